From an optimization exercise on the open Yosys and OpenROAD flow, aimed at small area, a short achievable clock period and few clock cycles per item; shortcuts taken in it are not production practice. Where RTL was checked, it was by simulation tests only, not by an equivalence proof against the original. The runs stand in the order in which they began. Some may have run side by side, so a run need not build on the results above it, and the first need not be the original design. Not every run is shown, and edits may drop behaviour that the tests do not exercise. For runs 3 to 5, only the layout was checked, not whether the RTL still works.

<file path="flow/run.sh">
#!/bin/bash
# synth_recipe.tcl (not shown) runs the flow's synth.tcl, then flattens the netlist and writes it again
# the make line also repeats each setting of config.mk as NAME=value (left out here)
make -C /OpenROAD-flow-scripts/flow DESIGN_CONFIG=/design/flow/config.mk WORK_HOME=/design/flow/orfs CLKGATE_MAP_FILE= SYNTH_SCRIPT=/design/flow/synth_recipe.tcl finish
</file>
<file path="flow/config.mk">
export PLATFORM = sky130hd
export DESIGN_NAME = mult_div_unit
export DESIGN_NICKNAME = mult_div_unit
export VERILOG_FILES = /design/flow/design.v
export SDC_FILE = /design/flow/constraint.sdc
export NUM_CORES = 4
export LEC_CHECK = 0
export CAP_MARGIN = 20
export CORE_MARGIN = 2
export CORE_UTILIZATION = 40
export SLEW_MARGIN = 20
</file>
<file path="flow/constraint.sdc">
create_clock -name core_clock -period 11.0 [get_ports {clk}]
set_input_delay 2.2000 -clock core_clock [delete_from_list [all_inputs] [get_ports {clk}]]
set_output_delay 2.2000 -clock core_clock [all_outputs]
set_load 0.01 [all_outputs]
</file>
<file path="flow/design.v">
package md_pkg;
   localparam int MD_WIDTH = 32;
   localparam logic [1:0] NO_MULT_DIV = 2'b00;
   localparam logic [1:0] MULT        = 2'b01;
   localparam logic [1:0] DIV         = 2'b10;
   typedef enum logic [1:0] {
      ST_IDLE = 2'b00,
      ST_MUL  = 2'b01,
      ST_DIV  = 2'b10,
      ST_FIX  = 2'b11
   } md_state_e;
endpackage
module md_divider_core #(
   parameter int WIDTH = 32
) (
   input  logic [WIDTH-1:0] rem_i,
   input  logic [WIDTH-1:0] quot_i,
   input  logic [WIDTH-1:0] divisor_i,
   output logic [WIDTH-1:0] rem_o,
   output logic [WIDTH-1:0] quot_o
);
   logic [WIDTH:0]   rem_shift_s;
   logic [WIDTH-1:0] diff_s;
   logic             fits_s;
   assign rem_shift_s = {rem_i, quot_i[WIDTH-1]};
   assign fits_s      = (rem_shift_s >= {1'b0, divisor_i});
   assign diff_s      = rem_shift_s[WIDTH-1:0] - divisor_i;
   assign rem_o  = fits_s ? diff_s : rem_shift_s[WIDTH-1:0];
   assign quot_o = {quot_i[WIDTH-2:0], fits_s};
endmodule
import md_pkg::*;
module mult_div_unit
#(
   parameter int WIDTH      = MD_WIDTH,
   parameter int MUL_CYCLES = 2
) (
   input  logic             clk,
   input  logic             rst,
   input  logic             mult_en_e,
   input  logic             div_en_e,
   input  logic             unsigned_instr_e,
   input  logic             hi_write_e,
   input  logic             lo_write_e,
   input  logic [1:0]       hi_src_e,
   input  logic [1:0]       lo_src_e,
   input  logic [WIDTH-1:0] src_a_e,
   input  logic [WIDTH-1:0] src_b_e,
   output logic [WIDTH-1:0] hi_out,
   output logic [WIDTH-1:0] lo_out,
   output logic             busy,
   output logic             done
);
   localparam int CNT_W = $clog2((WIDTH > MUL_CYCLES) ? WIDTH : MUL_CYCLES) + 1;
   md_pkg::md_state_e state_q, state_d;
   logic [CNT_W-1:0] cnt_q, cnt_d;
   logic [WIDTH:0]   op_a_q, op_a_d;
   logic [WIDTH:0]   op_b_q, op_b_d;
   logic [WIDTH-1:0] rem_q, rem_d;
   logic [WIDTH-1:0] quot_q, quot_d;
   logic             neg_quot_q, neg_quot_d;
   logic             neg_rem_q, neg_rem_d;
   logic             div0_q, div0_d;
   logic [WIDTH-1:0] hi_q, hi_d;
   logic [WIDTH-1:0] lo_q, lo_d;
   logic             busy_q, busy_d;
   logic             done_q, done_d;
   logic             neg_a_s, neg_b_s;
   logic [WIDTH-1:0] abs_a_s, abs_b_s;
   logic [2*WIDTH-1:0] mul_a_s, mul_b_s, mul_prod_s;
   logic [WIDTH-1:0] core_rem_s, core_quot_s;
   assign neg_a_s = ~unsigned_instr_e & src_a_e[WIDTH-1];
   assign neg_b_s = ~unsigned_instr_e & src_b_e[WIDTH-1];
   assign abs_a_s = neg_a_s ? ({WIDTH{1'b0}} - src_a_e) : src_a_e;
   assign abs_b_s = neg_b_s ? ({WIDTH{1'b0}} - src_b_e) : src_b_e;
   assign mul_a_s    = {{(WIDTH-1){op_a_q[WIDTH]}}, op_a_q};
   assign mul_b_s    = {{(WIDTH-1){op_b_q[WIDTH]}}, op_b_q};
   assign mul_prod_s = mul_a_s * mul_b_s;
   md_divider_core #(.WIDTH(WIDTH)) u_div_core (
      .rem_i     (rem_q),
      .quot_i    (quot_q),
      .divisor_i (op_b_q[WIDTH-1:0]),
      .rem_o     (core_rem_s),
      .quot_o    (core_quot_s)
   );
   always_comb begin
      state_d    = state_q;
      cnt_d      = cnt_q;
      op_a_d     = op_a_q;
      op_b_d     = op_b_q;
      rem_d      = rem_q;
      quot_d     = quot_q;
      neg_quot_d = neg_quot_q;
      neg_rem_d  = neg_rem_q;
      div0_d     = div0_q;
      hi_d       = hi_q;
      lo_d       = lo_q;
      busy_d     = busy_q;
      done_d     = 1'b0;
      case (state_q)
         ST_IDLE: begin
            if (mult_en_e) begin
               op_a_d  = {~unsigned_instr_e & src_a_e[WIDTH-1], src_a_e};
               op_b_d  = {~unsigned_instr_e & src_b_e[WIDTH-1], src_b_e};
               cnt_d   = CNT_W'(MUL_CYCLES - 1);
               busy_d  = 1'b1;
               state_d = ST_MUL;
            end else if (div_en_e) begin
               op_a_d     = {1'b0, abs_a_s};
               op_b_d     = {1'b0, abs_b_s};
               rem_d      = {WIDTH{1'b0}};
               quot_d     = abs_a_s;
               neg_quot_d = neg_a_s ^ neg_b_s;
               neg_rem_d  = neg_a_s;
               div0_d     = (src_b_e == {WIDTH{1'b0}});
               cnt_d      = CNT_W'(WIDTH - 1);
               busy_d     = 1'b1;
               state_d    = ST_DIV;
            end else begin
               busy_d = 1'b0;
               if (hi_write_e && (hi_src_e == NO_MULT_DIV)) begin
                  hi_d = src_a_e;
               end else begin
                  hi_d = hi_q;
               end
               if (lo_write_e && (lo_src_e == NO_MULT_DIV)) begin
                  lo_d = src_a_e;
               end else begin
                  lo_d = lo_q;
               end
            end
         end
         ST_MUL: begin
            if (cnt_q == {CNT_W{1'b0}}) begin
               hi_d    = mul_prod_s[2*WIDTH-1:WIDTH];
               lo_d    = mul_prod_s[WIDTH-1:0];
               busy_d  = 1'b0;
               done_d  = 1'b1;
               state_d = ST_IDLE;
            end else begin
               cnt_d = cnt_q - CNT_W'(1);
            end
         end
         ST_DIV: begin
            rem_d  = core_rem_s;
            quot_d = core_quot_s;
            if (cnt_q == {CNT_W{1'b0}}) begin
               state_d = ST_FIX;
            end else begin
               cnt_d = cnt_q - CNT_W'(1);
            end
         end
         ST_FIX: begin
            if (div0_q) begin
               lo_d = {WIDTH{1'b1}};
               hi_d = neg_rem_q ? ({WIDTH{1'b0}} - op_a_q[WIDTH-1:0]) : op_a_q[WIDTH-1:0];
            end else begin
               lo_d = neg_quot_q ? ({WIDTH{1'b0}} - quot_q) : quot_q;
               hi_d = neg_rem_q ? ({WIDTH{1'b0}} - rem_q) : rem_q;
            end
            busy_d  = 1'b0;
            done_d  = 1'b1;
            state_d = ST_IDLE;
         end
         default: begin
            busy_d  = 1'b0;
            state_d = ST_IDLE;
         end
      endcase
   end
   always_ff @(posedge clk or posedge rst) begin
      if (rst) begin
         state_q    <= ST_IDLE;
         cnt_q      <= {CNT_W{1'b0}};
         op_a_q     <= {(WIDTH+1){1'b0}};
         op_b_q     <= {(WIDTH+1){1'b0}};
         rem_q      <= {WIDTH{1'b0}};
         quot_q     <= {WIDTH{1'b0}};
         neg_quot_q <= 1'b0;
         neg_rem_q  <= 1'b0;
         div0_q     <= 1'b0;
         hi_q       <= {WIDTH{1'b0}};
         lo_q       <= {WIDTH{1'b0}};
         busy_q     <= 1'b0;
         done_q     <= 1'b0;
      end else begin
         state_q    <= state_d;
         cnt_q      <= cnt_d;
         op_a_q     <= op_a_d;
         op_b_q     <= op_b_d;
         rem_q      <= rem_d;
         quot_q     <= quot_d;
         neg_quot_q <= neg_quot_d;
         neg_rem_q  <= neg_rem_d;
         div0_q     <= div0_d;
         hi_q       <= hi_d;
         lo_q       <= lo_d;
         busy_q     <= busy_d;
         done_q     <= done_d;
      end
   end
   assign hi_out = hi_q;
   assign lo_out = lo_q;
   assign busy   = busy_q;
   assign done   = done_q;
endmodule
</file>
==> flow_summary.yaml, run 1 <==
grt:
  grt_use_total_pct: 25.84
  grt_pass1_vias: 43270
  grt_pass1_wl_um: 267000
  grt-ovfl-total: 0
  antenna_found_initial: 8
  grt_max_degree: 97
clock_tree:
  ctsHtreeMaxLevel: 1
  path_clk_slew_ns: 0.06
  clockBufferDepth: 3
  cts_buffers: 27
  hold_buffers: 0
  cts_tree: "done"
  clock_sinks: 207
  post_cts_buffers: 0
  cts_root_buf: "clkbuf_16"
  worstSkewPairLatency_ns: 0.58
  cts_resized: 0
worst_hold_path:
  hp-class: "reg -> reg"
  min_from: "op_b_q[18]$_DFFE_PP0P_"
placement:
  dpl.cell_count: 7637
  pre_cts_slack_ns: 1.977
  gp_congestion: 0.9633
  io_buffers: 140
  place_hpwl_um: 138100
setup_path:
  critPathArrivalTime_ns: 9.70
  worstPathCellList: "and2_1, fa_1, fa_1, fa_1, fa_1, inv_1, fa_1, inv_1, fa_1, fa_1, inv_1, fa_1, inv_1, ha_1, a21oi_1, o21ai_0, nor2_1, nand2_1, a211oi_2, o31a_2, a311oi_1, or3_1, a21bo_1, a31oi_1"
  critPathBufInv: 4
  path_delay_family: "adder cells"
  start_kind: "register"
  critPathMaxFanout: 24
  rr_startpoint: "op_b_q[4]$_DFFE_PP0P_"
  cp_slowest_stage_delay_ns: 1.02
  crit_path_top_delay_cell: "dfrtp_1"
  crit_start: "op_b_q[4]$_DFFE_PP0P_"
  r2r_slack_ns: 1.81
  critPathKind: "reg -> reg"
  cp-end-kind: "register"
  required_ns: 11.50
  timing.critical_path.mode_cell: "fa_1"
synthesis:
  syn-num-nets: 7473
  syn-cell-area_um2: 52950
  ys_seq_area_share_pct: 9.784
  async_reset_ff_share_pct: 100.0
  avgSynthCellArea_um2: 8.802
  yosysUniqueCellTypes: 88
  syn_inst: 6015
  synth_compound_area_share_pct: 9.056
  synth_commonest_cells: "inv_1, fa_1, nand2_1"
  synth_ff_type: "dfrtp_1"
  post-synth-top-area-fraction_pct: 42.57
  synth-simple-area-share_pct: 16.37
  synth.area.mux_share_pct: 0.3852
  synth_comb_area_leader: "adder cells"
  synth-seq-cells: 207
  synth_edf_count: 0
  synth_adder_area_share_pct: 48.65
  synth.largest_area_cell: "fa_1"
  synthXorXnorAreaFrac_pct: 4.566
  synth.area.top_cells: "fa_1, dfrtp_1, inv_1"
  synth.most_common_cell: "inv_1"
  ys.warnings.count: 1
die:
  core-area_um2: 131500
  rows: 133
  die_area_um2: 135300
  die_h_um: 367.8
  dieWidth_um: 367.8
  io_pins: 141
  start_util_pct: 40.27
routing:
  wire_per_inst_um: 22.44
  drt_first_pass_iters: 10
  vias: 41540
  drc_errors: 0
  ant_nets: 0
  drtIter0Drc: 3416
  finalWirelength_um: 172500
  viasPerCell: 5.402
timing:
  fin_crit_sh_pct: 83.58
  finClkSkew_ns: 0.02604
  tightest_slew_ns: 1.105
  rsz0062_at_grt: "no"
  finalHoldViolCount: 0
  fin_crit_ns: 9.194
  worst_slack_ns: 1.806
  max_slew_margin_pct: 26.32
  fin_tns_setup_ns: 0
  finalMaxSlewViolations: 0
  fmax_ghz: 0.1088
  report.final.setup_viol: 0
final_layout:
  seq_area_um2: 5189
  multi_input_area_um2: 41880
  area_growth_pct: 7.420
  fillers: 13070
  layoutNonFillerInstCount: 7689
  layout.nets: 7370
  final_layout_size_suffix_gt1_share_pct: 3.422
run_status:
  status: "no timing/DRC/antenna violations"
run:
  max_cap_violations: 0
-- per-stage QoR --
stage	util, %	hold WS (ns)	area [um2]
after floorplan	-	0.4729	52950
after global placement	42.49	0.4637	55860
after detailed placement	42.49	0.4713	55860
after CTS	43.24	0.4851	56840
after global routing	43.26	0.5183	56870
final	43.26	0.4883	56870
-- cells by family after synthesis --
| group | Yosys count |
|---|---|
| multiplexers | 19 |
| XOR/XNOR | 276 |
| flip-flops | 207 |
| buffers and inverters | 1552 |
| adder cells (fa/ha/maj) | 1383 |
| AO/OA/AOI/OAI | 779 |
| AND/OR/NAND/NOR | 1799 |
-- state kept, by name, indices dropped and copies added, names as in the netlist, 2 cells and up --
| name | cells |
|---|---|
| op_a_q | 33 |
| hi_q | 32 |
| op_b_q | 33 |
| rem_q | 32 |
| lo_q | 32 |
| state_q | 2 |
| quot_q | 32 |
| cnt_q | 6 |
-- final cells by class --
class,count,area share (%)
Sequential cell,207,9.123
Tap cell,1755,3.861
Clock inverter,13,0.3828
Multi-Input combinational cell,4256,73.64
Antenna cell,1,0.004400
Inverter,1183,7.821
Clock buffer,37,1.342
Timing Repair Buffer,237,3.823
-- metal layers --
metal  track usage, %  vias up  wire [um]
met4            7.692        6       6202
met5                0        -         37
met3            3.798      294      13220
li1                 -    17970          -
met1            36.13    21610      72630
met2            41.56     1662      80420
-- worst paths after layout --
| check | cells past startpoint | to |
|---|---|---|
| max in group asynchronous | 4 | op_a_q[15]$_DFFE_PP0P_ |
| setup reg to reg | 24 | hi_q[31]$_DFFE_PP0P_ |
| hold / removal | 2 | op_b_q[18]$_DFFE_PP0P_ |
| hold reg to reg | 2 | op_b_q[18]$_DFFE_PP0P_ |
| setup / recovery | 24 | hi_q[31]$_DFFE_PP0P_ |
| min in group asynchronous | 2 | busy_q$_DFFE_PP0P_ |
-- worst register-to-register path, stage by stage (launching register included) --
cell and delay (ns):
dfrtp_1 1.02, and2_1 0.31, fa_1 0.49, fa_1 0.57
fa_1 0.67, fa_1 0.90, inv_1 0.41, fa_1 0.60
inv_1 0.05, fa_1 0.50, fa_1 0.49, inv_1 0.05
fa_1 0.47, inv_1 0.04, ha_1 0.34, a21oi_1 0.20
o21ai_0 0.14, nor2_1 0.21, nand2_1 0.10, a211oi_2 0.36
o31a_2 0.33, a311oi_1 0.15, or3_1 0.37, a21bo_1 0.21
a31oi_1 0.16
-- layout by cell type, fill, tap and decap left out, drive strengths merged, types with 24 or more instances in the layout --
cell type	Yosys	final
a31oi	41	41
and2	507	507
a221oi	30	30
o31ai	44	44
nor3	34	34
buf	24	97
or3	26	26
xnor2	167	167
dfrtp	207	207
nor2b	41	41
nand2b	33	33
fa	1126	1126
nor2	214	214
o21ai	291	291
nand3	24	24
ha	257	257
clkbuf	345	37
xor2	109	109
a21o	44	44
nand2	847	847
a21oi	177	177
clkdlybuf4s50	0	140
inv	1181	1183
Testbench counts, summed over its fixed seeds: cycles 35,480, ops 2,400.
Power of run 1 is left out: the tool's default activity adds up to more than one toggle a clock period on the data nets, which glitch-free logic cannot reach.
==> inputs of run 2 (changes only) <==
==> flow/design.v (replaced) <==
package md_pkg;
   localparam int MD_WIDTH = 32;
   localparam logic [1:0] NO_MULT_DIV = 2'b00;
   localparam logic [1:0] MULT        = 2'b01;
   localparam logic [1:0] DIV         = 2'b10;
   typedef enum logic [1:0] {
      ST_IDLE = 2'b00,
      ST_MUL  = 2'b01,
      ST_DIV  = 2'b10,
      ST_FIX  = 2'b11
   } md_state_e;
endpackage
module md_bitlen #(
   parameter int WIDTH = 32,
   parameter int LW    = 6
) (
   input  logic [WIDTH-1:0] val_i,
   output logic [LW-1:0]    len_o
);
   always_comb begin
      len_o = '0;
      for (int i = 0; i < WIDTH; i++) begin
         if (val_i[i]) len_o = LW'(i + 1);
      end
   end
endmodule
import md_pkg::*;
module mult_div_unit
#(
   parameter int WIDTH = MD_WIDTH
) (
   input  logic             clk,
   input  logic             rst,
   input  logic             mult_en_e,
   input  logic             div_en_e,
   input  logic             unsigned_instr_e,
   input  logic             hi_write_e,
   input  logic             lo_write_e,
   input  logic [1:0]       hi_src_e,
   input  logic [1:0]       lo_src_e,
   input  logic [WIDTH-1:0] src_a_e,
   input  logic [WIDTH-1:0] src_b_e,
   output logic [WIDTH-1:0] hi_out,
   output logic [WIDTH-1:0] lo_out,
   output logic             busy,
   output logic             done
);
   localparam int AW   = WIDTH + 5;           
   localparam int LW   = $clog2(WIDTH) + 1;   
   localparam int SKIP = 8;                   
   logic             op_mul_q,  op_mul_d;     
   logic             op_mulc_q, op_mulc_d;    
   logic             op_dpre_q, op_dpre_d;    
   logic             op_skip_q, op_skip_d;    
   logic             op_step_q, op_step_d;    
   logic             op_dcor_q, op_dcor_d;    
   logic             op_dnq_q,  op_dnq_d;     
   logic             op_dnr_q,  op_dnr_d;     
   logic [WIDTH-1:0] hi_q, hi_d;
   logic [WIDTH-1:0] lo_q, lo_d;
   logic             busy_q, busy_d;
   logic             done_q, done_d;
   logic [WIDTH:0]   m_q, m_d;         
   logic             ext_q, ext_d;     
   logic [LW-1:0]    cnt_q, cnt_d;     
   logic [LW-1:0]    n_q, n_d;         
   logic             sa_q, sa_d;       
   logic             cf_q, cf_d;       
   logic             negq_q, negq_d;   
   logic             negr_q, negr_d;   
   logic             one0_q, one0_d, two0_q, two0_d, neg0_q, neg0_d;
   logic             one1_q, one1_d, two1_q, two1_d, neg1_q, neg1_d;
   logic             cin_q, cin_d;
   logic             sb;
   assign sb = m_q[WIDTH];
   function automatic logic [2:0] booth(input logic b2, input logic b1, input logic b0);
      booth[0] = b1 ^ b0;
      booth[1] = (b2 & ~b1 & ~b0) | (~b2 & b1 & b0);
      booth[2] = b2 & ~(b1 & b0);
   endfunction
   logic [AW-1:0] add_x, msx, pp0, pp1, op_c, csa_s, csa_c, sum;
   logic          rneg;
   assign msx = {{(AW-WIDTH-1){m_q[WIDTH]}}, m_q};
   always_comb begin
      if (op_step_q)
         add_x = {{(AW-WIDTH-1){ext_q}}, hi_q, lo_q[WIDTH-1]};
      else if (op_dpre_q || op_dnq_q)
         add_x = ~{{(AW-WIDTH){1'b0}}, lo_q};
      else if (op_dnr_q)
         add_x = ~{{(AW-WIDTH){1'b0}}, hi_q};
      else
         add_x = {{(AW-WIDTH){ext_q}}, hi_q};
   end
   assign pp0  = (two0_q ? {msx[AW-2:0], 1'b0} : (one0_q ? msx : '0)) ^ {AW{neg0_q}};
   assign pp1  = (two1_q ? {msx[AW-2:0], 1'b0} : (one1_q ? msx : '0)) ^ {AW{neg1_q}};
   assign op_c = {pp1[AW-3:0], neg1_q, neg1_q};
   assign csa_s = add_x ^ pp0 ^ op_c;
   assign csa_c = {(add_x[AW-2:0] & pp0[AW-2:0]) | (add_x[AW-2:0] & op_c[AW-2:0]) |
                   (pp0[AW-2:0] & op_c[AW-2:0]), neg1_q};
   assign sum   = csa_s + csa_c + AW'(cin_q);
   assign rneg  = sum[AW-1];
   logic [LW-1:0] len_a, len_b;
   logic [LW:0]   la, lb;
   logic          fast;
   logic          div0;
   logic [LW:0]   nsteps;
   md_bitlen #(.WIDTH(WIDTH), .LW(LW)) u_len_a (
      .val_i (lo_q ^ {WIDTH{sa_q}}),
      .len_o (len_a)
   );
   md_bitlen #(.WIDTH(WIDTH), .LW(LW)) u_len_b (
      .val_i (m_q[WIDTH-1:0] ^ {WIDTH{sb}}),
      .len_o (len_b)
   );
   assign la     = {1'b0, len_a} + (LW+1)'(sa_q);
   assign lb     = {1'b0, len_b[LW-1:1], len_b[0] | (sb & (len_b == '0))};
   assign fast   = (la < lb);
   assign div0   = (len_b == '0) & ~sb;
   assign nsteps = div0 ? (LW+1)'(WIDTH) : (la - lb + (LW+1)'(1));
   logic       idle;
   logic [2:0] bd0, bd1;
   assign idle = ~(op_mul_q | op_mulc_q | op_dpre_q | op_skip_q | op_step_q |
                   op_dcor_q | op_dnq_q | op_dnr_q);
   always_comb begin
      op_mul_d  = 1'b0;
      op_mulc_d = 1'b0;
      op_dpre_d = 1'b0;
      op_skip_d = 1'b0;
      op_step_d = 1'b0;
      op_dcor_d = 1'b0;
      op_dnq_d  = 1'b0;
      op_dnr_d  = 1'b0;
      hi_d   = hi_q;
      lo_d   = lo_q;
      busy_d = busy_q;
      done_d = 1'b0;
      m_d    = m_q;
      ext_d  = ext_q;
      cnt_d  = cnt_q;
      n_d    = n_q;
      sa_d   = sa_q;
      cf_d   = cf_q;
      negq_d = negq_q;
      negr_d = negr_q;
      one0_d = 1'b0;
      two0_d = 1'b0;
      neg0_d = 1'b0;
      one1_d = 1'b0;
      two1_d = 1'b0;
      neg1_d = 1'b0;
      cin_d  = 1'b1;
      bd0 = booth(lo_q[5], lo_q[4], lo_q[3]);
      bd1 = booth(lo_q[7], lo_q[6], lo_q[5]);
      if (idle) begin
         if (mult_en_e || div_en_e) begin
            lo_d   = src_a_e;
            hi_d   = '0;
            ext_d  = 1'b0;
            m_d    = {~unsigned_instr_e & src_b_e[WIDTH-1], src_b_e};
            sa_d   = ~unsigned_instr_e & src_a_e[WIDTH-1];
            cf_d   = unsigned_instr_e & src_a_e[WIDTH-1];
            cnt_d  = LW'(WIDTH / 4);
            busy_d = 1'b1;
            if (mult_en_e) begin
               op_mul_d = 1'b1;
               bd0 = booth(src_a_e[1], src_a_e[0], 1'b0);
               bd1 = booth(src_a_e[3], src_a_e[2], src_a_e[1]);
               {neg0_d, two0_d, one0_d} = bd0;
               {neg1_d, two1_d, one1_d} = bd1;
               cin_d = bd0[2];
            end else begin
               op_dpre_d = 1'b1;
            end
         end else begin
            if (hi_write_e && (hi_src_e == NO_MULT_DIV)) hi_d = src_a_e;
            if (lo_write_e && (lo_src_e == NO_MULT_DIV)) lo_d = src_a_e;
         end
      end
      if (op_mul_q) begin
         hi_d  = sum[WIDTH+3:4];
         ext_d = sum[AW-1];
         lo_d  = {sum[3:0], lo_q[WIDTH-1:4]};
         cnt_d = cnt_q - LW'(1);
         if (cnt_q == LW'(1)) begin
            if (cf_q) begin
               op_mulc_d = 1'b1;
               one0_d    = 1'b1;
               cin_d     = 1'b0;
            end else begin
               busy_d = 1'b0;
               done_d = 1'b1;
            end
         end else begin
            op_mul_d = 1'b1;
            {neg0_d, two0_d, one0_d} = bd0;
            {neg1_d, two1_d, one1_d} = bd1;
            cin_d = bd0[2];
         end
      end
      if (op_mulc_q) begin
         hi_d   = sum[WIDTH-1:0];
         busy_d = 1'b0;
         done_d = 1'b1;
      end
      if (op_dpre_q) begin
         negq_d = (sa_q ^ sb) & ~div0;
         negr_d = sa_q;
         n_d    = nsteps[LW-1:0];
         cnt_d  = LW'(WIDTH);
         if (fast) begin
            hi_d   = lo_q;
            lo_d   = '0;
            busy_d = 1'b0;
            done_d = 1'b1;
         end else begin
            if (sa_q) lo_d = sum[WIDTH-1:0];
            if (nsteps <= (LW+1)'(WIDTH - SKIP)) op_skip_d = 1'b1;
            else                                 op_step_d = 1'b1;
            one0_d = 1'b1;
            neg0_d = ~sb;
            cin_d  = ~sb;
         end
      end
      if (op_skip_q) begin
         {hi_d, lo_d} = {hi_q, lo_q} << SKIP;
         cnt_d = cnt_q - LW'(SKIP);
         if ({1'b0, cnt_q} >= ({1'b0, n_q} + (LW+1)'(2 * SKIP))) op_skip_d = 1'b1;
         else                                                   op_step_d = 1'b1;
         one0_d = 1'b1;
         neg0_d = ~sb;
         cin_d  = ~sb;
      end
      if (op_step_q) begin
         hi_d  = sum[WIDTH-1:0];
         ext_d = rneg;
         lo_d  = {lo_q[WIDTH-2:0], ~rneg};
         cnt_d = cnt_q - LW'(1);
         if (cnt_q == LW'(1)) begin
            if (rneg) begin
               op_dcor_d = 1'b1;
               one0_d    = 1'b1;
               neg0_d    = sb;
               cin_d     = sb;
            end else if (negq_q) begin
               op_dnq_d = 1'b1;
            end else if (negr_q) begin
               op_dnr_d = 1'b1;
            end else begin
               busy_d = 1'b0;
               done_d = 1'b1;
            end
         end else begin
            op_step_d = 1'b1;
            one0_d    = 1'b1;
            neg0_d    = ~(sb ^ rneg);
            cin_d     = ~(sb ^ rneg);
         end
      end
      if (op_dcor_q) begin
         hi_d  = sum[WIDTH-1:0];
         ext_d = 1'b0;
         if (negq_q) begin
            op_dnq_d = 1'b1;
         end else if (negr_q) begin
            op_dnr_d = 1'b1;
         end else begin
            busy_d = 1'b0;
            done_d = 1'b1;
         end
      end
      if (op_dnq_q) begin
         lo_d = sum[WIDTH-1:0];
         if (negr_q) begin
            op_dnr_d = 1'b1;
         end else begin
            busy_d = 1'b0;
            done_d = 1'b1;
         end
      end
      if (op_dnr_q) begin
         hi_d   = sum[WIDTH-1:0];
         busy_d = 1'b0;
         done_d = 1'b1;
      end
   end
   always_ff @(posedge clk or posedge rst) begin
      if (rst) begin
         op_mul_q  <= 1'b0;
         op_mulc_q <= 1'b0;
         op_dpre_q <= 1'b0;
         op_skip_q <= 1'b0;
         op_step_q <= 1'b0;
         op_dcor_q <= 1'b0;
         op_dnq_q  <= 1'b0;
         op_dnr_q  <= 1'b0;
         hi_q      <= '0;
         lo_q      <= '0;
         busy_q    <= 1'b0;
         done_q    <= 1'b0;
      end else begin
         op_mul_q  <= op_mul_d;
         op_mulc_q <= op_mulc_d;
         op_dpre_q <= op_dpre_d;
         op_skip_q <= op_skip_d;
         op_step_q <= op_step_d;
         op_dcor_q <= op_dcor_d;
         op_dnq_q  <= op_dnq_d;
         op_dnr_q  <= op_dnr_d;
         hi_q      <= hi_d;
         lo_q      <= lo_d;
         busy_q    <= busy_d;
         done_q    <= done_d;
      end
   end
   always_ff @(posedge clk) begin
      m_q    <= m_d;
      ext_q  <= ext_d;
      cnt_q  <= cnt_d;
      n_q    <= n_d;
      sa_q   <= sa_d;
      cf_q   <= cf_d;
      negq_q <= negq_d;
      negr_q <= negr_d;
      one0_q <= one0_d;
      two0_q <= two0_d;
      neg0_q <= neg0_d;
      one1_q <= one1_d;
      two1_q <= two1_d;
      neg1_q <= neg1_d;
      cin_q  <= cin_d;
   end
   assign hi_out = hi_q;
   assign lo_out = lo_q;
   assign busy   = busy_q;
   assign done   = done_q;
endmodule
==> flow_summary.yaml, run 2 <==
placement:
  io_buffers: 140
  place_hpwl_um: 43190
  gp_congestion: 0.9185
grt:
  grt-ovfl-total: 0
  grt_use_total_pct: 30.45
  grt_pass1_wl_um: 89520
  antenna_found_initial: 2
  grt_pass1_vias: 14520
  grt_max_degree: 86
clock_tree:
  cts_resized: 0
  worstSkewPairLatency_ns: 0.46
  cts_root_buf: "clkbuf_16"
  cts_tree: "done"
  clock_sinks: 131
  cts_buffers: 17
  clockBufferDepth: 2
  post_cts_buffers: 0
  ctsHtreeMaxLevel: 4
  hold_buffers: 0
  path_clk_slew_ns: 0.07
routing:
  viasPerCell: 6.134
  wire_per_inst_um: 23.57
  vias: 15510
  drtIter0Drc: 1718
  finalWirelength_um: 59600
  drc_errors: 0
  drt_first_pass_iters: 8
  ant_nets: 0
synthesis:
  syn-num-nets: 2175
  syn-cell-area_um2: 15090
  synth_commonest_cells: "nand2_1, o21ai_0, clkbuf_1"
  synth.most_common_cell: "nand2_1"
  syn_inst: 1997
  synth_edf_count: 49
  ys.warnings.count: 2
  synth.largest_area_cell: "dfrtp_1"
  async_reset_ff_share_pct: 56.49
  synth.area.top_cells: "dfrtp_1, edfxtp_1, nand2_1"
  synth-seq-cells: 131
  synth_ff_type: "dfrtp_1"
  yosysUniqueCellTypes: 87
  ys_seq_area_share_pct: 23.09
  post-synth-top-area-fraction_pct: 12.27
  avgSynthCellArea_um2: 7.555
timing:
  finalHoldViolCount: 0
  fmax_ghz: 0.1502
  finClkSkew_ns: 0.01590
  report.final.setup_viol: 0
  fin_crit_ns: 6.659
  tightest_slew_ns: 1.161
  fin_crit_sh_pct: 60.54
  fin_tns_setup_ns: 0
  max_slew_margin_pct: 21.97
  rsz0062_at_grt: "no"
  finalMaxSlewViolations: 0
setup_path:
  critPathArrivalTime_ns: 7.03
  cp-end-kind: "register"
  required_ns: 11.37
  cp_slowest_stage_delay_ns: 0.93
  start_kind: "register"
  timing.critical_path.mode_cell: "buf_4"
  crit_path_top_delay_cell: "nor3_1"
  critPathMaxFanout: 33
  worstPathCellList: "buf_4, or3_1, nand2_1, a221o_1, a221oi_1, a21oi_1, o22ai_1, a32oi_1, o211ai_1, o31ai_1, ha_1, and3_1, o311a_1, ha_1, o211ai_1, a21bo_2, and3_1, buf_4, nor3_1, a31oi_2, buf_4, o22ai_1"
  reg2reg_depth: 22
  critPathKind: "reg -> reg"
final_layout:
  regMostFlops: "m_q"
  reg_top3: "m_q: 33 flops, hi_q: 32 flops, lo_q: 32 flops"
  antenna_cells: 0
  area_growth_pct: 14.57
  multi_input_area_um2: 10470
  fillers: 3726
  final_cell_mix: "nand2_1, o21ai_0, clkdlybuf4s50_1"
  seq_area_um2: 3498
  final_common_cell: "nand2_1"
  final_layout_size_suffix_gt1_share_pct: 5.847
  layout.nets: 2183
  largest_reg_flops: 33
  final_util_pct: 46.22
die:
  die_area_um2: 39290
  dieWidth_um: 198.2
  die_h_um: 198.2
  core-area_um2: 37400
  io_pins: 141
  rows: 71
  start_util_pct: 40.34
run:
  max_cap_violations: 0
worst_hold_path:
  hp-class: "reg -> reg"
  timing.hold.worst_path_depth: 1
run_status:
  status: "no timing/DRC/antenna violations"
-- run 2: cell types whose count changed after synthesis, moves of 133 or more --
cell      before  now
dfrtp_1      207   74
and2_1       506    4
inv_1       1180  118
ha_1         257   64
fa_1        1126   39
clkbuf_1     335  148
nand2_1      845  268
-- run 2: per-layer routing --
layer	routed length, um	GRT usage, %
met5	11	0
met3	5359	4.752
met1	25790	42.03
met2	26060	46.85
met4	2373	13.70
-- run 2: final timing paths --
kind                                       start                  to  slack, ns
worst max-delay path              sa_q$_DFFE_PP_  lo_q[31]$_DFF_PP0_       4.34
worst min-delay path            negq_q$_DFFE_PP_  op_dnq_q$_DFF_PP0_       0.58
worst max register to register    sa_q$_DFFE_PP_  lo_q[31]$_DFF_PP0_       4.34
worst min register to register  negq_q$_DFFE_PP_  op_dnq_q$_DFF_PP0_       0.58
max in group asynchronous                    rst  op_dnr_q$_DFF_PP0_       7.78
min in group asynchronous                    rst   lo_q[5]$_DFF_PP0_       2.09
-- run 2: kinds of logic (layout without fill, tap and decap cells) --
group | after synthesis | count (layout) | share of synthesized area, %
muxes | 68 | 68 | 4.578
AOI/OAI and AO/OA | 650 | 650 | 27.81
xor gates and xnor gates | 146 | 146 | 8.526
adders and majority gates | 103 | 103 | 10.48
other | 1 | 1 | 0.02486
DFF | 131 | 131 | 23.09
and+or+nand+nor | 595 | 595 | 17.77
buffers and inverters | 303 | 324 | 7.721
-- run 2: critical path: cells and delay by family, from the launching register on --
kind | cells | cell delay, ns
fa+ha+maj | 2 | 0.57
simple gates | 5 | 1.51
flops | 1 | 0.81
buf+inv | 3 | 1.06
compound gates | 12 | 2.59
-- run 2: area by class of cell --
class,instances,share of cell area (%)
flip-flops and latches,131,20.24
multi-input cells,1563,60.57
inverters,119,2.591
repair buffers,173,9.540
clock inverters,15,0.8976
clock buffers,17,2.461
well taps,511,3.699
-- run 2: through the flow --
| stage | area (um2) | setup slack, ns | hold slack (ns) | cells |
|---|---|---|---|---|
| after detailed placement | 16700 | 4.433 | 0.5662 | 2497 |
| after global routing | 17290 | 4.014 | 0.6086 | 2529 |
| final | 17290 | 4.341 | 0.5806 | 2529 |
| after floorplan | 15090 | 5.912 | 0.5106 | 1997 |
| after global placement | 16690 | 4.611 | 0.5662 | 2496 |
| after CTS | 17280 | 4.412 | 0.5837 | 2529 |
Testbench counts for the RTL of run 2, summed over its fixed seeds: cycles 24,854, ops 2,400.
Power of run 2 is not shown: the default activity estimate is doubtful for this run.
==> inputs of run 3 (changes only) <==
--- a/flow/design.v
+++ b/flow/design.v
@@ -11,16 +11,30 @@
    } md_state_e;
 endpackage
-module md_bitlen #(
+module md_lzc #(
    parameter int WIDTH = 32,
-   parameter int LW    = 6
+   parameter int CW    = $clog2(WIDTH)
 ) (
    input  logic [WIDTH-1:0] val_i,
-   output logic [LW-1:0]    len_o
+   output logic [CW-1:0]    cnt_o,
+   output logic             zero_o
 );
-   always_comb begin
-      len_o = '0;
-      for (int i = 0; i < WIDTH; i++) begin
-         if (val_i[i]) len_o = LW'(i + 1);
-      end
+   if (WIDTH == 2) begin : g_leaf
+      assign zero_o   = ~(val_i[1] | val_i[0]);
+      assign cnt_o[0] = ~val_i[1];
+   end else begin : g_node
+      logic [CW-2:0] cnt_h, cnt_l;
+      logic          zero_h, zero_l;
+      md_lzc #(.WIDTH(WIDTH / 2)) u_h (
+         .val_i  (val_i[WIDTH-1:WIDTH/2]),
+         .cnt_o  (cnt_h),
+         .zero_o (zero_h)
+      );
+      md_lzc #(.WIDTH(WIDTH / 2)) u_l (
+         .val_i  (val_i[WIDTH/2-1:0]),
+         .cnt_o  (cnt_l),
+         .zero_o (zero_l)
+      );
+      assign zero_o = zero_h & zero_l;
+      assign cnt_o  = zero_h ? {1'b1, cnt_l} : {1'b0, cnt_h};
    end
 endmodule
@@ -100,22 +114,26 @@
    assign sum   = csa_s + csa_c + AW'(cin_q);
    assign rneg  = sum[AW-1];
-   logic [LW-1:0] len_a, len_b;
-   logic [LW:0]   la, lb;
+   logic [LW-2:0] lzc_a, lzc_b;
+   logic          zero_a, zero_b;
+   logic [LW-1:0] lz_a, lz_b;
    logic          fast;
    logic          div0;
    logic [LW:0]   nsteps;
-   md_bitlen #(.WIDTH(WIDTH), .LW(LW)) u_len_a (
-      .val_i (lo_q ^ {WIDTH{sa_q}}),
-      .len_o (len_a)
+   md_lzc #(.WIDTH(WIDTH)) u_lzc_a (
+      .val_i  (lo_q ^ {WIDTH{sa_q}}),
+      .cnt_o  (lzc_a),
+      .zero_o (zero_a)
    );
-   md_bitlen #(.WIDTH(WIDTH), .LW(LW)) u_len_b (
-      .val_i (m_q[WIDTH-1:0] ^ {WIDTH{sb}}),
-      .len_o (len_b)
+   md_lzc #(.WIDTH(WIDTH)) u_lzc_b (
+      .val_i  (m_q[WIDTH-1:0] ^ {WIDTH{sb}}),
+      .cnt_o  (lzc_b),
+      .zero_o (zero_b)
    );
-   assign la     = {1'b0, len_a} + (LW+1)'(sa_q);
-   assign lb     = {1'b0, len_b[LW-1:1], len_b[0] | (sb & (len_b == '0))};
-   assign fast   = (la < lb);
-   assign div0   = (len_b == '0) & ~sb;
-   assign nsteps = div0 ? (LW+1)'(WIDTH) : (la - lb + (LW+1)'(1));
+   assign lz_a   = zero_a ? LW'(WIDTH) : {1'b0, lzc_a};
+   assign lz_b   = zero_b ? (sb ? LW'(WIDTH - 1) : LW'(WIDTH)) : {1'b0, lzc_b};
+   assign fast   = ({1'b0, lz_b} + (LW+1)'(sa_q)) < {1'b0, lz_a};
+   assign div0   = zero_b & ~sb;
+   assign nsteps = div0 ? (LW+1)'(WIDTH) :
+                   ({1'b0, lz_b} - {1'b0, lz_a} + (LW+1)'(sa_q) + (LW+1)'(1));
    logic       idle;
    logic [2:0] bd0, bd1;
--- a/flow/config.mk
+++ b/flow/config.mk
@@ -9,3 +9,5 @@
 export CORE_MARGIN = 2
 export CORE_UTILIZATION = 40
+export SETUP_SLACK_MARGIN = 5
 export SLEW_MARGIN = 20
+export TNS_END_PERCENT = 100
==> flow_summary.yaml, run 3 <==
grt:
  antenna_found_initial: 0
  grt_pass1_wl_um: 93630
  grtUsageMet1_pct: 43.15
  busiest_layer: "met2"
  grt_use_met3_pct: 7.529
  grt-ovfl-total: 0
  grt_pass1_vias: 14860
  grt_use_total_pct: 31.95
  use_met2_pct: 50.05
  grt_max_degree: 90
routing:
  drt_first_pass_iters: 6
  drtIter0Drc: 1762
  viasPerCell: 6.456
  finalWirelength_um: 62340
  vias: 15610
  wire_per_inst_um: 25.78
  ant_nets: 0
  drc_errors: 0
clock_tree:
  worstSkewPairLatency_ns: 0.45
  clockBufferDepth: 2
  path_clk_slew_ns: 0.07
  cts_root_buf: "clkbuf_16"
  hold_buffers: 0
  ctsHtreeMaxLevel: 4
  clock_sinks: 131
  cts_tree: "done"
  cts_buffers: 17
synthesis:
  synth-seq-cells: 131
  synth_ff_type: "dfrtp_1"
  async_reset_ff_share_pct: 56.49
  synth_commonest_cells: "nand2_1, a21oi_1, o21ai_0"
  yosysUniqueCellTypes: 92
  synth_edf_count: 49
  syn_inst: 1910
  syn-cell-area_um2: 15000
  synth.largest_area_cell: "dfrtp_1"
  synth.most_common_cell: "nand2_1"
  post-synth-top-area-fraction_pct: 12.34
  synth.area.top_cells: "dfrtp_1, edfxtp_1, a21oi_1"
  ys_seq_area_share_pct: 23.22
  ys.warnings.count: 1
  avgSynthCellArea_um2: 7.854
  syn-num-nets: 2090
timing:
  fin_crit_ns: 5.661
  fin_crit_sh_pct: 51.47
  finalHoldViolCount: 0
  rsz0062_at_grt: "no"
  worst_slack_ns: 5.339
  max_slew_margin_pct: 25.67
  report.final.setup_viol: 0
  fmax_ghz: 0.1766
  finClkSkew_ns: 0.01373
  fin_tns_setup_ns: 0
  tightest_slew_ns: 1.115
  finalMaxSlewViolations: 0
die:
  core-area_um2: 36790
  start_util_pct: 40.78
  rows: 70
  dieWidth_um: 197.7
  die_h_um: 197.7
  io_pins: 141
  die_area_um2: 39070
final_layout:
  final_cell_area_um2: 17370
  regMostFlops: "m_q"
  final_common_cell: "nand2_1"
  layout.nets: 2117
  antenna_cells: 0
  fillers: 3644
  area_growth_pct: 15.81
  final_layout_size_suffix_gt1_share_pct: 7.538
  largest_reg_flops: 33
  final_cell_mix: "nand2_1, a21oi_1, o21ai_0"
  reg_top3: "m_q: 33 flops, hi_q: 32 flops, lo_q: 32 flops"
setup_path:
  cp-end-kind: "register"
  critPathKind: "reg -> reg"
  critPathArrivalTime_ns: 6.01
  required_ns: 11.35
  start_kind: "register"
  critPathMaxFanout: 47
worst_hold_path:
  hp-class: "reg -> reg"
run_status:
  status: "no timing/DRC/antenna violations"
placement:
  placedInstanceArea_um2: 16560
  io_buffers: 140
  place_hpwl_um: 45720
  gp_congestion: 0.9468
  pre_cts_slack_ns: 4.381
run:
  max_cap_violations: 0
==> run 3: cells by family after synthesis <==
logic type      Yosys count  share of synthesized area (%)
mux                      57                          3.854
fa+ha+maj               105                          10.71
flops                   131                          23.22
compound gates          696                          30.78
xor+xnor                144                          8.408
buf+inv                 271                          7.140
simple gates            506                          15.89
==> run 3: path summary, 6_finish.rpt <==
path	from	end	slack, ns	cells past startpoint
max	m_q[32]$_DFFE_PP_	hi_q[22]$_DFF_PP0_	5.34	21
min	busy_q$_DFF_PP0_	busy_q$_DFF_PP0_	0.53	2
max reg2reg	m_q[32]$_DFFE_PP_	hi_q[22]$_DFF_PP0_	5.34	21
min reg2reg	busy_q$_DFF_PP0_	busy_q$_DFF_PP0_	0.53	2
max in group asynchronous	rst	op_step_q$_DFF_PP0_	7.71	3
min in group asynchronous	rst	lo_q[25]$_DFF_PP0_	2.10	2
==> run 3: worst max-delay path, stage by stage, from the launching register on <==
cell	delay [ns]
edfxtp_1	0.38
buf_6	0.23
or4_1	0.55
o22a_1	0.26
nor2_2	0.20
nand3_1	0.15
a311oi_2	0.28
a21oi_1	0.14
ha_1	0.24
ha_1	0.25
and4_1	0.17
nor4b_2	0.26
ha_1	0.28
a21o_1	0.18
a21oi_1	0.21
nor3b_4	0.35
nand2_1	0.15
o211ai_4	0.35
nand2_2	0.28
nand3_1	0.32
o21ai_0	0.13
a21o_1	0.19
==> run 3: what timing repair did <==
item                                    in CTS  in global routing
setup buffers                                2                  7
pin swaps                                    1                  2
resized for setup                            7                 22
cloned                                       1                  1
endpoints found under the setup margin      70                 68
==> run 3: cell type report <==
class	count	area, um2	share of cell area (%)
well taps	468	585.6	3.371
inverters	91	342.8	1.973
repair buffers	186	1758	10.12
flip-flops and latches	131	3493	20.11
multi-input cells	1510	10580	60.89
clock buffers	23	533.0	3.068
clock inverters	9	81.33	0.4682
==> run 3: through the flow <==
step                std cells  hold WS, ns  util (%)
floorplan                1910       0.4769         -
global placement         2375       0.4887     45.03
detailed placement       2375       0.5201     45.03
CTS                      2410       0.5345     46.82
global route             2418       0.5417     47.22
finish                   2418       0.5293     47.22
==> run 3: per-layer routing <==
layer / routed length [um] / vias up
met3: 6771 / 122
met1: 25430 / 7537
met4: 2032 / 0
met5: 0 / -
li1: - / 7018
met2: 28100 / 934
Power of run 3 is not shown: the default activity estimate is doubtful for this run.
==> inputs of run 4 (changes only) <==
--- a/flow/design.v
+++ b/flow/design.v
@@ -71,4 +71,5 @@
    logic             op_dnq_q,  op_dnq_d;     
    logic             op_dnr_q,  op_dnr_d;     
+   logic             op_fast_q, op_fast_d;    
    logic [WIDTH-1:0] hi_q, hi_d;
    logic [WIDTH-1:0] lo_q, lo_d;
@@ -99,5 +100,5 @@
       if (op_step_q)
          add_x = {{(AW-WIDTH-1){ext_q}}, hi_q, lo_q[WIDTH-1]};
-      else if (op_dpre_q || op_dnq_q)
+      else if (op_dpre_q || op_dnq_q || op_fast_q)
          add_x = ~{{(AW-WIDTH){1'b0}}, lo_q};
       else if (op_dnr_q)
@@ -139,5 +140,5 @@
    logic [2:0] bd0, bd1;
    assign idle = ~(op_mul_q | op_mulc_q | op_dpre_q | op_skip_q | op_step_q |
-                   op_dcor_q | op_dnq_q | op_dnr_q);
+                   op_dcor_q | op_dnq_q | op_dnr_q | op_fast_q);
    always_comb begin
       op_mul_d  = 1'b0;
@@ -149,4 +150,5 @@
       op_dnq_d  = 1'b0;
       op_dnr_d  = 1'b0;
+      op_fast_d = 1'b0;
       hi_d   = hi_q;
       lo_d   = lo_q;
@@ -226,11 +228,8 @@
          n_d    = nsteps[LW-1:0];
          cnt_d  = LW'(WIDTH);
+         if (sa_q) lo_d = sum[WIDTH-1:0];
          if (fast) begin
-            hi_d   = lo_q;
-            lo_d   = '0;
-            busy_d = 1'b0;
-            done_d = 1'b1;
+            op_fast_d = 1'b1;
          end else begin
-            if (sa_q) lo_d = sum[WIDTH-1:0];
             if (nsteps <= (LW+1)'(WIDTH - SKIP)) op_skip_d = 1'b1;
             else                                 op_step_d = 1'b1;
@@ -240,4 +239,10 @@
          end
       end
+      if (op_fast_q) begin
+         hi_d   = negr_q ? sum[WIDTH-1:0] : lo_q;
+         lo_d   = '0;
+         busy_d = 1'b0;
+         done_d = 1'b1;
+      end
       if (op_skip_q) begin
          {hi_d, lo_d} = {hi_q, lo_q} << SKIP;
@@ -312,4 +317,5 @@
          op_dnq_q  <= 1'b0;
          op_dnr_q  <= 1'b0;
+         op_fast_q <= 1'b0;
          hi_q      <= '0;
          lo_q      <= '0;
@@ -325,4 +331,5 @@
          op_dnq_q  <= op_dnq_d;
          op_dnr_q  <= op_dnr_d;
+         op_fast_q <= op_fast_d;
          hi_q      <= hi_d;
          lo_q      <= lo_d;
==> flow/flow/run.sh (new file) <==
#!/bin/bash
# Layout flow: the standard ORFS flow (standard synthesis, floorplan,
# placement, CTS, routing) with timing repair asked to leave more setup slack
# than the clock period needs, so the achieved period shrinks.  All of make's
# output goes to flow_make.log in the work folder; ORFS keeps each tool's own
# log under orfs/logs.
set -euo pipefail
MARGIN=$(cat flow/setup_margin)
bash standard.sh SETUP_SLACK_MARGIN="$MARGIN" finish > flow_make.log 2>&1
==> flow/flow/setup_margin (new file) <==
7
==> flow/standard.sh (new file) <==
#!/bin/bash
# synth_recipe.tcl (not shown) runs the flow's synth.tcl, then flattens the netlist and writes it again
# the make line also repeats each setting of config.mk as NAME=value (left out here)
make -C /OpenROAD-flow-scripts/flow DESIGN_CONFIG=/design/flow/config.mk WORK_HOME=/design/flow/orfs CLKGATE_MAP_FILE= SYNTH_SCRIPT=/design/flow/synth_recipe.tcl "${@:-finish}"
--- a/flow/config.mk
+++ b/flow/config.mk
@@ -9,5 +9,3 @@
 export CORE_MARGIN = 2
 export CORE_UTILIZATION = 40
-export SETUP_SLACK_MARGIN = 5
 export SLEW_MARGIN = 20
-export TNS_END_PERCENT = 100
removed: flow/run.sh
==> flow_summary.yaml, run 4 <==
run_status:
  status: "no timing/DRC/antenna violations"
grt:
  grt_pass1_vias: 16150
  grt_use_total_pct: 32.94
  grt_pass1_wl_um: 97940
  grt-ovfl-total: 0
  grt_max_degree: 94
  antenna_found_initial: 0
die:
  rows: 70
  core-area_um2: 36790
  start_util_pct: 40.73
  dieWidth_um: 197.5
  die_h_um: 197.5
  io_pins: 141
  die_area_um2: 39020
clock_tree:
  hold_buffers: 0
  cts_tree: "done"
  cts_buffers: 17
  cts_root_buf: "clkbuf_16"
  worstSkewPairLatency_ns: 0.45
  clock_sinks: 132
  clockBufferDepth: 2
  ctsHtreeMaxLevel: 4
  path_clk_slew_ns: 0.07
synthesis:
  ys.warnings.count: 1
  post-synth-top-area-fraction_pct: 12.53
  ys_seq_area_share_pct: 23.42
  synth_commonest_cells: "nand2_1, clkbuf_1, a21oi_1"
  yosysUniqueCellTypes: 98
  syn_inst: 1919
  synth-seq-cells: 132
  async_reset_ff_share_pct: 56.82
  avgSynthCellArea_um2: 7.808
  syn-num-nets: 2099
  synth.most_common_cell: "nand2_1"
  syn-cell-area_um2: 14980
  synth_edf_count: 49
  synth_ff_type: "dfrtp_1"
  synth.area.top_cells: "dfrtp_1, edfxtp_1, nand2_1"
  synth.largest_area_cell: "dfrtp_1"
final_layout:
  layout.nets: 2280
  layoutNonFillerInstCount: 2581
  final_cell_mix: "nand2_1, buf_4, clkdlybuf4s50_1"
  final_cell_area_um2: 20960
  area_growth_pct: 39.87
  fillers: 3234
  largest_reg_flops: 33
  antenna_cells: 0
  final_layout_size_suffix_gt1_share_pct: 27.59
  reg_top3: "m_q: 33 flops, hi_q: 32 flops, lo_q: 32 flops"
  final_util_pct: 56.97
  final_common_cell: "nand2_1"
  regMostFlops: "m_q"
routing:
  ant_nets: 0
  wire_per_inst_um: 25.31
  vias: 16800
  finalWirelength_um: 65320
  drc_errors: 0
  drt_first_pass_iters: 7
  viasPerCell: 6.510
  drtIter0Drc: 2137
worst_hold_path:
  hp-class: "reg -> reg"
timing:
  fin_tns_setup_ns: 0
  fin_crit_sh_pct: 43.44
  finalMaxSlewViolations: 0
  report.final.setup_viol: 0
  tightest_slew_ns: 1.028
  max_slew_margin_pct: 30.93
  finalHoldViolCount: 0
  rsz0062_at_grt: "yes"
  fmax_ghz: 0.2093
  finClkSkew_ns: 0.01683
  fin_crit_ns: 4.778
setup_path:
  cp-end-kind: "register"
  critPathArrivalTime_ns: 5.17
  start_kind: "register"
  cp_slowest_stage_delay_ns: 0.49
  worstPathCellList: "or3_4, buf_12, buf_16, buf_4, a211oi_2, a21oi_2, fa_1, inv_1, ha_4, nand2_1, or3_4, buf_6, a21o_1, a211oi_4, a221oi_2, xor2_2, buf_4, a311oi_2, o21ai_1, nand2b_1"
  required_ns: 11.39
  critPathMaxFanout: 8
  crit_path_top_delay_cell: "fa_1"
  critPathKind: "reg -> reg"
placement:
  place_hpwl_um: 43760
  placedInstanceArea_um2: 16860
  gp_congestion: 0.9653
  io_buffers: 140
  dpl.cell_count: 2382
run:
  max_cap_violations: 0
==> run 4: cell types whose count changed after synthesis, sizes merged, moves of 13 or more <==
| cell | change |
|---|---|
| clkbuf | +17 |
| buf | -22 |
| a31oi | +15 |
| o22ai | +40 |
| a21oi | -52 |
| nand2 | +39 |
| a211oi | +15 |
| a221o | -19 |
| a2bb2oi | -17 |
| o21ai | -13 |
| a222oi | +18 |
| a22oi | -24 |
==> run 4: final cells by class <==
| class | instances | area, um2 | share of cell area [%] |
|---|---|---|---|
| clock buffers | 25 | 506.7 | 2.418 |
| clock inverters | 7 | 45.04 | 0.2149 |
| inverters | 100 | 387.9 | 1.851 |
| multi-input cells | 1512 | 12530 | 59.79 |
| flip-flops and latches | 132 | 3566 | 17.01 |
| well taps | 468 | 585.6 | 2.794 |
| repair buffers | 337 | 3336 | 15.92 |
==> run 4: stage by stage <==
stage	setup slack [ns]	hold WS, ns
after detailed placement	5.608	0.5319
after global routing	6.095	0.5727
after CTS	6.345	0.5468
after global placement	5.677	0.5183
final	6.222	0.5452
after floorplan	6.379	0.4550
==> run 4: worst paths after layout <==
kind | depth (start not counted) | slack [ns] | startpoint | to
worst max register to register | 20 | 6.22 | op_fast_q$_DFF_PP0_ | hi_q[29]$_DFFE_PP0P_
max in group asynchronous | 3 | 7.62 | rst | op_dpre_q$_DFF_PP0_
worst min register to register | 2 | 0.55 | busy_q$_DFF_PP0_ | busy_q$_DFF_PP0_
min in group asynchronous | 2 | 2.23 | rst | hi_q[25]$_DFFE_PP0P_
worst max-delay path | 20 | 6.22 | op_fast_q$_DFF_PP0_ | hi_q[29]$_DFFE_PP0P_
worst min-delay path | 2 | 0.55 | busy_q$_DFF_PP0_ | busy_q$_DFF_PP0_
==> run 4: timing repair <==
| action | CTS | global route |
|---|---|---|
| pin swaps | 123 | 46 |
| setup buffers | 132 | 26 |
| cloned | 9 | 0 |
| endpoints found under the setup margin | 91 | 77 |
| gates resized for setup | 375 | 86 |
| hold endpoints to repair | 0 | 0 |
==> run 4: critical path, delay by kind of cell, from the launching register on <==
family          cells  cell delay (ns)
simple gates        4             1.01
compound gates      7             1.37
flops               1             0.48
fa+ha+maj           2             0.80
buf+inv             6             0.83
xor+xnor            1             0.20
==> run 4: logic make-up (layout without fill, tap and decap cells) <==
kind of cell / count (synthesis) / after routing / share of synthesized area (%)
AO/OA/AOI/OAI: 662 / 662 / 29.87
AND/OR/NAND/NOR: 550 / 550 / 16.98
buffers and inverters: 275 / 469 / 7.123
XOR/XNOR: 146 / 146 / 8.534
flip-flops: 132 / 132 / 23.42
adder cells (fa/ha/maj): 105 / 105 / 10.72
multiplexers: 49 / 49 / 3.357
==> run 4: routing by layer <==
layer	wire length, um	track usage [%]	vias up
met2	28590	50.74	1092
met1	26310	43.28	8088
met4	3812	17.74	0
met3	6616	6.881	254
met5	0	0	-
li1	-	-	7369
Power of run 4 is left out: the tool's default activity adds up to more than one toggle a clock period on the data nets, which glitch-free logic cannot reach.
==> inputs of run 5 (changes only) <==
--- a/flow/design.v
+++ b/flow/design.v
@@ -63,4 +63,5 @@
    localparam int LW   = $clog2(WIDTH) + 1;   
    localparam int SKIP = 8;                   
+   localparam int NCP  = 4;                   
    logic             op_mul_q,  op_mul_d;     
    logic             op_mulc_q, op_mulc_d;    
@@ -82,9 +83,23 @@
    logic             sa_q, sa_d;       
    logic             cf_q, cf_d;       
+   logic             short_q, short_d;  
    logic             negq_q, negq_d;   
    logic             negr_q, negr_d;   
-   logic             one0_q, one0_d, two0_q, two0_d, neg0_q, neg0_d;
-   logic             one1_q, one1_d, two1_q, two1_d, neg1_q, neg1_d;
-   logic             cin_q, cin_d;
+   logic [NCP-1:0]   one0_r, two0_r, neg0_r, one1_r, two1_r, neg1_r, cin_r;
+   logic [NCP-1:0]   xdiv_r, xnlo_r, xnhi_r;    
+   logic [NCP-1:0]   one0_c, two0_c, neg0_c, one1_c, two1_c, neg1_c, cin_c;
+   logic [NCP-1:0]   xdiv_c, xnlo_c, xnhi_c;
+   localparam logic [NCP-1:0] INV = 4'b1010;
+   assign one0_c = one0_r ^ INV;
+   assign two0_c = two0_r ^ INV;
+   assign neg0_c = neg0_r ^ INV;
+   assign one1_c = one1_r ^ INV;
+   assign two1_c = two1_r ^ INV;
+   assign neg1_c = neg1_r ^ INV;
+   assign cin_c  = cin_r ^ INV;
+   assign xdiv_c = xdiv_r ^ INV;
+   assign xnlo_c = xnlo_r ^ INV;
+   assign xnhi_c = xnhi_r ^ INV;
+   logic             one0_d, two0_d, neg0_d, one1_d, two1_d, neg1_d, cin_d;
    logic             sb;
    assign sb = m_q[WIDTH];
@@ -98,21 +113,28 @@
    assign msx = {{(AW-WIDTH-1){m_q[WIDTH]}}, m_q};
    always_comb begin
-      if (op_step_q)
-         add_x = {{(AW-WIDTH-1){ext_q}}, hi_q, lo_q[WIDTH-1]};
-      else if (op_dpre_q || op_dnq_q || op_fast_q)
-         add_x = ~{{(AW-WIDTH){1'b0}}, lo_q};
-      else if (op_dnr_q)
-         add_x = ~{{(AW-WIDTH){1'b0}}, hi_q};
-      else
-         add_x = {{(AW-WIDTH){ext_q}}, hi_q};
+      for (int i = 0; i < AW; i++) begin
+         int c;
+         logic xb, mb, mb2, nb;
+         c = (i * NCP) / AW;
+         if (i == 0)          xb = lo_q[WIDTH-1];
+         else if (i <= WIDTH) xb = hi_q[i-1];
+         else                 xb = ext_q;
+         if (xdiv_c[c]) add_x[i] = xb;
+         else if (xnlo_c[c]) add_x[i] = (i < WIDTH) ? ~lo_q[i] : 1'b1;
+         else if (xnhi_c[c]) add_x[i] = (i < WIDTH) ? ~hi_q[i] : 1'b1;
+         else add_x[i] = (i < WIDTH) ? hi_q[i] : ext_q;
+         mb  = msx[i];
+         mb2 = (i == 0) ? 1'b0 : msx[i-1];
+         pp0[i] = ((two0_c[c] & mb2) | (one0_c[c] & mb)) ^ neg0_c[c];
+         pp1[i] = ((two1_c[c] & mb2) | (one1_c[c] & mb)) ^ neg1_c[c];
+      end
    end
-   assign pp0  = (two0_q ? {msx[AW-2:0], 1'b0} : (one0_q ? msx : '0)) ^ {AW{neg0_q}};
-   assign pp1  = (two1_q ? {msx[AW-2:0], 1'b0} : (one1_q ? msx : '0)) ^ {AW{neg1_q}};
-   assign op_c = {pp1[AW-3:0], neg1_q, neg1_q};
+   assign op_c = {pp1[AW-3:0], neg1_c[0], neg1_c[0]};
    assign csa_s = add_x ^ pp0 ^ op_c;
    assign csa_c = {(add_x[AW-2:0] & pp0[AW-2:0]) | (add_x[AW-2:0] & op_c[AW-2:0]) |
-                   (pp0[AW-2:0] & op_c[AW-2:0]), neg1_q};
-   assign sum   = csa_s + csa_c + AW'(cin_q);
+                   (pp0[AW-2:0] & op_c[AW-2:0]), neg1_c[0]};
+   assign sum   = csa_s + csa_c + AW'(cin_c[0]);
    assign rneg  = sum[AW-1];
+   logic             idle;
    logic [LW-2:0] lzc_a, lzc_b;
    logic          zero_a, zero_b;
@@ -121,22 +143,33 @@
    logic          div0;
    logic [LW:0]   nsteps;
+   logic [LW-1:0] lz_a_q, lz_b_q;
+   logic          zero_b_q;
    md_lzc #(.WIDTH(WIDTH)) u_lzc_a (
-      .val_i  (lo_q ^ {WIDTH{sa_q}}),
+      .val_i  (src_a_e ^ {WIDTH{~unsigned_instr_e & src_a_e[WIDTH-1]}}),
       .cnt_o  (lzc_a),
       .zero_o (zero_a)
    );
    md_lzc #(.WIDTH(WIDTH)) u_lzc_b (
-      .val_i  (m_q[WIDTH-1:0] ^ {WIDTH{sb}}),
+      .val_i  (src_b_e ^ {WIDTH{~unsigned_instr_e & src_b_e[WIDTH-1]}}),
       .cnt_o  (lzc_b),
       .zero_o (zero_b)
    );
-   assign lz_a   = zero_a ? LW'(WIDTH) : {1'b0, lzc_a};
-   assign lz_b   = zero_b ? (sb ? LW'(WIDTH - 1) : LW'(WIDTH)) : {1'b0, lzc_b};
+   always_ff @(posedge clk) begin
+      lz_a_q   <= zero_a ? LW'(WIDTH) : {1'b0, lzc_a};
+      lz_b_q   <= zero_b ? LW'(WIDTH) : {1'b0, lzc_b};
+      zero_b_q <= zero_b;
+   end
+   assign lz_a   = lz_a_q;
+   assign lz_b   = (zero_b_q & sb) ? LW'(WIDTH - 1) : lz_b_q;
    assign fast   = ({1'b0, lz_b} + (LW+1)'(sa_q)) < {1'b0, lz_a};
-   assign div0   = zero_b & ~sb;
+   assign div0   = zero_b_q & ~sb;
    assign nsteps = div0 ? (LW+1)'(WIDTH) :
                    ({1'b0, lz_b} - {1'b0, lz_a} + (LW+1)'(sa_q) + (LW+1)'(1));
-   logic       idle;
-   logic [2:0] bd0, bd1;
+   logic [2:0]       bd0, bd1;
+   logic             sh_a;
+   function automatic logic is_short(input logic [WIDTH-1:0] v, input logic uns);
+      is_short = uns ? ~|v[WIDTH-1:15] : (&v[WIDTH-1:15] | ~|v[WIDTH-1:15]);
+   endfunction
+   assign sh_a = is_short(src_a_e, unsigned_instr_e);
    assign idle = ~(op_mul_q | op_mulc_q | op_dpre_q | op_skip_q | op_step_q |
                    op_dcor_q | op_dnq_q | op_dnr_q | op_fast_q);
@@ -161,4 +194,5 @@
       sa_d   = sa_q;
       cf_d   = cf_q;
+      short_d = short_q;
       negq_d = negq_q;
       negr_d = negr_q;
@@ -174,12 +208,13 @@
       if (idle) begin
          if (mult_en_e || div_en_e) begin
-            lo_d   = src_a_e;
-            hi_d   = '0;
-            ext_d  = 1'b0;
-            m_d    = {~unsigned_instr_e & src_b_e[WIDTH-1], src_b_e};
-            sa_d   = ~unsigned_instr_e & src_a_e[WIDTH-1];
-            cf_d   = unsigned_instr_e & src_a_e[WIDTH-1];
-            cnt_d  = LW'(WIDTH / 4);
-            busy_d = 1'b1;
+            lo_d    = src_a_e;
+            hi_d    = '0;
+            ext_d   = 1'b0;
+            m_d     = {~unsigned_instr_e & src_b_e[WIDTH-1], src_b_e};
+            sa_d    = ~unsigned_instr_e & src_a_e[WIDTH-1];
+            cf_d    = unsigned_instr_e & src_a_e[WIDTH-1];
+            short_d = sh_a;
+            cnt_d   = sh_a ? LW'(WIDTH / 8) : LW'(WIDTH / 4);
+            busy_d  = 1'b1;
             if (mult_en_e) begin
                op_mul_d = 1'b1;
@@ -203,5 +238,10 @@
          cnt_d = cnt_q - LW'(1);
          if (cnt_q == LW'(1)) begin
-            if (cf_q) begin
+            if (short_q) begin
+               hi_d   = {{(WIDTH-AW+20){sum[AW-1]}}, sum[AW-1:20]};
+               lo_d   = {sum[19:0], lo_q[WIDTH-1:20]};
+               busy_d = 1'b0;
+               done_d = 1'b1;
+            end else if (cf_q) begin
                op_mulc_d = 1'b1;
                one0_d    = 1'b1;
@@ -345,13 +385,29 @@
       sa_q   <= sa_d;
       cf_q   <= cf_d;
+      short_q <= short_d;
       negq_q <= negq_d;
       negr_q <= negr_d;
-      one0_q <= one0_d;
-      two0_q <= two0_d;
-      neg0_q <= neg0_d;
-      one1_q <= one1_d;
-      two1_q <= two1_d;
-      neg1_q <= neg1_d;
-      cin_q  <= cin_d;
+   end
+   logic [9:0] ctl_d;
+   assign ctl_d = {one0_d, two0_d, neg0_d, one1_d, two1_d, neg1_d, cin_d,
+                   op_step_d, op_dpre_d | op_dnq_d | op_fast_d, op_dnr_d};
+   always_ff @(posedge clk) begin
+      for (int c = 0; c < 2; c++) begin
+         {one0_r[c], two0_r[c], neg0_r[c], one1_r[c], two1_r[c], neg1_r[c], cin_r[c],
+          xdiv_r[c], xnlo_r[c], xnhi_r[c]} <= ctl_d ^ {10{INV[c]}};
+      end
+   end
+   always_ff @(posedge clk or posedge rst) begin
+      if (rst) begin
+         for (int c = 2; c < NCP; c++) begin
+            {one0_r[c], two0_r[c], neg0_r[c], one1_r[c], two1_r[c], neg1_r[c], cin_r[c],
+             xdiv_r[c], xnlo_r[c], xnhi_r[c]} <= '0;
+         end
+      end else begin
+         for (int c = 2; c < NCP; c++) begin
+            {one0_r[c], two0_r[c], neg0_r[c], one1_r[c], two1_r[c], neg1_r[c], cin_r[c],
+             xdiv_r[c], xnlo_r[c], xnhi_r[c]} <= ctl_d ^ {10{INV[c]}};
+         end
+      end
    end
    assign hi_out = hi_q;
==> flow/run.sh (new file) <==
#!/bin/bash
# synth_recipe.tcl (not shown) runs the flow's synth.tcl, then flattens the netlist and writes it again
# the make line also repeats each setting of config.mk as NAME=value (left out here)
make -C /OpenROAD-flow-scripts/flow DESIGN_CONFIG=/design/flow/config.mk WORK_HOME=/design/flow/orfs CLKGATE_MAP_FILE= SYNTH_SCRIPT=/design/flow/synth_recipe.tcl finish
--- a/flow/config.mk
+++ b/flow/config.mk
@@ -9,3 +9,4 @@
 export CORE_MARGIN = 2
 export CORE_UTILIZATION = 40
+export SETUP_SLACK_MARGIN = 5
 export SLEW_MARGIN = 20
removed: flow/flow/run.sh
removed: flow/flow/setup_margin
removed: flow/standard.sh
==> flow_summary.yaml, run 5 <==
run_status:
  status: "no timing/DRC/antenna violations"
final_layout:
  fillers: 4098
  layout.nets: 2316
  regMostFlops: "m_q"
  multi_input_area_um2: 11350
  final_cell_mix: "nand2_1, a21oi_1, nor2_1"
  seq_area_um2: 4423
  final_cell_area_um2: 19080
  area_growth_pct: 13.65
  reg_top3: "m_q: 33 flops, hi_q: 32 flops, lo_q: 32 flops"
  final_layout_size_suffix_gt1_share_pct: 5.537
  final_common_cell: "nand2_1"
  largest_reg_flops: 33
routing:
  vias: 17500
  viasPerCell: 6.504
  ant_nets: 0
  drc_errors: 0
  wire_per_inst_um: 26.85
  drt_first_pass_iters: 11
  drtIter0Drc: 2740
  finalWirelength_um: 72230
synthesis:
  syn-cell-area_um2: 16790
  ys_seq_area_share_pct: 26.32
  async_reset_ff_share_pct: 52.60
  synth_commonest_cells: "nand2_1, a21oi_1, nor2_1"
  synth.most_common_cell: "nand2_1"
  synth_ff_type: "dfrtp_1"
  post-synth-top-area-fraction_pct: 13.56
  synth_edf_count: 50
  syn_inst: 2102
  synth.largest_area_cell: "dfrtp_1"
  yosysUniqueCellTypes: 102
  syn-num-nets: 2282
  synth-seq-cells: 173
  avgSynthCellArea_um2: 7.986
  synth.area.top_cells: "dfrtp_1, edfxtp_1, nand2_1"
  ys.warnings.count: 1
placement:
  io_buffers: 140
  place_hpwl_um: 54650
  gp_congestion: 0.9992
  pre_cts_slack_ns: 5.194
  placedInstanceArea_um2: 18510
setup_path:
  crit_path_top_delay_cell: "inv_1"
  rr_startpoint: "xnhi_r[0]$_DFF_P_"
  cp_slowest_stage_delay_ns: 0.83
  critPathMaxFanout: 33
  critPathBufInv: 2
  worstPathCellList: "clkdlybuf4s50_1, nand2b_1, inv_1, nand2_1, o21ai_0, nand2b_1, a2111oi_2, a211o_1, a21oi_1, o21a_1"
  start_kind: "input pin"
  critPathArrivalTime_ns: 5.87
  endpoint: "lz_a_q[2]$_SDFF_PP0_"
  timing.critical_path.mode_cell: "nand2b_1"
  r2r_slack_ns: 5.94
  critPathKind: "in -> reg"
  reg2reg_to: "one0_r[0]$_DFF_P_"
  required_ns: 11.37
  path_delay_family: "buffers and inverters"
  cp.depth: 10
  reg2reg_depth: 15
  cp-end-kind: "register"
  crit_start: "src_a_e[31]"
timing:
  finClkSkew_ns: 0.02754
  fmax_ghz: 0.1819
  worst_slack_ns: 5.503
  finalMaxSlewViolations: 0
  fin_crit_sh_pct: 49.98
  report.final.setup_viol: 0
  tightest_slew_ns: 1.176
  finalHoldViolCount: 0
  fin_crit_ns: 5.497
  fin_tns_setup_ns: 0
  rsz0062_at_grt: "no"
  max_slew_margin_pct: 21.01
grt:
  grt-ovfl-total: 0
  antenna_found_initial: 1
  grt_max_degree: 67
  grt_pass1_vias: 16440
  grt_pass1_wl_um: 107600
  grt_use_total_pct: 32.95
die:
  core-area_um2: 41670
  start_util_pct: 40.29
  die_area_um2: 43620
  dieWidth_um: 208.9
  io_pins: 141
  die_h_um: 208.9
  rows: 75
clock_tree:
  ctsHtreeMaxLevel: 4
  clock_sinks: 173
  cts_resized: 0
  hold_buffers: 0
  cts_root_buf: "clkbuf_16"
  clockBufferDepth: 2
  worstSkewPairLatency_ns: 0.49
  cts_tree: "done"
  post_cts_buffers: 0
  path_clk_slew_ns: 0.08
  cts_buffers: 17
worst_hold_path:
  hp-class: "reg -> reg"
run:
  max_cap_violations: 0
-- run 5: worst min path at each step --
stage | start | cells after the start | slack (ns) | end
6_report | busy_q$_DFF_PP0_ | 2 | 0.51 | busy_q$_DFF_PP0_
5_1_grt | busy_q$_DFF_PP0_ | 2 | 0.54 | busy_q$_DFF_PP0_
4_1_cts | busy_q$_DFF_PP0_ | 2 | 0.52 | busy_q$_DFF_PP0_
3_5_place_dp | busy_q$_DFF_PP0_ | 2 | 0.50 | busy_q$_DFF_PP0_
3_3_place_gp | busy_q$_DFF_PP0_ | 2 | 0.49 | busy_q$_DFF_PP0_
2_1_floorplan | op_dcor_q$_DFF_PP0_ | 1 | 0.46 | ext_q$_SDFFE_PP0P_
-- run 5: cells by family (layout without fill, tap and decap cells) --
kind of cell	after synthesis	after routing	synth area share, %
other cells	0	2	0
buf+inv	274	321	6.469
flops	173	173	26.32
mux	34	34	2.102
compound gates	754	754	30.70
xor+xnor	143	143	7.505
fa+ha+maj	105	105	9.570
simple gates	619	619	17.33
-- run 5: tightest hold or removal path: cells and delay by family (launching register included) --
kind | cells | cell delay [ns]
flip-flops | 1 | 0.35
AND/OR/NAND/NOR | 2 | 0.12
-- run 5: final cells by class --
| class | instances | share of cell area [%] |
|---|---|---|
| repair buffers | 170 | 8.525 |
| well taps | 539 | 3.535 |
| inverters | 119 | 2.354 |
| diodes | 2 | 0.02623 |
| clock buffers | 17 | 2.230 |
| multi-input cells | 1655 | 59.48 |
| flip-flops and latches | 173 | 23.18 |
| clock inverters | 15 | 0.6689 |
-- run 5: per-stage QoR --
stage                     std cells  hold slack, ns  utilization [%]
final                          2690          0.5122            45.79
after global routing           2689          0.5361            45.79
after CTS                      2688          0.5152            45.76
after detailed placement       2656          0.4961            44.44
after global placement         2656          0.4909            44.42
after floorplan                2102          0.4598                -
-- run 5: layer usage --
| layer | vias to the layer above | GRT usage [%] | share of wire (%) |
|---|---|---|---|
| met5 | - | 0 | 0 |
| met4 | 0 | 18.20 | 5.9 |
| met3 | 235 | 8.762 | 11 |
| met2 | 1117 | 48.26 | 42 |
| met1 | 8308 | 44.05 | 41 |
| li1 | 7836 | - | - |
Power of run 5 is left out for the same reason.
==> inputs of run 6 (changes only) <==
--- a/flow/design.v
+++ b/flow/design.v
@@ -72,5 +72,4 @@
    logic             op_dnq_q,  op_dnq_d;     
    logic             op_dnr_q,  op_dnr_d;     
-   logic             op_fast_q, op_fast_d;    
    logic [WIDTH-1:0] hi_q, hi_d;
    logic [WIDTH-1:0] lo_q, lo_d;
@@ -173,5 +172,5 @@
    assign sh_a = is_short(src_a_e, unsigned_instr_e);
    assign idle = ~(op_mul_q | op_mulc_q | op_dpre_q | op_skip_q | op_step_q |
-                   op_dcor_q | op_dnq_q | op_dnr_q | op_fast_q);
+                   op_dcor_q | op_dnq_q | op_dnr_q);
    always_comb begin
       op_mul_d  = 1'b0;
@@ -183,5 +182,4 @@
       op_dnq_d  = 1'b0;
       op_dnr_d  = 1'b0;
-      op_fast_d = 1'b0;
       hi_d   = hi_q;
       lo_d   = lo_q;
@@ -209,5 +207,5 @@
          if (mult_en_e || div_en_e) begin
             lo_d    = src_a_e;
-            hi_d    = '0;
+            hi_d    = mult_en_e ? '0 : src_a_e;
             ext_d   = 1'b0;
             m_d     = {~unsigned_instr_e & src_b_e[WIDTH-1], src_b_e};
@@ -268,8 +266,11 @@
          n_d    = nsteps[LW-1:0];
          cnt_d  = LW'(WIDTH);
-         if (sa_q) lo_d = sum[WIDTH-1:0];
          if (fast) begin
-            op_fast_d = 1'b1;
+            lo_d   = '0;
+            busy_d = 1'b0;
+            done_d = 1'b1;
          end else begin
+            hi_d = '0;
+            if (sa_q) lo_d = sum[WIDTH-1:0];
             if (nsteps <= (LW+1)'(WIDTH - SKIP)) op_skip_d = 1'b1;
             else                                 op_step_d = 1'b1;
@@ -279,10 +280,4 @@
          end
       end
-      if (op_fast_q) begin
-         hi_d   = negr_q ? sum[WIDTH-1:0] : lo_q;
-         lo_d   = '0;
-         busy_d = 1'b0;
-         done_d = 1'b1;
-      end
       if (op_skip_q) begin
          {hi_d, lo_d} = {hi_q, lo_q} << SKIP;
@@ -357,5 +352,4 @@
          op_dnq_q  <= 1'b0;
          op_dnr_q  <= 1'b0;
-         op_fast_q <= 1'b0;
          hi_q      <= '0;
          lo_q      <= '0;
@@ -371,5 +365,4 @@
          op_dnq_q  <= op_dnq_d;
          op_dnr_q  <= op_dnr_d;
-         op_fast_q <= op_fast_d;
          hi_q      <= hi_d;
          lo_q      <= lo_d;
@@ -391,5 +384,5 @@
    logic [9:0] ctl_d;
    assign ctl_d = {one0_d, two0_d, neg0_d, one1_d, two1_d, neg1_d, cin_d,
-                   op_step_d, op_dpre_d | op_dnq_d | op_fast_d, op_dnr_d};
+                   op_step_d, op_dpre_d | op_dnq_d, op_dnr_d};
    always_ff @(posedge clk) begin
       for (int c = 0; c < 2; c++) begin
==> flow_summary.yaml, run 6 <==
synthesis:
  synth_commonest_cells: "nand2_1, nor2_1, o21ai_0"
  post-synth-top-area-fraction_pct: 14.35
  async_reset_ff_share_pct: 52.33
  syn-num-nets: 2116
  synth_ff_type: "dfrtp_1"
  ys_seq_area_share_pct: 28.01
  synth_edf_count: 50
  yosysUniqueCellTypes: 85
  avgSynthCellArea_um2: 8.104
  syn_inst: 1936
  synth-seq-cells: 172
  synth.most_common_cell: "nand2_1"
  ys.warnings.count: 1
  syn-cell-area_um2: 15690
  synth.area.top_cells: "dfrtp_1, edfxtp_1, ha_1"
  synth.largest_area_cell: "dfrtp_1"
run:
  max_cap_violations: 0
worst_hold_path:
  min_from: "busy_q$_DFF_PP0_"
  hp-class: "reg -> reg"
  timing.hold.worst_path_depth: 2
final_layout:
  final_layout_size_suffix_gt1_share_pct: 4.995
  area_growth_pct: 15.20
  regMostFlops: "m_q"
  reg_top3: "m_q: 33 flops, hi_q: 32 flops, lo_q: 32 flops"
  largest_reg_flops: 33
  final_cell_mix: "nand2_1, nor2_1, clkdlybuf4s50_1"
  antenna_cells: 0
  layout.nets: 2169
  final_common_cell: "nand2_1"
die:
  io_pins: 141
  die_h_um: 202.1
  start_util_pct: 40.60
  core-area_um2: 38650
  dieWidth_um: 202.1
  rows: 72
  die_area_um2: 40830
grt:
  grt_use_total_pct: 30.96
  grt_pass1_wl_um: 95190
  antenna_found_initial: 2
  grt_max_degree: 78
  grt-ovfl-total: 0
  grt_pass1_vias: 14970
timing:
  finClkSkew_ns: 0.01465
  fin_crit_sh_pct: 47.98
  finalHoldViolCount: 0
  rsz0062_at_grt: "no"
  max_slew_margin_pct: 22.17
  fin_tns_setup_ns: 0
  tightest_slew_ns: 1.160
  finalMaxSlewViolations: 0
  fmax_ghz: 0.1895
  report.final.setup_viol: 0
  fin_crit_ns: 5.278
setup_path:
  required_ns: 11.33
  rr_startpoint: "xnhi_r[0]$_DFF_P_"
  cp-end-kind: "register"
  crit_start: "unsigned_instr_e"
  critPathArrivalTime_ns: 5.61
  reg2reg_depth: 17
  start_kind: "input pin"
  critPathMaxFanout: 30
  critPathKind: "in -> reg"
routing:
  ant_nets: 0
  vias: 16040
  finalWirelength_um: 63970
  drtIter0Drc: 2083
  viasPerCell: 6.363
  wire_per_inst_um: 25.38
  drc_errors: 0
  drt_first_pass_iters: 7
clock_tree:
  cts_buffers: 17
  ctsHtreeMaxLevel: 4
  cts_resized: 0
  path_clk_slew_ns: 0.08
  post_cts_buffers: 0
  clock_sinks: 172
  clockBufferDepth: 2
  cts_root_buf: "clkbuf_16"
  cts_tree: "done"
  hold_buffers: 0
  worstSkewPairLatency_ns: 0.47
placement:
  gp_congestion: 0.9639
  place_hpwl_um: 47420
  io_buffers: 140
run_status:
  status: "no timing/DRC/antenna violations"
## run 6: cell types whose count changed after synthesis, sizes merged, moves of 9 or more
cell | before | now
nor2b | 36 | 21
buf | 39 | 28
a31oi | 36 | 20
a22oi | 64 | 50
nand2 | 229 | 198
o211ai | 35 | 23
o221ai | 22 | 7
a21oi | 161 | 130
a221oi | 25 | 34
## run 6: final cells by class
type	count	area [um2]
fill	3821	20570
multi-input combinational	1508	10330
sequential	172	4397
timing repair buffer	170	1627
tap	518	648.1
inverter	120	452.9
clock buffer	17	425.4
clock inverter	15	190.2
## run 6: worst paths after layout
kind	slack, ns	to
setup / recovery	5.72	lz_a_q[1]$_SDFF_PP0_
hold / removal	0.52	busy_q$_DFF_PP0_
setup reg to reg	5.77	hi_q[5]$_DFF_PP0_
min in group asynchronous	2.17	hi_q[23]$_DFF_PP0_
hold reg to reg	0.52	busy_q$_DFF_PP0_
max in group asynchronous	7.60	op_mul_q$_DFF_PP0_
## run 6: cell families after synthesis
| group | share of synthesized area, % |
|---|---|
| AO/OA/AOI/OAI | 28.82 |
| multiplexers | 2.193 |
| buffers and inverters | 6.356 |
| adder cells (fa/ha/maj) | 10.24 |
| flip-flops | 28.01 |
| XOR/XNOR | 8.301 |
| AND/OR/NAND/NOR | 16.08 |
## run 6: routing by layer
| layer | wire length, um | vias to the layer above | track usage, % |
|---|---|---|---|
| met5 | 11 | - | 0 |
| met1 | 25560 | 7592 | 40.48 |
| met2 | 27310 | 1026 | 46.72 |
| li1 | - | 7191 | - |
| met3 | 7146 | 225 | 8.062 |
| met4 | 3937 | 2 | 16.81 |
## run 6: critical path: stages
cell             delay [ns]
clkdlybuf4s50_1        0.65
nand2b_1               0.42
inv_1                  0.64
nand2_1                0.16
o21ai_0                0.29
nand2b_1               0.15
a2111oi_2              0.46
inv_1                  0.11
nor3_1                 0.41
nor3_1                 0.11
## run 6: per-stage QoR
stage	cell area, um2	utilization (%)	hold slack [ns]	worst slack, ns	instances
4_1_cts	18070	46.77	0.5229	5.779	2520
2_1_floorplan	15690	-	0.4614	6.465	1936
3_5_place_dp	17460	45.18	0.5065	5.306	2488
6_report	18070	46.77	0.5212	5.722	2520
3_3_place_gp	17460	45.18	0.5099	5.380	2488
5_1_grt	18070	46.77	0.5737	5.357	2520
Testbench counts for the RTL of run 6, summed over its fixed seeds: cycles 23,002, ops 2,400.
Power of run 6 is left out for the same reason.
==> inputs of run 7 (changes only) <==
==> flow/flow/run.sh (new file) <==
#!/bin/bash
# Layout flow: the standard ORFS flow (standard synthesis, floorplan,
# placement, CTS, routing) with timing repair asked to leave more setup slack
# than the clock period needs, so the achieved period shrinks.  All of make's
# output goes to flow_make.log in the work folder; ORFS keeps each tool's own
# log under orfs/logs.
set -euo pipefail
MARGIN=$(cat flow/setup_margin)
bash standard.sh SETUP_SLACK_MARGIN="$MARGIN" finish > flow_make.log 2>&1
==> flow/flow/setup_margin (new file) <==
6.5
==> flow/standard.sh (new file) <==
#!/bin/bash
# synth_recipe.tcl (not shown) runs the flow's synth.tcl, then flattens the netlist and writes it again
# the make line also repeats each setting of config.mk as NAME=value (left out here)
make -C /OpenROAD-flow-scripts/flow DESIGN_CONFIG=/design/flow/config.mk WORK_HOME=/design/flow/orfs CLKGATE_MAP_FILE= SYNTH_SCRIPT=/design/flow/synth_recipe.tcl "${@:-finish}"
--- a/flow/config.mk
+++ b/flow/config.mk
@@ -8,5 +8,4 @@
 export CAP_MARGIN = 20
 export CORE_MARGIN = 2
-export CORE_UTILIZATION = 40
-export SETUP_SLACK_MARGIN = 5
+export CORE_UTILIZATION = 60
 export SLEW_MARGIN = 20
removed: flow/run.sh
==> flow_summary.yaml, run 7 <==
die:
  die_h_um: 165.7
  core-area_um2: 25840
  start_util_pct: 60.73
  die_area_um2: 27460
  rows: 59
  dieWidth_um: 165.7
  io_pins: 141
placement:
  dpl.cell_count: 2298
  gp_congestion: 1.074
  pre_cts_slack_ns: 5.490
  placedInstanceArea_um2: 17180
  io_buffers: 140
  place_hpwl_um: 44620
setup_path:
  critPathMaxFanout: 8
  required_ns: 11.35
  start_kind: "register"
  reg2reg_to: "hi_q[31]$_DFF_PP0_"
  crit_path_top_delay_cell: "fa_1"
  timing.critical_path.mode_cell: "nor2_1"
  cp_slowest_stage_delay_ns: 0.53
  cp-end-kind: "register"
  critPathArrivalTime_ns: 4.90
  reg2reg_depth: 19
  r2r_slack_ns: 6.45
  rr_startpoint: "xnhi_r[2]$_DFF_PP0_"
  worstPathCellList: "clkbuf_4, xor2_1, nor2_1, a211oi_2, a21oi_2, fa_1, inv_1, ha_4, nand2_1, nor2_1, nand4_1, o21a_1, a31o_2, o41ai_4, buf_4, xnor2_4, a21oi_4, o21ai_2, a221o_1"
  critPathKind: "reg -> reg"
synthesis:
  yosysUniqueCellTypes: 85
  synth.most_common_cell: "nand2_1"
  synth.area.top_cells: "dfrtp_1, edfxtp_1, ha_1"
  syn-num-nets: 2116
  synth.largest_area_cell: "dfrtp_1"
  async_reset_ff_share_pct: 52.33
  syn_inst: 1936
  ys.warnings.count: 1
  avgSynthCellArea_um2: 8.104
  synth_edf_count: 50
  syn-cell-area_um2: 15690
  post-synth-top-area-fraction_pct: 14.35
  synth_ff_type: "dfrtp_1"
  synth_commonest_cells: "nand2_1, nor2_1, o21ai_0"
  synth-seq-cells: 172
  ys_seq_area_share_pct: 28.01
final_layout:
  area_growth_pct: 18.72
  antenna_cells: 0
  reg_top3: "m_q: 33 flops, hi_q: 32 flops, lo_q: 32 flops"
  largest_reg_flops: 33
  regMostFlops: "m_q"
  final_layout_size_suffix_gt1_share_pct: 10.73
  layoutNonFillerInstCount: 2367
  layout.nets: 2199
  final_common_cell: "nand2_1"
  final_cell_area_um2: 18630
  final_cell_mix: "nand2_1, nor2_1, clkdlybuf4s50_1"
grt:
  grt_pass1_wl_um: 91430
  grt-ovfl-total: 0
  antenna_found_initial: 0
  grt_max_degree: 85
  grt_pass1_vias: 15420
  grt_use_total_pct: 43.26
worst_hold_path:
  min_from: "busy_q$_DFF_PP0_"
  hp-class: "reg -> reg"
  min_to: "busy_q$_DFF_PP0_"
  timing.hold.worst_path_depth: 2
run:
  max_cap_violations: 0
routing:
  viasPerCell: 7.017
  vias: 16610
  finalWirelength_um: 61260
  drtIter0Drc: 2637
  wire_per_inst_um: 25.88
  ant_nets: 0
  drc_errors: 0
  drt_first_pass_iters: 12
clock_tree:
  worstSkewPairLatency_ns: 0.46
  cts_tree: "done"
  cts_buffers: 17
  ctsHtreeMaxLevel: 4
  clock_sinks: 172
  cts_root_buf: "clkbuf_16"
  clockBufferDepth: 2
  path_clk_slew_ns: 0.09
timing:
  fin_tns_setup_ns: 0
  fin_crit_ns: 4.555
  fmax_ghz: 0.2196
  report.final.setup_viol: 0
  fin_crit_sh_pct: 41.41
  tightest_slew_ns: 1.091
  worst_slack_ns: 6.445
  finalHoldViolCount: 0
  finalMaxSlewViolations: 0
  max_slew_margin_pct: 27.28
  rsz0062_at_grt: "yes"
  finClkSkew_ns: 0.01938
run_status:
  status: "no timing/DRC/antenna violations"
[run 7: cell counts after synthesis]
No cell type changed its count.
[run 7: area by class of cell]
cell class / count / area [um2]
multi-input cells: 1509 / 10790
fillers: 2057 / 7211
flip-flops and latches: 172 / 4436
repair buffers: 198 / 1872
inverters: 120 / 461.7
clock buffers: 17 / 425.4
well taps: 335 / 419.2
clock inverters: 15 / 220.2
repair inverters: 1 / 5.005
[run 7: cells by family after synthesis]
family / Yosys count / share of synthesized area, %
AO/OA/AOI/OAI: 667 / 28.82
XOR/XNOR: 147 / 8.301
adder cells (fa/ha/maj): 105 / 10.24
buffers and inverters: 256 / 6.356
flip-flops: 172 / 28.01
multiplexers: 34 / 2.193
AND/OR/NAND/NOR: 555 / 16.08
[run 7: critical path, delay by kind of cell, from the launching register on]
kind	cells	cell delay [ns]
AOI/OAI and AO/OA	8	1.77
DFF	1	0.51
adders and majority gates	2	0.86
and+or+nand+nor	4	0.52
buffers and inverters	3	0.48
xor gates and xnor gates	2	0.31
[run 7: how the worst max path moves through the flow]
stage	start	depth (start not counted)	end	slack (ns)
finish	xnhi_r[2]$_DFF_PP0_	19	hi_q[31]$_DFF_PP0_	6.45
global route	xnhi_r[2]$_DFF_PP0_	19	hi_q[29]$_DFF_PP0_	6.35
CTS	hi_q[0]$_DFF_PP0_	19	neg0_r[0]$_DFF_P_	6.50
detailed placement	unsigned_instr_e	11	lz_a_q[1]$_SDFF_PP0_	5.49
global placement	unsigned_instr_e	11	lz_a_q[1]$_SDFF_PP0_	5.54
floorplan	xdiv_r[2]$_DFF_PP0_	18	hi_q[15]$_DFF_PP0_	6.53
[run 7: per-stage QoR]
step	utilization, %	hold WS (ns)
final	72.09	0.5184
after global routing	72.09	0.5315
after CTS	70.44	0.5195
after detailed placement	66.49	0.5075
after global placement	66.46	0.5073
after floorplan	-	0.4614
[run 7: timing repair]
item / in CTS / in global routing
pin swaps: 12 / 16
resized for setup: 42 / 81
endpoints found under the setup margin: 69 / 69
hold buffers: 0 / 0
setup buffers: 20 / 15
cloned: 2 / 0
[run 7: routing by layer]
layer | vias to the layer above | wire, um | GRT usage, %
li1 | 7239 | - | -
met1 | 7815 | 22020 | 54.06
met2 | 1253 | 26990 | 67.02
met3 | 302 | 7829 | 12.57
met4 | 0 | 4433 | 25.03
met5 | - | 0 | 0
Power of run 7 is left out for the same reason.
==> inputs of run 8 (changes only) <==
==> flow/flow/run.sh (replaced) <==
#!/bin/bash
# Layout flow: the standard ORFS flow (standard synthesis, floorplan,
# placement, CTS, routing) with two changes:
#  - timing repair is asked to leave more setup slack than the clock period
#    needs (flow/setup_margin, in ns), so the achieved period shrinks;
#  - the port buffers are plain buffers (flow/port_buffer) instead of the
#    delay cell the resizer picks by default.
# All of make's output goes to flow_make.log in the work folder; ORFS keeps
# each tool's own log under orfs/logs.
set -euo pipefail
MARGIN=$(cat flow/setup_margin)
PORTBUF=$(cat flow/port_buffer)
bash standard.sh SETUP_SLACK_MARGIN="$MARGIN" "BUFFER_PORTS_ARGS=-buffer_cell $PORTBUF" finish > flow_make.log 2>&1
==> flow/flow/port_buffer (new file) <==
sky130_fd_sc_hd__buf_1
--- a/flow/config.mk
+++ b/flow/config.mk
@@ -8,4 +8,4 @@
 export CAP_MARGIN = 20
 export CORE_MARGIN = 2
-export CORE_UTILIZATION = 60
+export CORE_UTILIZATION = 40
 export SLEW_MARGIN = 20
==> flow_summary.yaml, run 8 <==
setup_path:
  critPathBufInv: 1
  critPathMaxFanout: 6
  crit_start: "hi_q[14]$_DFF_PP0_"
  required_ns: 11.34
  cp_slowest_stage_delay_ns: 0.62
  rr_startpoint: "hi_q[14]$_DFF_PP0_"
  cp-end-kind: "register"
  path_delay_family: "compound AO/OA/AOI/OAI gates"
  worstPathCellList: "xnor2_1, nand2_1, o211ai_1, o21ai_0, fa_1, inv_1, ha_1, a21oi_1, o21ai_0, nor3_1, o21ai_0, nand2_1, xor2_1, nor2_1, nor2_1, o21ai_0, a221o_1"
  critPathArrivalTime_ns: 4.75
  critPathKind: "reg -> reg"
  timing.critical_path.mode_cell: "o21ai_0"
  crit_path_top_delay_cell: "xor2_1"
  start_kind: "register"
worst_hold_path:
  min_from: "busy_q$_DFF_PP0_"
  hp-class: "reg -> reg"
synthesis:
  ys_seq_area_share_pct: 28.01
  synth-seq-cells: 172
  syn-cell-area_um2: 15690
  syn_inst: 1936
  synth.most_common_cell: "nand2_1"
  yosysUniqueCellTypes: 85
  synth.area.top_cells: "dfrtp_1, edfxtp_1, ha_1"
  avgSynthCellArea_um2: 8.104
  syn-num-nets: 2116
  synth_ff_type: "dfrtp_1"
  async_reset_ff_share_pct: 52.33
  synth_edf_count: 50
  synth.largest_area_cell: "dfrtp_1"
  synth_commonest_cells: "nand2_1, nor2_1, o21ai_0"
  ys.warnings.count: 1
  post-synth-top-area-fraction_pct: 14.35
grt:
  grt-ovfl-total: 0
  grt_use_total_pct: 31.10
  grt_pass1_vias: 14870
  grt_pass1_wl_um: 95070
  grt_max_degree: 65
  antenna_found_initial: 0
placement:
  place_hpwl_um: 48200
  io_buffers: 140
  placedInstanceArea_um2: 16610
  gp_congestion: 1.001
routing:
  finalWirelength_um: 65690
  drtIter0Drc: 2217
  ant_nets: 0
  drt_first_pass_iters: 9
  drc_errors: 0
  viasPerCell: 6.432
  wire_per_inst_um: 25.62
  vias: 16490
run_status:
  status: "no timing/DRC/antenna violations"
final_layout:
  area_growth_pct: 14.42
  largest_reg_flops: 33
  layout.nets: 2213
  final_layout_size_suffix_gt1_share_pct: 11.39
  regMostFlops: "m_q"
  final_cell_mix: "nand2_1, nor2_1, buf_1"
  antenna_cells: 0
  final_cell_area_um2: 17950
  reg_top3: "m_q: 33 flops, hi_q: 32 flops, lo_q: 32 flops"
  final_common_cell: "nand2_1"
timing:
  finalMaxSlewViolations: 0
  fin_crit_ns: 4.406
  tightest_slew_ns: 1.056
  fmax_ghz: 0.2270
  finalHoldViolCount: 0
  finClkSkew_ns: 0.01609
  fin_tns_setup_ns: 0
  max_slew_margin_pct: 29.12
  rsz0062_at_grt: "yes"
  report.final.setup_viol: 0
  fin_crit_sh_pct: 40.06
clock_tree:
  worstSkewPairLatency_ns: 0.46
  hold_buffers: 0
  cts_root_buf: "clkbuf_16"
  ctsHtreeMaxLevel: 4
  clockBufferDepth: 2
  cts_tree: "done"
  cts_buffers: 17
  clock_sinks: 172
  path_clk_slew_ns: 0.07
die:
  die_h_um: 202.1
  io_pins: 141
  rows: 72
  core-area_um2: 38650
  dieWidth_um: 202.1
  start_util_pct: 40.60
  die_area_um2: 40830
run:
  max_cap_violations: 0
-- run 8: worst min-delay path, delay by kind of cell, from the launching register on --
kind | cells | cell delay (ns)
compound gates | 1 | 0.05
buf+inv | 1 | 0.06
flops | 1 | 0.39
-- run 8: repair_timing --
action                                  in CTS  in global routing
setup buffers                               13                 27
gates resized for setup                     39                 85
gates cloned                                 1                  0
pin swaps                                    7                 16
endpoints found under the setup margin      66                 62
-- run 8: path summary, 6_finish.rpt --
kind	endpoint	slack, ns	cells after the start
hold / removal	busy_q$_DFF_PP0_	0.53	2
setup reg to reg	hi_q[15]$_DFF_PP0_	6.59	17
setup / recovery	hi_q[15]$_DFF_PP0_	6.59	17
hold reg to reg	busy_q$_DFF_PP0_	0.53	2
min in group asynchronous	lo_q[26]$_DFF_PP0_	1.90	3
max in group asynchronous	xnhi_r[2]$_DFF_PP0_	7.77	4
-- run 8: logic make-up after synthesis --
logic type | synth area share (%)
DFF | 28.01
xor gates and xnor gates | 8.301
and+or+nand+nor | 16.08
muxes | 2.193
AOI/OAI and AO/OA | 28.82
adders and majority gates | 10.24
buffers and inverters | 6.356
-- run 8: per-layer routing --
metal	up-vias	wire (um)	GRT usage, %	share of wire (%)
li1	7274	-	-	-
met1	7873	26150	41.20	40
met2	1116	28310	46.86	43
met3	229	7216	7.175	11
met4	0	4009	17.20	6.1
met5	-	0	0	0
-- run 8: cell type report --
class,count,area [um2]
fill,3819,20690
multi-input combinational,1508,10700
sequential,172,4434
clock inverter,15,177.7
timing repair buffer,213,1106
clock buffer,17,425.4
inverter,120,457.9
timing repair inverter,1,5.005
tap,518,648.1
-- run 8: metrics by stage --
stage	std cells	hold WS, ns	util (%)	setup slack [ns]
3_5_place_dp	2491	0.5120	42.97	5.847
2_1_floorplan	1936	0.4614	-	6.528
4_1_cts	2537	0.5312	45.13	6.483
6_report	2564	0.5300	46.45	6.594
5_1_grt	2564	0.5694	46.45	6.433
3_3_place_gp	2491	0.5074	42.97	5.953
Power of run 8 is left out for the same reason.
==> inputs of run 9 (changes only) <==
--- a/flow/design.v
+++ b/flow/design.v
@@ -63,5 +63,5 @@
    localparam int LW   = $clog2(WIDTH) + 1;   
    localparam int SKIP = 8;                   
-   localparam int NCP  = 4;                   
+   localparam int NCP  = 2;                   
    logic             op_mul_q,  op_mul_d;     
    logic             op_mulc_q, op_mulc_d;    
@@ -89,5 +89,5 @@
    logic [NCP-1:0]   one0_c, two0_c, neg0_c, one1_c, two1_c, neg1_c, cin_c;
    logic [NCP-1:0]   xdiv_c, xnlo_c, xnhi_c;
-   localparam logic [NCP-1:0] INV = 4'b1010;
+   localparam logic [NCP-1:0] INV = 2'b10;
    assign one0_c = one0_r ^ INV;
    assign two0_c = two0_r ^ INV;
@@ -391,17 +391,4 @@
       end
    end
-   always_ff @(posedge clk or posedge rst) begin
-      if (rst) begin
-         for (int c = 2; c < NCP; c++) begin
-            {one0_r[c], two0_r[c], neg0_r[c], one1_r[c], two1_r[c], neg1_r[c], cin_r[c],
-             xdiv_r[c], xnlo_r[c], xnhi_r[c]} <= '0;
-         end
-      end else begin
-         for (int c = 2; c < NCP; c++) begin
-            {one0_r[c], two0_r[c], neg0_r[c], one1_r[c], two1_r[c], neg1_r[c], cin_r[c],
-             xdiv_r[c], xnlo_r[c], xnhi_r[c]} <= ctl_d ^ {10{INV[c]}};
-         end
-      end
-   end
    assign hi_out = hi_q;
    assign lo_out = lo_q;
--- a/flow/config.mk
+++ b/flow/config.mk
@@ -9,3 +9,4 @@
 export CORE_MARGIN = 2
 export CORE_UTILIZATION = 40
+export CTS_BUF_LIST = sky130_fd_sc_hd__clkbuf_4 sky130_fd_sc_hd__clkbuf_8
 export SLEW_MARGIN = 20
==> flow_summary.yaml, run 9 <==
run_status:
  status: "no timing/DRC/antenna violations"
die:
  rows: 72
  io_pins: 141
  die_area_um2: 40950
  core-area_um2: 38740
  dieWidth_um: 202.4
  start_util_pct: 40.63
  die_h_um: 202.4
timing:
  finalHoldViolCount: 0
  report.final.setup_viol: 0
  fin_tns_setup_ns: 0
  finClkSkew_ns: 0.02156
  worst_slack_ns: 6.563
  rsz0062_at_grt: "yes"
  fmax_ghz: 0.2254
  finalMaxSlewViolations: 0
  fin_crit_sh_pct: 40.34
  fin_crit_ns: 4.437
  tightest_slew_ns: 1.046
  max_slew_margin_pct: 30.25
final_layout:
  final_common_cell: "nand2_1"
  layout.nets: 2259
  final_layout_size_suffix_gt1_share_pct: 12.14
  antenna_cells: 0
  final_util_pct: 46.16
  reg_top3: "m_q: 33 flops, hi_q: 32 flops, lo_q: 32 flops"
  regMostFlops: "m_q"
  final_cell_mix: "nand2_1, nor2_1, a21oi_1"
  final_cell_area_um2: 17880
  area_growth_pct: 13.63
  largest_reg_flops: 33
placement:
  io_buffers: 140
  place_hpwl_um: 48760
  pre_cts_slack_ns: 5.359
  placedInstanceArea_um2: 16550
  gp_congestion: 0.9756
routing:
  finalWirelength_um: 66230
  ant_nets: 0
  drtIter0Drc: 2116
  vias: 16750
  drt_first_pass_iters: 9
  wire_per_inst_um: 25.37
  viasPerCell: 6.418
  drc_errors: 0
synthesis:
  syn-num-nets: 2182
  synth_commonest_cells: "nand2_1, nor2_1, a21oi_1"
  avgSynthCellArea_um2: 7.861
  synth.largest_area_cell: "dfrtp_1"
  ys.warnings.count: 1
  synth-seq-cells: 156
  async_reset_ff_share_pct: 47.44
  synth_ff_type: "dfrtp_1"
  synth.area.top_cells: "dfrtp_1, edfxtp_1, nand2_1"
  syn-cell-area_um2: 15740
  syn_inst: 2002
  yosysUniqueCellTypes: 82
  post-synth-top-area-fraction_pct: 11.77
  synth_edf_count: 50
  ys_seq_area_share_pct: 25.38
  synth.most_common_cell: "nand2_1"
clock_tree:
  ctsHtreeMaxLevel: 4
  worstSkewPairLatency_ns: 0.51
  cts_buffers: 17
  cts_tree: "done"
  clock_sinks: 156
  hold_buffers: 0
  path_clk_slew_ns: 0.10
  cts_root_buf: "clkbuf_8"
  clockBufferDepth: 2
setup_path:
  critPathMaxFanout: 8
  crit_path_top_delay_cell: "dfrtp_1"
  critPathKind: "reg -> reg"
  worstPathCellList: "a211oi_2, a21oi_1, fa_1, inv_1, ha_4, a211o_1, a221oi_4, o21ai_4, a2111o_1, a31oi_4, o41ai_4, mux2i_1, or4_1, nand3_1"
  critPathArrivalTime_ns: 4.89
  crit_start: "lo_q[7]$_DFF_PP0_"
  cp-end-kind: "register"
  cp_slowest_stage_delay_ns: 0.73
  start_kind: "register"
  rr_startpoint: "lo_q[7]$_DFF_PP0_"
  required_ns: 11.45
grt:
  grt_pass1_vias: 15280
  grt_pass1_wl_um: 97210
  antenna_found_initial: 2
  grt_use_total_pct: 31.39
  grt_max_degree: 95
  grt-ovfl-total: 0
worst_hold_path:
  min_from: "ext_q$_SDFFE_PP0P_"
  hp-class: "reg -> reg"
run:
  max_cap_violations: 0
## run 9: layout make-up
type / count / area [um2]
clock inverters: 11 / 118.9
multi-input cells: 1593 / 11350
inverters: 112 / 425.4
flip-flops and latches: 156 / 4058
repair buffers: 198 / 1010
fillers: 3949 / 20860
repair inverters: 1 / 5.005
well taps: 518 / 648.1
clock buffers: 21 / 264.0
## run 9: per-layer routing
| metal | part of all wire, % | global-route usage (%) | vias up |
|---|---|---|---|
| li1 | - | - | 7478 |
| met1 | 41 | 43.16 | 7982 |
| met2 | 43 | 47.27 | 1074 |
| met3 | 11 | 6.869 | 217 |
| met4 | 4.9 | 13.76 | 0 |
| met5 | 0 | 0 | - |
## run 9: timing repair
action / CTS / global route
gates resized for setup: 64 / 99
setup buffers: 13 / 20
pin swaps: 5 / 18
cloned: 1 / 0
endpoints found under the setup margin: 74 / 55
## run 9: stage by stage
step | hold WS [ns] | instances
after detailed placement | 0.5136 | 2544
after global routing | 0.5634 | 2610
after global placement | 0.5126 | 2544
after CTS | 0.5283 | 2590
after floorplan | 0.4614 | 2002
final | 0.5257 | 2610
## run 9: logic make-up after synthesis
logic type / synth area share [%]
buffers and inverters: 6.376
xor gates and xnor gates: 8.340
AOI/OAI and AO/OA: 28.68
DFF: 25.38
and+or+nand+nor: 18.37
adders and majority gates: 10.21
muxes: 2.655
## run 9: worst max-delay path, delay by kind of cell, from the launching register on
kind                     cells  cell delay [ns]
AND/OR/NAND/NOR              2             0.61
flip-flops                   1             0.73
AO/OA/AOI/OAI                8             2.05
buffers and inverters        1             0.11
multiplexers                 1             0.16
adder cells (fa/ha/maj)      2             0.70
## run 9: worst paths after layout
check | end | slack (ns) | cells past startpoint
worst max register to register | hi_q[30]$_DFF_PP0_ | 6.56 | 14
min in group asynchronous | lo_q[3]$_DFF_PP0_ | 1.85 | 3
worst min register to register | ext_q$_SDFFE_PP0P_ | 0.53 | 2
worst max-delay path | hi_q[30]$_DFF_PP0_ | 6.56 | 14
worst min-delay path | ext_q$_SDFFE_PP0P_ | 0.53 | 2
max in group asynchronous | lo_q[31]$_DFF_PP0_ | 8.55 | 3
Testbench counts for the RTL of run 9, summed over its fixed seeds: cycles 23,002, ops 2,400.
Power of run 9 is left out for the same reason.
==> inputs of run 10 (changes only) <==
--- a/flow/design.v
+++ b/flow/design.v
@@ -63,5 +63,5 @@
    localparam int LW   = $clog2(WIDTH) + 1;   
    localparam int SKIP = 8;                   
-   localparam int NCP  = 2;                   
+   localparam int NCP  = 4;                   
    logic             op_mul_q,  op_mul_d;     
    logic             op_mulc_q, op_mulc_d;    
@@ -89,5 +89,5 @@
    logic [NCP-1:0]   one0_c, two0_c, neg0_c, one1_c, two1_c, neg1_c, cin_c;
    logic [NCP-1:0]   xdiv_c, xnlo_c, xnhi_c;
-   localparam logic [NCP-1:0] INV = 2'b10;
+   localparam logic [NCP-1:0] INV = 4'b1010;
    assign one0_c = one0_r ^ INV;
    assign two0_c = two0_r ^ INV;
@@ -391,4 +391,17 @@
       end
    end
+   always_ff @(posedge clk or posedge rst) begin
+      if (rst) begin
+         for (int c = 2; c < NCP; c++) begin
+            {one0_r[c], two0_r[c], neg0_r[c], one1_r[c], two1_r[c], neg1_r[c], cin_r[c],
+             xdiv_r[c], xnlo_r[c], xnhi_r[c]} <= '0;
+         end
+      end else begin
+         for (int c = 2; c < NCP; c++) begin
+            {one0_r[c], two0_r[c], neg0_r[c], one1_r[c], two1_r[c], neg1_r[c], cin_r[c],
+             xdiv_r[c], xnlo_r[c], xnhi_r[c]} <= ctl_d ^ {10{INV[c]}};
+         end
+      end
+   end
    assign hi_out = hi_q;
    assign lo_out = lo_q;
--- a/flow/config.mk
+++ b/flow/config.mk
@@ -8,5 +8,5 @@
 export CAP_MARGIN = 20
 export CORE_MARGIN = 2
-export CORE_UTILIZATION = 40
+export CORE_UTILIZATION = 60
 export CTS_BUF_LIST = sky130_fd_sc_hd__clkbuf_4 sky130_fd_sc_hd__clkbuf_8
 export SLEW_MARGIN = 20
==> flow_summary.yaml, run 10 <==
timing:
  finClkSkew_ns: 0.02253
  fin_crit_ns: 4.470
  report.final.setup_viol: 0
  finalHoldViolCount: 0
  max_slew_margin_pct: 27.00
  fmax_ghz: 0.2237
  tightest_slew_ns: 1.095
  finalMaxSlewViolations: 0
  rsz0062_at_grt: "yes"
  fin_crit_sh_pct: 40.63
  fin_tns_setup_ns: 0
die:
  core-area_um2: 25840
  io_pins: 141
  dieWidth_um: 165.7
  die_h_um: 165.7
  die_area_um2: 27460
  rows: 59
  start_util_pct: 60.73
final_layout:
  regMostFlops: "m_q"
  fillers: 2216
  final_cell_mix: "nand2_1, nor2_1, buf_1"
  final_common_cell: "nand2_1"
  reg_top3: "m_q: 33 flops, hi_q: 32 flops, lo_q: 32 flops"
  layout.nets: 2210
  final_layout_size_suffix_gt1_share_pct: 11.21
  final_util_pct: 67.83
  largest_reg_flops: 33
  area_growth_pct: 11.69
setup_path:
  rr_startpoint: "xnhi_r[2]$_DFF_PP0_"
  crit_start: "xnhi_r[2]$_DFF_PP0_"
  start_kind: "register"
  r2r_slack_ns: 6.53
  endpoint: "hi_q[29]$_DFF_PP0_"
  required_ns: 11.39
  reg2reg_to: "hi_q[29]$_DFF_PP0_"
  critPathArrivalTime_ns: 4.86
  reg2reg_depth: 18
  critPathKind: "reg -> reg"
  critPathMaxFanout: 8
  cp-end-kind: "register"
synthesis:
  synth.most_common_cell: "nand2_1"
  synth.area.mux_share_pct: 2.193
  synth-seq-cells: 172
  synth_adder_area_share_pct: 10.24
  yosysUniqueCellTypes: 85
  synth.area.top_cells: "dfrtp_1, edfxtp_1, ha_1"
  synth.largest_area_cell: "dfrtp_1"
  syn-num-nets: 2116
  synth_compound_area_share_pct: 28.82
  ys_seq_area_share_pct: 28.01
  synth_ff_type: "dfrtp_1"
  synth_commonest_cells: "nand2_1, nor2_1, o21ai_0"
  synthXorXnorAreaFrac_pct: 8.301
  synth_comb_area_leader: "compound AO/OA/AOI/OAI gates"
  post-synth-top-area-fraction_pct: 14.35
  ys.warnings.count: 1
  syn_inst: 1936
  avgSynthCellArea_um2: 8.104
  synth-simple-area-share_pct: 16.08
  synth_edf_count: 50
  syn-cell-area_um2: 15690
  async_reset_ff_share_pct: 52.33
worst_hold_path:
  min_from: "busy_q$_DFF_PP0_"
  hp-class: "reg -> reg"
run:
  max_cap_violations: 0
grt:
  grt_pass1_wl_um: 90050
  antenna_found_initial: 1
  grt_use_total_pct: 42.56
  grt-ovfl-total: 0
  grt_max_degree: 76
  grt_pass1_vias: 15120
run_status:
  status: "no timing/DRC/antenna violations"
routing:
  drtIter0Drc: 2608
  wire_per_inst_um: 25.47
  drc_errors: 0
  drt_first_pass_iters: 10
  viasPerCell: 6.939
  vias: 16510
  finalWirelength_um: 60600
  ant_nets: 0
placement:
  gp_congestion: 1.085
  place_hpwl_um: 44580
  io_buffers: 140
clock_tree:
  cts_tree: "done"
  hold_buffers: 0
  ctsHtreeMaxLevel: 4
  clockBufferDepth: 2
  worstSkewPairLatency_ns: 0.50
  cts_root_buf: "clkbuf_8"
  clock_sinks: 172
  path_clk_slew_ns: 0.12
  cts_buffers: 17
## run 10: logic make-up (layout without fill, tap and decap cells)
kind of cell | Yosys count | after routing
compound gates | 667 | 667
simple gates | 555 | 555
buf+inv | 256 | 362
flops | 172 | 172
xor+xnor | 147 | 148
fa+ha+maj | 105 | 105
mux | 34 | 34
other cells | 0 | 1
## run 10: worst min-delay path by stage
stage | to | cells past startpoint | slack, ns
after CTS | busy_q$_DFF_PP0_ | 2 | 0.53
after global routing | busy_q$_DFF_PP0_ | 2 | 0.55
after floorplan | ext_q$_SDFFE_PP0P_ | 2 | 0.46
final | busy_q$_DFF_PP0_ | 2 | 0.52
after detailed placement | busy_q$_DFF_PP0_ | 2 | 0.51
after global placement | busy_q$_DFF_PP0_ | 2 | 0.50
## run 10: final cells by class
| type | instances | area, um2 | area share, % |
|---|---|---|---|
| clock buffer | 17 | 234.0 | 1.335 |
| multi-input combinational | 1509 | 10740 | 61.27 |
| antenna | 1 | 2.502 | 0.01428 |
| sequential | 172 | 4439 | 25.33 |
| tap | 335 | 419.2 | 2.392 |
| timing repair inverter | 1 | 5.005 | 0.02856 |
| clock inverter | 15 | 178.9 | 1.021 |
| timing repair buffer | 209 | 1051 | 5.997 |
| inverter | 120 | 457.9 | 2.613 |
## run 10: worst max-delay path, cell delays in order, from the launching register on
cell and delay (ns):
dfrtp_4 0.59, buf_6 0.19, buf_4 0.14, xor2_1 0.13
o21ai_0 0.09, o21ai_1 0.26, fa_1 0.49, ha_1 0.41
nand2_2 0.15, nor2_4 0.17, nand2b_1 0.07, o21ai_1 0.16
a31oi_4 0.09, o41ai_4 0.26, buf_6 0.19, xnor2_4 0.14
a21oi_4 0.39, o21ai_2 0.09, a221o_1 0.34
## run 10: routing by layer
layer	track usage, %	share of wire, %	vias to the layer above
met1	53.48	36	7734
met4	27.90	7.6	0
met5	0	0	-
met3	11.16	13	283
met2	64.93	43	1229
li1	-	-	7261
## run 10: stage by stage
stage                     hold WS, ns  setup WS [ns]  instance area (um2)  std cells
final                          0.5213          6.530                17520       2379
after detailed placement       0.5080          5.835                16320       2301
after global placement         0.5015          5.945                16320       2301
after floorplan                0.4614          6.528                15690       1936
after global routing           0.5525          6.432                17520       2378
after CTS                      0.5261          6.501                17020       2350
## run 10: timing repair
item,4_1_cts,5_1_grt
setup buffers,15,28
endpoints found under the setup margin,65,65
pin swaps,9,20
gates resized for setup,37,83
cloned,2,0
Testbench counts for the RTL of run 10, summed over its fixed seeds: cycles 23,002, ops 2,400.
Power of run 10 is left out for the same reason.
==> inputs of run 11 (changes only) <==
--- a/flow/design.v
+++ b/flow/design.v
@@ -86,7 +86,8 @@
    logic             negr_q, negr_d;   
    logic [NCP-1:0]   one0_r, two0_r, neg0_r, one1_r, two1_r, neg1_r, cin_r;
-   logic [NCP-1:0]   xdiv_r, xnlo_r, xnhi_r;    
+   logic [NCP-1:0]   xacc_r, xdiv_r;         
+   logic [NCP-1:0]   ylo_r, yhi_r;           
    logic [NCP-1:0]   one0_c, two0_c, neg0_c, one1_c, two1_c, neg1_c, cin_c;
-   logic [NCP-1:0]   xdiv_c, xnlo_c, xnhi_c;
+   logic [NCP-1:0]   xacc_c, xdiv_c, ylo_c, yhi_c;
    localparam logic [NCP-1:0] INV = 4'b1010;
    assign one0_c = one0_r ^ INV;
@@ -97,7 +98,8 @@
    assign neg1_c = neg1_r ^ INV;
    assign cin_c  = cin_r ^ INV;
+   assign xacc_c = xacc_r ^ INV;
    assign xdiv_c = xdiv_r ^ INV;
-   assign xnlo_c = xnlo_r ^ INV;
-   assign xnhi_c = xnhi_r ^ INV;
+   assign ylo_c  = ylo_r ^ INV;
+   assign yhi_c  = yhi_r ^ INV;
    logic             one0_d, two0_d, neg0_d, one1_d, two1_d, neg1_d, cin_d;
    logic             sb;
@@ -119,11 +121,10 @@
          else if (i <= WIDTH) xb = hi_q[i-1];
          else                 xb = ext_q;
-         if (xdiv_c[c]) add_x[i] = xb;
-         else if (xnlo_c[c]) add_x[i] = (i < WIDTH) ? ~lo_q[i] : 1'b1;
-         else if (xnhi_c[c]) add_x[i] = (i < WIDTH) ? ~hi_q[i] : 1'b1;
-         else add_x[i] = (i < WIDTH) ? hi_q[i] : ext_q;
+         add_x[i] = (xdiv_c[c] & xb) | (xacc_c[c] & ((i < WIDTH) ? hi_q[i] : ext_q));
          mb  = msx[i];
          mb2 = (i == 0) ? 1'b0 : msx[i-1];
-         pp0[i] = ((two0_c[c] & mb2) | (one0_c[c] & mb)) ^ neg0_c[c];
+         pp0[i] = ((two0_c[c] & mb2) | (one0_c[c] & mb) |
+                   (ylo_c[c] & ((i < WIDTH) ? lo_q[i] : 1'b0)) |
+                   (yhi_c[c] & ((i < WIDTH) ? hi_q[i] : 1'b0))) ^ neg0_c[c];
          pp1[i] = ((two1_c[c] & mb2) | (one1_c[c] & mb)) ^ neg1_c[c];
       end
@@ -197,5 +198,5 @@
       one0_d = 1'b0;
       two0_d = 1'b0;
-      neg0_d = 1'b0;
+      neg0_d = 1'b1;
       one1_d = 1'b0;
       two1_d = 1'b0;
@@ -244,4 +245,5 @@
                op_mulc_d = 1'b1;
                one0_d    = 1'b1;
+               neg0_d    = 1'b0;
                cin_d     = 1'b0;
             end else begin
@@ -382,11 +384,12 @@
       negr_q <= negr_d;
    end
-   logic [9:0] ctl_d;
+   logic [10:0] ctl_d;
    assign ctl_d = {one0_d, two0_d, neg0_d, one1_d, two1_d, neg1_d, cin_d,
-                   op_step_d, op_dpre_d | op_dnq_d, op_dnr_d};
+                   op_mul_d | op_mulc_d | op_dcor_d, op_step_d,
+                   op_dpre_d | op_dnq_d, op_dnr_d};
    always_ff @(posedge clk) begin
       for (int c = 0; c < 2; c++) begin
          {one0_r[c], two0_r[c], neg0_r[c], one1_r[c], two1_r[c], neg1_r[c], cin_r[c],
-          xdiv_r[c], xnlo_r[c], xnhi_r[c]} <= ctl_d ^ {10{INV[c]}};
+          xacc_r[c], xdiv_r[c], ylo_r[c], yhi_r[c]} <= ctl_d ^ {11{INV[c]}};
       end
    end
@@ -395,10 +398,10 @@
          for (int c = 2; c < NCP; c++) begin
             {one0_r[c], two0_r[c], neg0_r[c], one1_r[c], two1_r[c], neg1_r[c], cin_r[c],
-             xdiv_r[c], xnlo_r[c], xnhi_r[c]} <= '0;
+             xacc_r[c], xdiv_r[c], ylo_r[c], yhi_r[c]} <= '0;
          end
       end else begin
          for (int c = 2; c < NCP; c++) begin
             {one0_r[c], two0_r[c], neg0_r[c], one1_r[c], two1_r[c], neg1_r[c], cin_r[c],
-             xdiv_r[c], xnlo_r[c], xnhi_r[c]} <= ctl_d ^ {10{INV[c]}};
+             xacc_r[c], xdiv_r[c], ylo_r[c], yhi_r[c]} <= ctl_d ^ {11{INV[c]}};
          end
       end
==> flow_summary.yaml, run 11 <==
run_status:
  status: "no timing/DRC/antenna violations"
routing:
  drc_errors: 0
  drt_first_pass_iters: 13
  finalWirelength_um: 65420
  vias: 17290
  viasPerCell: 7.197
  wire_per_inst_um: 27.24
  drtIter0Drc: 3212
  ant_nets: 0
final_layout:
  fillers: 2250
  layout.nets: 2233
  reg_top3: "m_q: 33 flops, hi_q: 32 flops, lo_q: 32 flops"
  final_common_cell: "nand2_1"
  final_cell_mix: "nand2_1, inv_1, buf_1"
  largest_reg_flops: 33
  layoutNonFillerInstCount: 2402
  area_growth_pct: 11.54
  regMostFlops: "m_q"
  final_layout_size_suffix_gt1_share_pct: 12.25
setup_path:
  timing.critical_path.mode_cell: "inv_1"
  critPathKind: "reg -> reg"
  crit_path_top_delay_cell: "fa_1"
  cp.depth: 15
  required_ns: 11.37
  reg2reg_depth: 15
  cp-end-kind: "register"
  critPathArrivalTime_ns: 4.81
  critPathMaxFanout: 9
  path_delay_family: "compound AO/OA/AOI/OAI gates"
  cp_slowest_stage_delay_ns: 0.53
  start_kind: "register"
  worstPathCellList: "inv_1, o22ai_1, a221oi_1, xnor2_1, fa_1, inv_1, ha_1, and3_1, and2_1, o2111a_2, o211ai_1, and3_2, or2_4, a21o_1, a211o_4"
  critPathBufInv: 2
die:
  die_h_um: 167.0
  die_area_um2: 27870
  rows: 59
  start_util_pct: 61.14
  io_pins: 141
  core-area_um2: 26060
  dieWidth_um: 167.0
placement:
  gp_congestion: 1.078
  dpl.cell_count: 2326
  io_buffers: 140
  place_hpwl_um: 48480
grt:
  grt_use_total_pct: 45.46
  grt_max_degree: 88
  grt_pass1_wl_um: 96080
  grt_pass1_vias: 15730
  grt-ovfl-total: 0
  antenna_found_initial: 3
timing:
  fin_crit_sh_pct: 40.42
  finClkSkew_ns: 0.02194
  report.final.setup_viol: 0
  rsz0062_at_grt: "yes"
  fin_tns_setup_ns: 0
  max_slew_margin_pct: 15.84
  tightest_slew_ns: 1.253
  finalMaxSlewViolations: 0
  fin_crit_ns: 4.447
  fmax_ghz: 0.2249
  finalHoldViolCount: 0
synthesis:
  yosysUniqueCellTypes: 94
  synth.most_common_cell: "nand2_1"
  syn-num-nets: 2139
  async_reset_ff_share_pct: 52.57
  ys_seq_area_share_pct: 28.02
  synth.largest_area_cell: "dfrtp_1"
  synth_ff_type: "dfrtp_1"
  avgSynthCellArea_um2: 8.133
  synth-seq-cells: 175
  post-synth-top-area-fraction_pct: 14.45
  ys.warnings.count: 1
  syn_inst: 1959
  synth.area.top_cells: "dfrtp_1, edfxtp_1, ha_1"
  synth_commonest_cells: "nand2_1, inv_1, a21oi_1"
  synth_edf_count: 50
  syn-cell-area_um2: 15930
clock_tree:
  cts_tree: "done"
  cts_root_buf: "clkbuf_8"
  worstSkewPairLatency_ns: 0.50
  clockBufferDepth: 2
  cts_buffers: 17
  hold_buffers: 0
  path_clk_slew_ns: 0.11
  clock_sinks: 175
  ctsHtreeMaxLevel: 4
run:
  max_cap_violations: 0
worst_hold_path:
  timing.hold.worst_path_depth: 2
  hp-class: "reg -> reg"
[run 11: changes by cell type after synthesis, sizes merged, moves of 23 or more]
cell    before  now
a22o         5   28
a22oi       50   74
xor2        86   54
a221oi      34   65
inv        120  166
nor2       156  119
[run 11: layout make-up]
| cell class | count | area (um2) | share of cell area [%] |
|---|---|---|---|
| inverter | 168 | 645.6 | 3.633 |
| tap | 335 | 419.2 | 2.359 |
| timing repair inverter | 1 | 5.005 | 0.02816 |
| sequential | 175 | 4517 | 25.42 |
| timing repair buffer | 202 | 991.0 | 5.576 |
| multi-input combinational | 1488 | 10790 | 60.71 |
| antenna | 1 | 2.502 | 0.01408 |
| clock inverter | 15 | 168.9 | 0.9505 |
| clock buffer | 17 | 234.0 | 1.317 |
[run 11: stage by stage]
| stage | worst slack (ns) | util, % | area (um2) | hold slack, ns |
|---|---|---|---|---|
| floorplan | 6.869 | - | 15940 | 0.4770 |
| global placement | 6.089 | 63.58 | 16570 | 0.5238 |
| detailed placement | 6.013 | 63.58 | 16570 | 0.5312 |
| CTS | 6.504 | 65.89 | 17170 | 0.5513 |
| global route | 6.424 | 68.19 | 17770 | 0.5838 |
| finish | 6.553 | 68.20 | 17770 | 0.5516 |
[run 11: final timing paths]
check | to | slack [ns] | startpoint
hold / removal | busy_q$_DFF_PP0_ | 0.55 | busy_q$_DFF_PP0_
setup / recovery | neg0_r[0]$_DFF_P_ | 6.55 | lo_q[16]$_DFF_PP0_
hold reg to reg | busy_q$_DFF_PP0_ | 0.55 | busy_q$_DFF_PP0_
max in group asynchronous | lo_q[27]$_DFF_PP0_ | 7.79 | rst
setup reg to reg | neg0_r[0]$_DFF_P_ | 6.55 | lo_q[16]$_DFF_PP0_
min in group asynchronous | lo_q[1]$_DFF_PP0_ | 1.76 | rst
[run 11: logic make-up (layout without fill, tap and decap cells)]
family | after synthesis | count (layout) | synth area share [%]
and+or+nand+nor | 551 | 551 | 16.59
AOI/OAI and AO/OA | 689 | 689 | 29.91
xor gates and xnor gates | 109 | 109 | 6.039
muxes | 34 | 34 | 2.207
adders and majority gates | 105 | 105 | 10.08
buffers and inverters | 296 | 403 | 7.154
other | 0 | 1 | 0
DFF | 175 | 175 | 28.02
[run 11: repair_timing]
| item | CTS | global route |
|---|---|---|
| setup buffers | 11 | 31 |
| gates cloned | 0 | 1 |
| endpoints found under the setup margin | 56 | 70 |
| gates resized for setup | 44 | 80 |
| pin swaps | 10 | 23 |
| hold endpoints to repair | 0 | 0 |
[run 11: tightest hold or removal path, stage by stage (launching register included)]
cell	delay [ns]
dfrtp_1	0.39
nor2_1	0.06
nor2_1	0.08
[run 11: routing by layer]
layer  track usage [%]  wire (um)  vias up
li1                  -          -     7443
met1             58.94      23820     8069
met2             64.77      26480     1406
met3             17.28      10200      364
met4             26.24       4903        4
met5                 0         24        -
Testbench counts for the RTL of run 11, summed over its fixed seeds: cycles 23,002, ops 2,400.
Power of run 11 is left out for the same reason.

-- port drivers added, routing unchanged --
No port has a modelled driver above. Below, the same layouts with a new extraction and two added sets of constraints. Step 1 sets driving cells, clkbuf_16 on the clock port and buf_2 on the other inputs (assumed; they add their load-dependent delay and slew). Step 2 adds t to the input delays and takes it off the output delays; t is the mean of the earliest and latest rising clock arrival at the registers after step 1. Input paths then give back, and output paths get back, about the clock's delay inside the block. Slacks: no drivers / after step 1 / after step 2; pairs: no drivers / after step 1.
| run | t, ns | slack for setup (ns) | worst setup path at the end | clock arrival spread, ns | worst slew at a driven data input, ns |
|---|---|---|---|---|---|
| run 1 | 0.623 | 1.806 / 1.806 / 1.806 | register to register | 0.026 / 0.026 | 0.08 |
| run 2 | 0.505 | 4.341 / 4.341 / 4.341 | register to register | 0.016 / 0.016 | 0.06 |
| run 3 | 0.498 | 5.339 / 5.339 / 5.339 | register to register | 0.013 / 0.013 | 0.05 |
| run 4 | 0.498 | 6.222 / 6.222 / 6.145 | input to register | 0.017 / 0.017 | 0.05 |
| run 5 | 0.526 | 5.503 / 5.533 / 5.007 | input to register | 0.027 / 0.027 | 0.05 |
| run 6 | 0.510 | 5.722 / 5.753 / 5.242 | input to register | 0.014 / 0.015 | 0.05 |
| run 7 | 0.509 | 6.445 / 6.445 / 6.083 | input to register | 0.020 / 0.020 | 0.04 |
| run 8 | 0.506 | 6.594 / 6.594 / 6.239 | input to register | 0.017 / 0.016 | 0.04 |
| run 9 | 0.550 | 6.563 / 6.563 / 6.235 | input to register | 0.022 / 0.022 | 0.04 |
| run 10 | 0.537 | 6.530 / 6.530 / 6.148 | input to register | 0.022 / 0.022 | 0.03 |
| run 11 | 0.530 | 6.553 / 6.553 / 6.120 | input to register | 0.022 / 0.022 | 0.04 |
After both steps setup and hold are still met in every run listed. For run 5, which loses most, drivers alone change the setup slack by +0.030 ns; drivers and shift together by -0.496 ns.
